Source: an optimization exercise on an open RTL-to-GDS flow (aim: small area). Production flows keep margins and buffers that such runs may drop.
At most, simulation tests tie the RTL to the original design; equivalence was not proved.
Runs are listed by start time; runs that overlapped did not see each other's results, and the first one shown may already differ from the original design.
Not every run is shown, and edits may drop behaviour that the tests do not exercise.
For runs 2 and 5, only the layout was checked, not whether the RTL still works.
No activity file was given, so power comes from the tool's default toggle rates. No driver is modelled on the clock port, so clocking that relies on it looks cheaper here than on a real chip.

`flow/run.sh`:
```
#!/bin/bash
# synth_recipe.tcl (not shown) runs the flow's synth.tcl, then flattens the netlist and writes it again
# the make line also repeats each setting of config.mk as NAME=value (left out here)
make -C /OpenROAD-flow-scripts/flow DESIGN_CONFIG=/design/flow/config.mk WORK_HOME=/design/flow/orfs CLKGATE_MAP_FILE= SYNTH_SCRIPT=/design/flow/synth_recipe.tcl finish
```
`flow/config.mk`:
```
export PLATFORM = sky130hd
export DESIGN_NAME = regfile_wb
export DESIGN_NICKNAME = regfile_wb
export VERILOG_FILES = /design/flow/design.v
export SDC_FILE = /design/flow/constraint.sdc
export NUM_CORES = 4
export LEC_CHECK = 0
export CAP_MARGIN = 20
export CORE_MARGIN = 2
export CORE_UTILIZATION = 40
export SETUP_SLACK_MARGIN = 0.5
export SLEW_MARGIN = 20
```
`flow/constraint.sdc`:
```
create_clock -name core_clock -period 7.0 [get_ports {clk}]
set_input_delay 1.4000 -clock core_clock [delete_from_list [all_inputs] [get_ports {clk}]]
set_output_delay 1.4000 -clock core_clock [all_outputs]
set_load 0.01 [all_outputs]
```
`flow/design.v`:
```
package riscv_pkg;
   localparam int XLEN = 32;
   localparam int NREGS = 32;
   localparam int REG_ADDR_W = 5;
   localparam logic [REG_ADDR_W-1:0] ZERO_REG = 5'd0;
endpackage
module wb_mux #(
   parameter int XLEN = 32
) (
   input  logic [XLEN-1:0] read_data42,
   input  logic [XLEN-1:0] alu_out42,
   input  logic            memtoreg42,
   output logic [XLEN-1:0] wb_data
);
   always_comb wb_data = memtoreg42 ? read_data42 : alu_out42;
endmodule
module regfile_wb #(
   parameter int XLEN = 32,
   parameter int NREGS = 32
) (
   input  logic            clk,
   input  logic            rst,
   input  logic [XLEN-1:0] read_data42,
   input  logic [XLEN-1:0] alu_out42,
   input  logic            memtoreg42,
   input  logic            wr_en42,
   input  logic [4:0]      write_reg42,
   input  logic [4:0]      rs1_addr,
   input  logic [4:0]      rs2_addr,
   output logic [XLEN-1:0] rs1_data,
   output logic [XLEN-1:0] rs2_data,
   output logic [XLEN-1:0] wb_data,
   output logic [31:0]     wb_count
);
   logic [XLEN-1:0] regs_q [1:NREGS-1];
   logic [XLEN-1:0] regs_d [1:NREGS-1];
   logic [31:0]     wb_count_q, wb_count_d;
   logic            wr_hit;
   logic            commit;
   wb_mux #(.XLEN(XLEN)) u_wb_mux (
      .read_data42 (read_data42),
      .alu_out42   (alu_out42),
      .memtoreg42  (memtoreg42),
      .wb_data     (wb_data)
   );
   always_comb begin
      wr_hit = wr_en42 && (write_reg42 != riscv_pkg::ZERO_REG);
      commit = wr_hit && !rst;
      for (int i = 1; i < NREGS; i++)
         regs_d[i] = (commit && write_reg42 == 5'(i)) ? wb_data : regs_q[i];
      wb_count_d = commit ? wb_count_q + 32'd1 : wb_count_q;
   end
   always_ff @(posedge clk) begin
      if (rst) begin
         for (int i = 1; i < NREGS; i++) regs_q[i] <= '0;
         wb_count_q <= '0;
      end else begin
         for (int i = 1; i < NREGS; i++) regs_q[i] <= regs_d[i];
         wb_count_q <= wb_count_d;
      end
   end
   always_comb begin
      rs1_data = (rs1_addr == riscv_pkg::ZERO_REG) ? '0 : regs_q[rs1_addr];
      rs2_data = (rs2_addr == riscv_pkg::ZERO_REG) ? '0 : regs_q[rs2_addr];
   end
   assign wb_count = wb_count_q;
endmodule
```
==> out/metrics.cfg, run 1 <==
[pwr]
pwr-share-comb_pct = 7.5
ir_drop_mv = 0.202
total_power_uw = 13100
power.share.clock_pct = 47.1
p_switching_uw = 3430
netSwitchingFraction_pct = 26.3
power.density_nw_per_um2 = 234
power_frac_seq_pct = 45.3
leakage_uw = 0.0176
intPower_uw = 9630

[yosys]
synth_cell_types = 64
syn-num-nets = 5752
ys_warn_count = 36
synthArstFlopShare_pct = 0
synth.area.top_cells = dfxtp_1 (43%), a211oi_1 (16%), a22oi_1 (13%)
netlist_instances = 5668
synth_top_area_share_pct = 43.5
postSynthRegisterBits = 1024
yosysTopAreaCell = dfxtp_1
avgSynthCellArea_um2 = 8.32
synth-edff-count = 0
netlist_area_um2 = 47100
yosysSeqAreaShare_pct = 43.5
ys.flop_type = dfxtp_1

[final_layout]
utilization_pct = 47.8
fillers = 11104
fin_cells = 7254
drive_gt1_share_pct = 10.8
final_common_cell = nor2_1
design_area_um2 = 55700
final_cell_mix = nor2_1 (1,091), dfxtp_1 (1,024), a211oi_1 (996)
syn_to_final_growth_pct = 18.1
fin_nets = 5713

[placement]
port_buffers = 210
dpl.cell_count = 7033
hpwl_um = 161000
place_congestion = 1.01
placed_area_um2 = 51800

[detailed_routing]
drc_errors = 0
wl_per_cell_um = 36.0
route.vias.total = 51145
drtIter0Drc = 11133
routed_via_density = 7.05
ant_nets = 0
routed_wl_um = 261000
drt-pass1-iter-count = 10

[status]
status = timing/DRC/antenna clean

[timing]
fin_crit_ns = 6.59
clock_skew_ns = 0.00765
rsz0062_at_grt = true
finalSetupViolCount = 0
whs_ns = 0.506
fmax_mhz = 152
maxSlewHeadroom_pct = 16.4
hold_viol_final = 0
tightest_slew_ns = 1.25
period_share_pct = 94.1
slew_violations = 0

[clocking]
clk_pin_slew_ns = 0.06
hold_buffers = 0
cts_buffers = 113
clk_latency_ns = 0.74
cts.sink_count = 1024
cts_tree = done
htreeDepth = 3
clockRootBuffer = clkbuf_16
clock_path_buffers = 3

[die]
start_util_pct = 40.5
dieArea_um2 = 121000
row_count = 125
die_h_um = 347
fp.dieW_um = 347
coreArea_um2 = 117000
io_pins = 211

[critical_path]
worstSetupStartpointType = input pin
critical_path_class = in2out
path_max_fanout = 10
cpPeakStageDelay_ns = 0.82
critPathArrivalTime_ns = 5.19
critPathCaptureType = output pin
path_cells = clkdlybuf4s50_1 > or2_1 > nor2_4 > a22oi_1 > nand4_1 > a2111oi_1 > a21oi_1 > clkdlybuf4s50_1
cpMostUsedCell = clkdlybuf4s50_1
worst_ep_required_time_ns = 5.60
crit_slowest_cell = a2111oi_1

[grt]
grt_pass1_wl_um = 361000
grt_max_degree = 212
antenna_found_initial = 12
gr-total-overflow = 0
grt_pass1_vias = 46594
grt_usage_pct = 41.4

[run]
maxCapViolCount = 0

[min_path]
hold_path.class = reg2reg

stage by stage:
| stage | TNS [ns] | worst slack, ns |
|---|---|---|
| after floorplan | 0 | 2.63 |
| after global placement | -0.0679 | -0.0679 |
| after detailed placement | 0 | 0.00710 |
| after CTS | 0 | 0.518 |
| after global routing | 0 | 0.477 |
| final | 0 | 0.414 |
metal layers:
metal	routed length, µm	vias to the layer above	global-route usage, %
met1	96500	23887	53.4
li1	-	21187	-
met3	39300	1399	14.3
met2	104000	4656	58.4
met5	230	-	0.680
met4	21100	16	26.6
cell usage after synthesis (3+ instances only):
cell and n:
a2111oi_0 6, a211oi_1 996, a21oi_1 179, a221oi_1 4
a222oi_1 37, a22o_1 9, a22oi_1 811, a31oi_1 5
a32o_1 3, a32oi_1 9, a41oi_1 3, and2_1 5
and3_1 10, and4_1 6, buf_1 6, buf_2 178
buf_4 8, clkbuf_1 447, dfxtp_1 1024, inv_1 42
mux2i_1 46, nand2_1 241, nand2b_1 18, nand3_1 72
nand3b_1 8, nand4_1 111, nand4b_1 3, nor2_1 1136
nor2_2 27, nor2_4 7, nor2b_1 4, nor3_1 76
nor3b_1 3, nor4_1 30, o21ai_0 20, o31ai_1 3
or2_2 5, or3_1 7, or3b_2 4, xnor2_1 9
xor2_1 20
sequential cells by signal, indices dropped and copies added, names as in the netlist:
name	count
regs_q	992
wb_count_q	32
power groups by stage:
stage               clock [µW]  sequential, µW  combinational (µW)
floorplan                    0            6030                 459
global placement             0            6040                 926
detailed placement           0            6040                 927
CTS                       6140            5910                 929
global route              6360            5920                 993
finish                    6150            5920                 985
kinds of logic (layout without fill, tap and decap cells):
| logic type | Yosys count | count (layout) | synth area share, % |
|---|---|---|---|
| AOI/OAI and AO/OA | 2098 | 2098 | 32.7 |
| and+or+nand+nor | 1785 | 1785 | 16.2 |
| DFF | 1024 | 1024 | 43.5 |
| buffers and inverters | 683 | 738 | 5.99 |
| muxes | 48 | 48 | 1.02 |
| xor gates and xnor gates | 29 | 29 | 0.539 |
| adders and majority gates | 1 | 1 | 0.0265 |
| other | 0 | 7 | 0 |
worst max-delay path, delay by kind of cell:
kind | cells | cell delay, ns
AND/OR/NAND/NOR | 3 | 1.05
AO/OA/AOI/OAI | 3 | 1.41
buffers and inverters | 2 | 1.30
final timing paths:
kind / start / end / slack [ns] / cells after the start
worst min-delay path: wb_count_q[16] / wb_count_q[16] / 0.51 / 2
worst min register to register: wb_count_q[16] / wb_count_q[16] / 0.51 / 2
worst max register to register: wb_count_q[3] / wb_count_q[31] / 4.69 / 6
worst max-delay path: rs1_addr[1] / rs1_data[6] / 0.41 / 8
final cells by class:
type	instances	area, µm²	share of cell area [%]
Clock inverter	50	520	0.935
Tap cell	1524	1910	3.42
Sequential cell	1024	20500	36.8
Antenna cell	7	17.5	0.0315
Clock buffer	159	3240	5.82
Timing Repair Buffer	487	4660	8.36
Inverter	42	158	0.283
Multi-Input combinational cell	3961	24700	44.3
what timing repair did:
item / in CTS / in global routing
pin swaps: 1 / 1
setup buffers: 0 / 2
resized for setup: 3 / 4
setup endpoints to repair: 10 / 7
==> inputs of run 2 (changes only) <==
==> flow/design.v (replaced) <==
package riscv_pkg;
   localparam int XLEN = 32;
   localparam int NREGS = 32;
   localparam int REG_ADDR_W = 5;
   localparam logic [REG_ADDR_W-1:0] ZERO_REG = 5'd0;
endpackage
module wb_sel (
   input  logic a,
   input  logic b,
   input  logic s,
   input  logic s_n,
   output logic y
);
   assign y = (s & a) | (s_n & b);
endmodule
module wb_mux #(
   parameter int XLEN = 32
) (
   input  logic [XLEN-1:0] read_data42,
   input  logic [XLEN-1:0] alu_out42,
   input  logic            memtoreg42,
   output logic [XLEN-1:0] wb_data
);
   logic memtoreg42_n;
   assign memtoreg42_n = ~memtoreg42;
   for (genvar b = 0; b < XLEN; b++) begin : g_bit
      wb_sel u_sel (.a(read_data42[b]), .b(alu_out42[b]), .s(memtoreg42), .s_n(memtoreg42_n), .y(wb_data[b]));
   end
endmodule
module rf_hold (
   input  logic en,
   input  logic en_n,
   input  logic d,
   input  logic q,
   output logic y
);
   assign y = (en & d) | (en_n & q);
endmodule
module rd_aoi3 (
   input  logic [2:0] s,
   input  logic [2:0] q,
   output logic       y_n
);
   assign y_n = ~|(s & q);
endmodule
module rd_bit (
   input  logic [31:1] s,
   input  logic [31:1] q,
   output logic        y
);
   logic [9:0] t_n;
   for (genvar g = 0; g < 10; g++) begin : g_aoi
      rd_aoi3 u_aoi (.s(s[3*g+3:3*g+1]), .q(q[3*g+3:3*g+1]), .y_n(t_n[g]));
   end
   assign y = ~(&t_n) | (s[31] & q[31]);
endmodule
module regfile_wb #(
   parameter int XLEN = 32,
   parameter int NREGS = 32
) (
   input  logic            clk,
   input  logic            rst,
   input  logic [XLEN-1:0] read_data42,
   input  logic [XLEN-1:0] alu_out42,
   input  logic            memtoreg42,
   input  logic            wr_en42,
   input  logic [4:0]      write_reg42,
   input  logic [4:0]      rs1_addr,
   input  logic [4:0]      rs2_addr,
   output logic [XLEN-1:0] rs1_data,
   output logic [XLEN-1:0] rs2_data,
   output logic [XLEN-1:0] wb_data,
   output logic [31:0]     wb_count
);
   logic [XLEN-1:0] regs_q [1:NREGS-1];
   logic [XLEN-1:0] regs_d [1:NREGS-1];
   logic [NREGS-1:1] wsel, ld, hold, sel1, sel2;
   logic            commit;
   logic [32:0]     carry;
   logic [31:0]     wb_count_q;
   wb_mux #(.XLEN(XLEN)) u_wb_mux (
      .read_data42 (read_data42),
      .alu_out42   (alu_out42),
      .memtoreg42  (memtoreg42),
      .wb_data     (wb_data)
   );
   assign commit = wr_en42 && (write_reg42 != riscv_pkg::ZERO_REG) && !rst;
   always_comb begin
      for (int i = 1; i < NREGS; i++) begin
         wsel[i] = wr_en42 && (write_reg42 == 5'(i));
         ld[i]   = wsel[i] && !rst;
         hold[i] = !wsel[i] && !rst;
         sel1[i] = (rs1_addr == 5'(i));
         sel2[i] = (rs2_addr == 5'(i));
      end
   end
   for (genvar i = 1; i < NREGS; i++) begin : g_ent
      for (genvar b = 0; b < XLEN; b++) begin : g_bit
         rf_hold u_hold (
            .en(ld[i]), .en_n(hold[i]), .d(wb_data[b]), .q(regs_q[i][b]), .y(regs_d[i][b])
         );
      end
   end
   always_ff @(posedge clk) begin
      for (int i = 1; i < NREGS; i++) regs_q[i] <= regs_d[i];
   end
   always_comb begin
      carry[0] = commit;
      for (int b = 0; b < 32; b++) carry[b+1] = carry[b] & wb_count_q[b];
   end
   always_ff @(posedge clk)
      wb_count_q <= (wb_count_q ^ carry[31:0]) & {32{~rst}};
   for (genvar b = 0; b < XLEN; b++) begin : g_rd
      logic [NREGS-1:1] col;
      for (genvar i = 1; i < NREGS; i++) begin : g_col
         assign col[i] = regs_q[i][b];
      end
      rd_bit u_rd1 (.s(sel1), .q(col), .y(rs1_data[b]));
      rd_bit u_rd2 (.s(sel2), .q(col), .y(rs2_data[b]));
   end
   assign wb_count = wb_count_q;
endmodule
--- a/flow/config.mk
+++ b/flow/config.mk
@@ -8,5 +8,8 @@
 export CAP_MARGIN = 20
 export CORE_MARGIN = 2
-export CORE_UTILIZATION = 40
-export SETUP_SLACK_MARGIN = 0.5
+export CORE_UTILIZATION = 60
+export CTS_BUF_LIST = sky130_fd_sc_hd__clkbuf_8
+export SETUP_SLACK_MARGIN = 0.2
 export SLEW_MARGIN = 20
+export SYNTH_HIERARCHICAL = 1
+export SYNTH_MINIMUM_KEEP_SIZE = 0
==> run 2 against run 1 <==
Compared with the run above:
- global-route usage grew 14 points
- via count fell by 16%
- non-clock buffer count shrank 83
- wire length down 25%
- highest routed layer unchanged
==> out/metrics.cfg, run 2 <==
[pwr]
leakage_uw = 0.0183
power_frac_seq_pct = 49.5
power.share.clock_pct = 43.4
power.density_nw_per_um2 = 245
netSwitchingFraction_pct = 26.7
pwr-share-comb_pct = 7.1
p_switching_uw = 3190
ir_drop_mv = 0.211
intPower_uw = 8740

[timing]
fmax_mhz = 144
slew_violations = 0
fin_crit_ns = 6.96
maxSlewHeadroom_pct = 18.2
finalSetupTns_ns = 0
rsz0062_at_grt = false
clock_skew_ns = 0.0107
hold_viol_final = 0
tightest_slew_ns = 1.22
finalSetupViolCount = 0
period_share_pct = 99.4

[detailed_routing]
route.vias.total = 42964
routed_wl_um = 195000
drc_errors = 0
drtIter0Drc = 12252
ant_nets = 0
routed_via_density = 9.05
wl_per_cell_um = 41.0
drt-pass1-iter-count = 20

[final_layout]
drive_gt1_share_pct = 15.3
regMostFlops = regs_q
fin_nets = 3874
final_cell_mix = a22o_1 (1,024), dfxtp_1 (1,024), a222oi_1 (640)
fillers = 4315
largest_registers = regs_q x992, wb_count_q x32
utilization_pct = 75.3
syn_to_final_growth_pct = 23.7
largest_reg_flops = 992

[clocking]
cts_buffers = 161
postCtsSetupBuffers = 0
clk_latency_ns = 0.85
clockRootBuffer = clkbuf_8
htreeDepth = 4
cts_tree = done
clock_path_buffers = 3
clk_pin_slew_ns = 0.05
cts.sink_count = 1024
cts_resized = 0
hold_buffers = 0

[die]
die_h_um = 260
fp.dieW_um = 260
coreArea_um2 = 64700
start_util_pct = 60.9
row_count = 93
io_pins = 211
dieArea_um2 = 67700

[min_path]
hold_path.class = reg2reg
hold_depth = 1

[yosys]
synthArstFlopShare_pct = 0
netlist_area_um2 = 39400
postSynthRegisterBits = 1024
netlist_instances = 3220
ys_warn_count = 10
ys.flop_type = dfxtp_1
yosysSeqAreaShare_pct = 52.1
synth_top_area_share_pct = 52.1
yosysTopAreaCell = dfxtp_1
syn-num-nets = 3334
netlist_top_cells_count = a22o_1 (1,024), dfxtp_1 (1,024), a222oi_1 (640)
synth_cell_types = 35
synth-edff-count = 0
avgSynthCellArea_um2 = 12.2
synth.area.top_cells = dfxtp_1 (52%), a22o_1 (23%), a222oi_1 (16%)

[placement]
port_buffers = 210
hpwl_um = 112000
place_congestion = 0.989

[run]
maxCapViolCount = 0

[critical_path]
critPathCaptureType = output pin
worst_ep_required_time_ns = 5.60
path_cells = clkdlybuf4s50_1 > nand2b_1 > nor2_2 > a222oi_1 > nand4_1 > a2111o_1 > clkdlybuf4s50_1
worstSetupStartpointType = input pin
critPathArrivalTime_ns = 5.56
path_max_fanout = 12
crit_slowest_cell = a222oi_1
rr_worst_depth = 33
cpMostUsedCell = clkdlybuf4s50_1
cpPeakStageDelay_ns = 0.95
critical_path_class = in2out

[status]
status = timing/DRC/antenna clean

[grt]
grt_usage_pct = 55.3
gr-total-overflow = 0
grt_pass1_wl_um = 276000
grt_max_degree = 46
grt_pass1_vias = 41516
antenna_found_initial = 14

[run 2: cell count changes after synthesis, sizes merged, moves of 435 or more]
cell    delta
a211oi   -996
nor2    -1118
clkbuf   -435
a22oi    -811
a222oi   +603
a22o    +1015
[run 2: area by class of cell]
cell class                      count  area [µm²]  share of cell area, %
Antenna cell                        6        15.0                 0.0308
Clock buffer                      204        2810                   5.76
Clock inverter                     85         448                  0.919
Inverter                            2        7.51                 0.0154
Sequential cell                  1024       20500                   42.1
Multi-Input combinational cell   2167       20000                   41.0
Tap cell                          855        1070                   2.20
Timing Repair Buffer              404        3910                   8.02
[run 2: kinds of logic after synthesis]
kind of cell,after synthesis,share of synthesized area (%)
compound gates,1760,41.3
fa+ha+maj,31,0.985
simple gates,375,5.32
flops,1024,52.1
xor+xnor,1,0.0222
buf+inv,29,0.334
[run 2: worst max-delay path: cells and delay by family]
family / cells / cell delay [ns]
buffers and inverters: 2 / 1.28
AND/OR/NAND/NOR: 3 / 1.33
AO/OA/AOI/OAI: 2 / 1.53
[run 2: power by group through the flow]
stage / Combinational [µW] / Clock [µW] / Sequential, µW
after global placement: 760 / 0 / 6020
after CTS: 782 / 5110 / 5900
after global routing: 833 / 5380 / 5900
final: 853 / 5170 / 5900
after detailed placement: 778 / 0 / 6030
after floorplan: 310 / 0 / 6020
[run 2: worst paths after layout]
path / end / slack, ns / startpoint
min reg2reg: regs_q[14][30] / 0.50 / regs_q[14][30]
max: rs2_data[13] / 0.04 / rs2_addr[1]
min: regs_q[14][30] / 0.50 / regs_q[14][30]
max reg2reg: wb_count_q[31] / 1.41 / wb_count_q[0]
[run 2: metrics by stage]
| step | hold slack [ns] | cells | total power (µW) | worst slack [ns] | instance area [µm²] |
|---|---|---|---|---|---|
| finish | 0.497 | 4747 | 11900 | 0.0432 | 48700 |
| global route | 0.505 | 4743 | 12100 | 0.223 | 48700 |
| CTS | 0.496 | 4739 | 11800 | 0.209 | 48600 |
| detailed placement | 0.475 | 4450 | 6810 | -0.630 | 45400 |
| global placement | 0.472 | 4446 | 6780 | -0.574 | 45300 |
| floorplan | 0.460 | 3220 | 6330 | 0.134 | 39800 |
[run 2: routing by layer]
layer / GRT usage, % / part of all wire (%) / vias up
met4: 41.7 / 10 / 24
met2: 74.7 / 38 / 4962
met1: 63.7 / 32 / 20199
li1: - / - / 16159
met3: 32.5 / 20 / 1620
met5: 0.641 / 0.12 / -
[run 2: per-module statistics from Yosys (local to each module, per instance), a selection]
module	flip-flops and latches	cells inside	times used	area [µm²]
rf_hold	0	1	992	8.76
wb_sel	0	1	32	8.76
rd_bit	0	4	64	27.5
regfile_wb	1024	1299	1	22200
rd_aoi3	0	1	640	10.0
==> inputs of run 3 (changes only) <==
--- a/flow/design.v
+++ b/flow/design.v
@@ -36,4 +36,11 @@
 );
    assign y = (en & d) | (en_n & q);
+endmodule
+module dec_nor (
+   input  logic a_n,
+   input  logic b_n,
+   output logic y
+);
+   assign y = ~(a_n | b_n);
 endmodule
 module rd_aoi3 (
@@ -75,5 +82,7 @@
    logic [XLEN-1:0] regs_q [1:NREGS-1];
    logic [XLEN-1:0] regs_d [1:NREGS-1];
-   logic [NREGS-1:1] wsel, ld, hold, sel1, sel2;
+   logic [NREGS-1:1] ld, hold, sel1, sel2;
+   logic [3:0]      wlo_n, r1lo_n, r2lo_n;
+   logic [7:0]      whi_n, r1hi_n, r2hi_n;
    logic            commit;
    logic [32:0]     carry;
@@ -85,13 +94,21 @@
       .wb_data     (wb_data)
    );
-   assign commit = wr_en42 && (write_reg42 != riscv_pkg::ZERO_REG) && !rst;
    always_comb begin
-      for (int i = 1; i < NREGS; i++) begin
-         wsel[i] = wr_en42 && (write_reg42 == 5'(i));
-         ld[i]   = wsel[i] && !rst;
-         hold[i] = !wsel[i] && !rst;
-         sel1[i] = (rs1_addr == 5'(i));
-         sel2[i] = (rs2_addr == 5'(i));
+      for (int j = 0; j < 4; j++) begin
+         wlo_n[j]  = !(write_reg42[1:0] == 2'(j));
+         r1lo_n[j] = !(rs1_addr[1:0] == 2'(j));
+         r2lo_n[j] = !(rs2_addr[1:0] == 2'(j));
       end
+      for (int k = 0; k < 8; k++) begin
+         whi_n[k]  = !(wr_en42 && !rst && write_reg42[4:2] == 3'(k));
+         r1hi_n[k] = !(rs1_addr[4:2] == 3'(k));
+         r2hi_n[k] = !(rs2_addr[4:2] == 3'(k));
+      end
+   end
+   for (genvar i = 1; i < NREGS; i++) begin : g_dec
+      dec_nor u_ld   (.a_n(wlo_n[i % 4]),  .b_n(whi_n[i / 4]),  .y(ld[i]));
+      dec_nor u_hold (.a_n(ld[i]),         .b_n(rst),           .y(hold[i]));
+      dec_nor u_sel1 (.a_n(r1lo_n[i % 4]), .b_n(r1hi_n[i / 4]), .y(sel1[i]));
+      dec_nor u_sel2 (.a_n(r2lo_n[i % 4]), .b_n(r2hi_n[i / 4]), .y(sel2[i]));
    end
    for (genvar i = 1; i < NREGS; i++) begin : g_ent
@@ -105,4 +122,5 @@
       for (int i = 1; i < NREGS; i++) regs_q[i] <= regs_d[i];
    end
+   assign commit = wr_en42 && (write_reg42 != riscv_pkg::ZERO_REG) && !rst;
    always_comb begin
       carry[0] = commit;
==> flow/flow/run.sh (new file) <==
#!/bin/bash
# Standard ORFS layout with two changes: small port buffers, and a clock
# tree with its own leaf clustering and no dummy loads. Each tool's output
# is kept in the ORFS logs under orfs/logs; make's own output goes to
# flow_make.log.
set -euo pipefail
export BUFFER_PORTS_ARGS="-buffer_cell sky130_fd_sc_hd__buf_1"
export CTS_ARGS="-sink_clustering_enable -repair_clock_nets -dont_use_dummy_load -buf_list sky130_fd_sc_hd__clkbuf_8 -sink_clustering_size 14 -sink_clustering_max_diameter 40"
bash standard.sh > flow_make.log 2>&1
==> flow/standard.sh (new file) <==
#!/bin/bash
# synth_recipe.tcl (not shown) runs the flow's synth.tcl, then flattens the netlist and writes it again
# the make line also repeats each setting of config.mk as NAME=value (left out here)
make -C /OpenROAD-flow-scripts/flow DESIGN_CONFIG=/design/flow/config.mk WORK_HOME=/design/flow/orfs CLKGATE_MAP_FILE= SYNTH_SCRIPT=/design/flow/synth_recipe.tcl "${@:-finish}"
--- a/flow/config.mk
+++ b/flow/config.mk
@@ -8,6 +8,5 @@
 export CAP_MARGIN = 20
 export CORE_MARGIN = 2
-export CORE_UTILIZATION = 60
-export CTS_BUF_LIST = sky130_fd_sc_hd__clkbuf_8
+export CORE_UTILIZATION = 45
 export SETUP_SLACK_MARGIN = 0.2
 export SLEW_MARGIN = 20
removed: flow/run.sh
==> run 3 against run 2 <==
Compared with the run above:
- clock power is 25% lower
- core utilization is 22 points lower
- cell count is 2.2% higher
- sequential power hardly changed
- sequential share of layout area is 2.7 points higher
- global-route usage is 12 points lower
- maximum frequency is 8.1% higher
- clock skew is 0.028 ns higher
- power is 11% lower
- critical endpoint is now wb_count_q[31]
- largest power group unchanged
==> out/metrics.cfg, run 3 <==
[timing]
finalSetupViolCount = 0
clock_skew_ns = 0.0388
maxSlewHeadroom_pct = 11.2
tightest_slew_ns = 1.33
slew_violations = 0
period_share_pct = 92.0
fmax_mhz = 155
rsz0062_at_grt = false
fin_crit_ns = 6.44
hold_viol_final = 0
finalSetupTns_ns = 0

[final_layout]
drive_gt1_share_pct = 12.8
seq_area_um2 = 20500
multi_input_area_um2 = 19500
regMostFlops = regs_q
fin_nets = 3814
final_common_cell = dfxtp_1
syn_to_final_growth_pct = 17.5
largest_registers = regs_q x992, wb_count_q x32
final_cell_mix = dfxtp_1 (1,024), a22o_1 (1,021), a222oi_1 (640)
largest_reg_flops = 992
utilization_pct = 53.5
fillers = 7339

[pwr]
power_frac_seq_pct = 55.8
intPower_uw = 7800
power.share.clock_pct = 36.8
p_switching_uw = 2780
leakage_uw = 0.0167
netSwitchingFraction_pct = 26.3
pwr-share-comb_pct = 7.4
ir_drop_mv = 0.177
power.density_nw_per_um2 = 231

[yosys]
synth-edff-count = 0
synth_cell_types = 21
postSynthRegisterBits = 1024
ys_warn_count = 10
ys.flop_type = dfxtp_1
yosysTopAreaCell = dfxtp_1
avgSynthCellArea_um2 = 12.3
syn-num-nets = 3296
netlist_instances = 3182
synth.area.top_cells = dfxtp_1 (53%), a22o_1 (23%), a222oi_1 (16%)
netlist_area_um2 = 39000
synth_top_area_share_pct = 52.6
yosysSeqAreaShare_pct = 52.6
netlist_top_cells_count = a22o_1 (1,024), dfxtp_1 (1,024), a222oi_1 (640)
synthArstFlopShare_pct = 0

[detailed_routing]
routed_wl_um = 202000
routed_via_density = 8.40
route.vias.total = 40727
wl_per_cell_um = 41.7
drt-pass1-iter-count = 13
ant_nets = 0
drc_errors = 0
drtIter0Drc = 10008

[clocking]
cts_resized = 0
htreeDepth = 4
postCtsSetupBuffers = 0
clk_latency_ns = 0.80
clock_path_buffers = 3
cts.sink_count = 1024
clockRootBuffer = clkbuf_8
clk_pin_slew_ns = 0.06
cts_buffers = 141
hold_buffers = 0
cts_tree = done

[status]
status = timing/DRC/antenna clean

[placement]
place_congestion = 0.957
port_buffers = 210
hpwl_um = 123000

[run]
maxCapViolCount = 0

[critical_path]
path_max_fanout = 2
critPathCaptureType = flop
cpPeakStageDelay_ns = 0.19
cpMostUsedCell = ha_2
critPathArrivalTime_ns = 7.10
critical_path_class = in2reg
crit_slowest_cell = ha_2
worst_ep_required_time_ns = 7.66
worstSetupStartpointType = input pin

[grt]
grt_max_degree = 40
grt_usage_pct = 43.1
grt_pass1_vias = 39077
grt_pass1_wl_um = 282000
antenna_found_initial = 25
gr-total-overflow = 0

[die]
coreArea_um2 = 85500
io_pins = 211
dieArea_um2 = 89000
row_count = 107
start_util_pct = 45.6
fp.dieW_um = 298
die_h_um = 298

[min_path]
hold_path.class = reg2reg

==> run 3: cell types whose count changed in the layout (fill, tap and decap cells not counted), moves of 25 or more <==
cell | before | now
ha_4 | 30 | 4
buf_1 | 0 | 208
inv_1 | 61 | 1
a21oi_4 | 27 | 0
clkbuf_8 | 204 | 141
nor2_4 | 17 | 112
nor3_2 | 34 | 1
ha_2 | 1 | 26
clkdlybuf4s50_1 | 207 | 0
buf_4 | 167 | 142
==> run 3: cells by family (layout without fill, tap and decap cells) <==
group | count (synthesis) | count (layout) | synth area share (%)
other cells | 0 | 9 | 0
flops | 1024 | 1024 | 52.6
buf+inv | 4 | 520 | 0.0481
compound gates | 1729 | 1729 | 41.3
fa+ha+maj | 31 | 31 | 0.995
simple gates | 393 | 393 | 5.05
xor+xnor | 1 | 1 | 0.0225
==> run 3: cell type report <==
class	count	share of cell area, %
Multi-Input combinational cell	2154	42.5
Timing Repair Buffer	378	5.33
Sequential cell	1024	44.8
Antenna cell	9	0.0492
Clock buffer	141	4.24
Inverter	1	0.00819
Tap cell	1144	3.12
==> run 3: Yosys stat by module, one instance, submodules excluded, a selection <==
module      cell area, µm²  times used  cells  flops+latches
regfile_wb           21400           1   1137           1024
wb_sel                8.76          32      1              0
rf_hold               8.76         992      1              0
rd_bit                27.5          64      4              0
dec_nor               3.75         124      1              0
rd_aoi3               10.0         640      1              0
==> run 3: path summary, 6_finish.rpt <==
kind                                startpoint              to  slack [ns]  cells after the start
worst max-delay path            write_reg42[3]  wb_count_q[31]        0.56                     36
worst min-delay path             regs_q[11][7]   regs_q[11][7]        0.50                      1
worst max register to register   wb_count_q[0]  wb_count_q[31]        1.24                     33
worst min register to register   regs_q[11][7]   regs_q[11][7]        0.50                      1
==> run 3: metal layers <==
metal,track usage (%),vias to the layer above,part of all wire [%]
li1,-,15794,-
met1,53.1,19859,35
met2,61.2,4085,41
met3,17.7,963,17
met4,29.6,26,7.7
met5,0.265,-,0.074
==> run 3: critical path, delay by kind of cell <==
kind	cells	cell delay (ns)
buffers and inverters	1	0.10
AO/OA/AOI/OAI	1	0.10
XOR/XNOR	1	0.15
adder cells (fa/ha/maj)	31	5.11
AND/OR/NAND/NOR	2	0.22
==> run 3: per-stage QoR <==
stage	instance area (µm²)	hold WS, ns	setup slack (ns)	instances	power [µW]
after floorplan	39100	0.460	0.201	3182	6310
after global placement	43300	0.472	-0.244	4679	6720
after detailed placement	43600	0.475	-0.290	4691	6750
after CTS	45500	0.496	0.540	4832	10500
after global routing	45800	0.510	0.311	4844	10800
final	45800	0.498	0.562	4851	10600
==> run 3: power by group through the flow <==
| stage | Sequential (µW) | Clock, µW | Combinational [µW] |
|---|---|---|---|
| floorplan | 6020 | 0 | 287 |
| global placement | 6020 | 0 | 695 |
| detailed placement | 6030 | 0 | 722 |
| CTS | 5900 | 3900 | 724 |
| global route | 5900 | 4140 | 774 |
| finish | 5900 | 3890 | 784 |
==> inputs of run 4 (changes only) <==
--- a/flow/design.v
+++ b/flow/design.v
@@ -44,4 +44,16 @@
    assign y = ~(a_n | b_n);
 endmodule
+module cnt_bit (
+   input  logic q,
+   input  logic c,
+   input  logic inc,
+   input  logic hold,
+   output logic d,
+   output logic c_out
+);
+   logic s;
+   assign {c_out, s} = q + c;
+   assign d = (inc & s) | (hold & q);
+endmodule
 module rd_aoi3 (
    input  logic [2:0] s,
@@ -85,7 +97,8 @@
    logic [3:0]      wlo_n, r1lo_n, r2lo_n;
    logic [7:0]      whi_n, r1hi_n, r2hi_n;
-   logic            commit;
+   logic            commit, cnt_inc, cnt_hold;
    logic [32:0]     carry;
-   logic [31:0]     wb_count_q;
+   logic [31:0]     carry_in;
+   logic [31:0]     wb_count_q, wb_count_d;
    wb_mux #(.XLEN(XLEN)) u_wb_mux (
       .read_data42 (read_data42),
@@ -122,11 +135,20 @@
       for (int i = 1; i < NREGS; i++) regs_q[i] <= regs_d[i];
    end
-   assign commit = wr_en42 && (write_reg42 != riscv_pkg::ZERO_REG) && !rst;
-   always_comb begin
-      carry[0] = commit;
-      for (int b = 0; b < 32; b++) carry[b+1] = carry[b] & wb_count_q[b];
+   assign commit = wr_en42 && (write_reg42 != riscv_pkg::ZERO_REG);
+   assign cnt_inc  = commit && !rst;
+   assign cnt_hold = !commit && !rst;
+   for (genvar b = 0; b < 32; b++) begin : g_cnt
+      if (b == 0)
+         assign carry_in[b] = 1'b1;
+      else if (b % 8 == 0)
+         assign carry_in[b] = &wb_count_q[b-1:0];
+      else
+         assign carry_in[b] = carry[b];
+      cnt_bit u_bit (
+         .q(wb_count_q[b]), .c(carry_in[b]), .inc(cnt_inc), .hold(cnt_hold),
+         .d(wb_count_d[b]), .c_out(carry[b+1])
+      );
    end
-   always_ff @(posedge clk)
-      wb_count_q <= (wb_count_q ^ carry[31:0]) & {32{~rst}};
+   always_ff @(posedge clk) wb_count_q <= wb_count_d;
    for (genvar b = 0; b < XLEN; b++) begin : g_rd
       logic [NREGS-1:1] col;
--- a/flow/flow/run.sh
+++ b/flow/flow/run.sh
@@ -6,4 +6,4 @@
 set -euo pipefail
 export BUFFER_PORTS_ARGS="-buffer_cell sky130_fd_sc_hd__buf_1"
-export CTS_ARGS="-sink_clustering_enable -repair_clock_nets -dont_use_dummy_load -buf_list sky130_fd_sc_hd__clkbuf_8 -sink_clustering_size 14 -sink_clustering_max_diameter 40"
+export CTS_ARGS="-sink_clustering_enable -repair_clock_nets -dont_use_dummy_load -buf_list sky130_fd_sc_hd__clkbuf_16 -sink_clustering_size 28 -sink_clustering_max_diameter 60"
 bash standard.sh > flow_make.log 2>&1
==> run 4 against run 3 <==
Compared with the run above:
- die area rose by 0.36%
- flip-flop and latch count did not move
- area after synthesis rose by 0.37%
- setup slack gained 0.37 ns
- maximum frequency is 6.0% higher
- core utilization is 0.66 points lower
- register-to-register slack improved by 2.9 ns
- sequential share of layout area is 0.070 points higher
- non-clock buffer count fell by 12
==> out/metrics.cfg, run 4 <==
[yosys]
synth_compound_area_share_pct = 41.9
synth_cell_types = 22
synth_most_common_cell = a22o_1
synthArstFlopShare_pct = 0
synth_top_area_share_pct = 52.4
muxShareOfSynthArea_pct = 0
netlist_area_um2 = 39100
netlist_top_cells_count = a22o_1 (1,056), dfxtp_1 (1,024), a222oi_1 (640)
yosysTopAreaCell = dfxtp_1
synth_simple_gate_area_share_pct = 4.68
synth-edff-count = 0
avgSynthCellArea_um2 = 12.3
synth_comb_area_leader = compound AO/OA/AOI/OAI gates
ys.flop_type = dfxtp_1
synth-xor-area-share_pct = 0
postSynthRegisterBits = 1024
yosysSeqAreaShare_pct = 52.4
netlist_instances = 3194
ys_warn_count = 10
synthAdderAreaFrac_pct = 1.02
syn-num-nets = 3309
synth.area.top_cells = dfxtp_1 (52%), a22o_1 (24%), a222oi_1 (16%)

[die]
row_count = 108
start_util_pct = 45.2
coreArea_um2 = 86500
die_h_um = 299
fp.dieW_um = 299
dieArea_um2 = 89300
io_pins = 211

[timing]
hold_viol_final = 0
maxSlewHeadroom_pct = 16.4
clock_skew_ns = 0.0224
finalSetupViolCount = 0
slew_violations = 0
whs_ns = 0.497
rsz0062_at_grt = false
period_share_pct = 86.8
finalSetupTns_ns = 0
fin_crit_ns = 6.07
tightest_slew_ns = 1.25
fmax_mhz = 165

[clocking]
cts_tree = done
clk_latency_ns = 0.64
cts_buffers = 76
cts_resized = 0
clk_pin_slew_ns = 0.06
cts.sink_count = 1024
htreeDepth = 3
clock_path_buffers = 3
postCtsSetupBuffers = 0
clockRootBuffer = clkbuf_16
hold_buffers = 0

[critical_path]
cpMostUsedCell = buf_1
critPathCaptureType = output pin
crit_buf_inv = 2
path_max_fanout = 32
cpLargestDelayFamily = simple AND/OR/NAND/NOR gates
worstSetupStartpointType = input pin
path_cells = buf_1 > nand2b_1 > nor2_4 > a222oi_1 > nand4_1 > a2111o_1 > buf_1
worst_ep_required_time_ns = 5.60
crit_slowest_cell = nand2b_1
cpPeakStageDelay_ns = 0.74
critical_path_class = in2out
critPathArrivalTime_ns = 4.67

[final_layout]
fin_nets = 3753
final_common_cell = a22o_1
final_cell_mix = a22o_1 (1,047), dfxtp_1 (1,024), a222oi_1 (640)
regMostFlops = regs_q
largest_reg_flops = 992
drive_gt1_share_pct = 10.4
fin_cells = 4801
largest_registers = regs_q x992, wb_count_q x32
syn_to_final_growth_pct = 16.9

[grt]
grt_pass1_vias = 39326
grt_pass1_wl_um = 278000
antenna_found_initial = 21
grt_max_degree = 34
grt_usage_pct = 42.1
gr-total-overflow = 0

[detailed_routing]
drt-pass1-iter-count = 13
ant_nets = 0
drc_errors = 0
wl_per_cell_um = 41.4
route.vias.total = 40616
drtIter0Drc = 10393
routed_wl_um = 199000
routed_via_density = 8.46

[status]
status = timing/DRC/antenna clean

[placement]
port_buffers = 210
dpl.cell_count = 4704
hpwl_um = 119000
place_congestion = 0.932

[min_path]
hold_path.class = reg2reg

[run]
maxCapViolCount = 0

[pwr]
power.density_nw_per_um2 = 233
leakage_uw = 0.0167
ir_drop_mv = 0.159

## run 4: cell types whose count changed in the layout (fill, tap and decap cells not counted), sizes merged, moves of 2 or more
| cell | delta |
|---|---|
| nor2b | -30 |
| buf | -11 |
| a22o | +32 |
| nand4 | +4 |
| nand2 | +4 |
| and3b | -2 |
| nor2 | +3 |
| clkbuf | -66 |
## run 4: per-module statistics from Yosys, one instance, submodules excluded, a selection
module / cells / flip-flops and latches / area, µm²
regfile_wb: 1085 / 1024 / 20800
rd_bit: 4 / 0 / 27.5
cnt_bit: 2 / 0 / 21.3
rd_aoi3: 1 / 0 / 10.0
rf_hold: 1 / 0 / 8.76
wb_sel: 1 / 0 / 8.76
dec_nor: 1 / 0 / 3.75
## run 4: per-layer routing
metal  up-vias  routed length, µm  GRT usage (%)
met4        30              13500           24.5
met2      4101              81300           60.7
li1      15769                  -              -
met5         -                545           2.59
met1     19797              69800           52.2
met3       919              33600           18.1
## run 4: power breakdown
group,total [µW],internal [µW],switching [µW]
logic,785,148,637
registers,5900,5860,34.1
clock network,3970,1920,2050
## run 4: kinds of logic after synthesis
logic type,Yosys count
flops,1024
fa+ha+maj,32
compound gates,1762
buf+inv,2
simple gates,373
other cells,1
## run 4: layout make-up
class	count	area, µm²
diodes	10	25.0
clock buffers	76	1900
fillers	7476	40800
inverters	2	7.51
multi-input cells	2168	19500
flip-flops and latches	1024	20500
well taps	1155	1450
repair buffers	366	2320
## run 4: final timing paths
kind | startpoint | endpoint | slack (ns) | cells after the start
max | rs1_addr[1] | rs1_data[9] | 0.93 | 7
min | regs_q[11][7] | regs_q[11][7] | 0.50 | 1
max reg2reg | wb_count_q[0] | wb_count_q[31] | 4.13 | 12
min reg2reg | regs_q[11][7] | regs_q[11][7] | 0.50 | 1
## run 4: stage by stage
| step | area (µm²) | setup slack (ns) | power (µW) | utilization (%) |
|---|---|---|---|---|
| 3_3_place_gp | 43300 | 1.31 | 6720 | 50.1 |
| 4_1_cts | 45400 | 1.30 | 10600 | 52.5 |
| 5_1_grt | 45700 | 1.04 | 10900 | 52.9 |
| 2_1_floorplan | 39100 | 2.13 | 6310 | - |
| 6_report | 45700 | 0.927 | 10700 | 52.9 |
| 3_5_place_dp | 43500 | 1.30 | 6750 | 50.3 |
==> inputs of run 5 (changes only) <==
--- a/flow/design.v
+++ b/flow/design.v
@@ -94,5 +94,5 @@
    logic [XLEN-1:0] regs_q [1:NREGS-1];
    logic [XLEN-1:0] regs_d [1:NREGS-1];
-   logic [NREGS-1:1] ld, hold, sel1, sel2;
+   logic [NREGS-1:1] ld [2], hold [2], sel1 [2], sel2 [2];
    logic [3:0]      wlo_n, r1lo_n, r2lo_n;
    logic [7:0]      whi_n, r1hi_n, r2hi_n;
@@ -120,13 +120,16 @@
    end
    for (genvar i = 1; i < NREGS; i++) begin : g_dec
-      dec_nor u_ld   (.a_n(wlo_n[i % 4]),  .b_n(whi_n[i / 4]),  .y(ld[i]));
-      dec_nor u_hold (.a_n(ld[i]),         .b_n(rst),           .y(hold[i]));
-      dec_nor u_sel1 (.a_n(r1lo_n[i % 4]), .b_n(r1hi_n[i / 4]), .y(sel1[i]));
-      dec_nor u_sel2 (.a_n(r2lo_n[i % 4]), .b_n(r2hi_n[i / 4]), .y(sel2[i]));
+      for (genvar h = 0; h < 2; h++) begin : g_half
+         dec_nor u_ld   (.a_n(wlo_n[i % 4]),  .b_n(whi_n[i / 4]),  .y(ld[h][i]));
+         dec_nor u_hold (.a_n(ld[h][i]),      .b_n(rst),           .y(hold[h][i]));
+         dec_nor u_sel1 (.a_n(r1lo_n[i % 4]), .b_n(r1hi_n[i / 4]), .y(sel1[h][i]));
+         dec_nor u_sel2 (.a_n(r2lo_n[i % 4]), .b_n(r2hi_n[i / 4]), .y(sel2[h][i]));
+      end
    end
    for (genvar i = 1; i < NREGS; i++) begin : g_ent
       for (genvar b = 0; b < XLEN; b++) begin : g_bit
          rf_hold u_hold (
-            .en(ld[i]), .en_n(hold[i]), .d(wb_data[b]), .q(regs_q[i][b]), .y(regs_d[i][b])
+            .en(ld[b / 16][i]), .en_n(hold[b / 16][i]), .d(wb_data[b]), .q(regs_q[i][b]),
+            .y(regs_d[i][b])
          );
       end
@@ -156,6 +159,6 @@
          assign col[i] = regs_q[i][b];
       end
-      rd_bit u_rd1 (.s(sel1), .q(col), .y(rs1_data[b]));
-      rd_bit u_rd2 (.s(sel2), .q(col), .y(rs2_data[b]));
+      rd_bit u_rd1 (.s(sel1[b / 16]), .q(col), .y(rs1_data[b]));
+      rd_bit u_rd2 (.s(sel2[b / 16]), .q(col), .y(rs2_data[b]));
    end
    assign wb_count = wb_count_q;
--- a/flow/flow/run.sh
+++ b/flow/flow/run.sh
@@ -6,4 +6,4 @@
 set -euo pipefail
 export BUFFER_PORTS_ARGS="-buffer_cell sky130_fd_sc_hd__buf_1"
-export CTS_ARGS="-sink_clustering_enable -repair_clock_nets -dont_use_dummy_load -buf_list sky130_fd_sc_hd__clkbuf_16 -sink_clustering_size 28 -sink_clustering_max_diameter 60"
+export CTS_ARGS="-sink_clustering_enable -repair_clock_nets -dont_use_dummy_load -buf_list sky130_fd_sc_hd__clkbuf_8 -sink_clustering_size 18 -sink_clustering_max_diameter 50"
 bash standard.sh > flow_make.log 2>&1
==> run 5 against run 4 <==
Compared with the run above:
- register-to-register slack about the same
- clock skew is 0.020 ns higher
- sequential share of layout area is 0.061 points higher
- wire length shrank 6.2%
- highest routed layer unchanged
- hold slack improved by 0.0025 ns
- critical path type unchanged
- critical endpoint is now rs1_data[16]
- largest power group unchanged
- global-route usage down 2.9 points
- clock-buffer cell count rose by 39
- still clean on timing, DRC and antenna
- area after synthesis up 1.2%
- sequential power about the same
==> out/metrics.cfg, run 5 <==
[detailed_routing]
drc_errors = 0
routed_wl_um = 186000
route.vias.total = 40318
ant_nets = 0
drt-pass1-iter-count = 13
drtIter0Drc = 9811
wl_per_cell_um = 36.7
routed_via_density = 7.94

[timing]
rsz0062_at_grt = false
hold_viol_final = 0
tightest_slew_ns = 1.07
clock_skew_ns = 0.0422
fin_crit_ns = 6.00
period_share_pct = 85.7
whs_ns = 0.499
fmax_mhz = 167
finalSetupTns_ns = 0
maxSlewHeadroom_pct = 28.3
finalSetupViolCount = 0
slew_violations = 0

[run]
maxCapViolCount = 0

[die]
io_pins = 211
coreArea_um2 = 87000
die_h_um = 301
fp.dieW_um = 301
start_util_pct = 45.5
dieArea_um2 = 90400
row_count = 108

[yosys]
ys_warn_count = 14
netlist_area_um2 = 39600
netlist_top_cells_count = a22o_1 (1,056), dfxtp_1 (1,024), a222oi_1 (640)
synth.area.top_cells = dfxtp_1 (52%), a22o_1 (23%), a222oi_1 (16%)
synth_top_area_share_pct = 51.8
synth-edff-count = 0
yosysTopAreaCell = dfxtp_1
avgSynthCellArea_um2 = 11.9
synth_most_common_cell = a22o_1
ys.flop_type = dfxtp_1
syn-num-nets = 3433
synthArstFlopShare_pct = 0
synth_cell_types = 22
yosysSeqAreaShare_pct = 51.8
postSynthRegisterBits = 1024
netlist_instances = 3318

[critical_path]
reg2reg_slack_ns = 4.12
critPathArrivalTime_ns = 4.60
path_max_fanout = 16
critPathCaptureType = output pin
critical_path_class = in2out
worst_ep_required_time_ns = 5.60
worstSetupStartpointType = input pin

[status]
status = timing/DRC/antenna clean

[final_layout]
largest_registers = regs_q x992, wb_count_q x32
syn_to_final_growth_pct = 15.3
final_common_cell = a22o_1
drive_gt1_share_pct = 11.9
final_cell_mix = a22o_1 (1,035), dfxtp_1 (1,024), a222oi_1 (640)
fin_nets = 4038
fillers = 7741
regMostFlops = regs_q
largest_reg_flops = 992
design_area_um2 = 45700

[clocking]
clk_pin_slew_ns = 0.07
cts_resized = 0
clock_path_buffers = 3
cts_tree = done
cts.sink_count = 1024
cts_buffers = 115
hold_buffers = 0
htreeDepth = 3
clockRootBuffer = clkbuf_8
postCtsSetupBuffers = 0
clk_latency_ns = 0.79

[grt]
grt_pass1_vias = 37231
gr-total-overflow = 0
grt_pass1_wl_um = 265000
grt_usage_pct = 39.2
antenna_found_initial = 15
grt_max_degree = 42

[pwr]
leakage_uw = 0.0172
power.density_nw_per_um2 = 222
ir_drop_mv = 0.149

[min_path]
hold_path.class = reg2reg

[placement]
hpwl_um = 125000
place_congestion = 1.04
port_buffers = 210
placed_area_um2 = 44000

-- run 5: layout make-up --
type | instances | area, µm² | area share [%]
well taps | 1155 | 1450 | 3.16
repair buffers | 488 | 2900 | 6.35
flip-flops and latches | 1024 | 20500 | 44.9
multi-input cells | 2292 | 19200 | 42.1
clock buffers | 115 | 1580 | 3.47
diodes | 4 | 10.0 | 0.0219
inverters | 2 | 7.51 | 0.0164
-- run 5: final timing paths --
| path | from | endpoint | cells after the start |
|---|---|---|---|
| worst min register to register | regs_q[15][9] | regs_q[15][9] | 1 |
| worst min-delay path | regs_q[15][9] | regs_q[15][9] | 1 |
| worst max register to register | wb_count_q[0] | wb_count_q[31] | 12 |
| worst max-delay path | rs1_addr[1] | rs1_data[16] | 8 |
-- run 5: metrics by stage --
step	power [µW]	instances	worst slack, ns	util, %
3_5_place_dp	6750	4961	1.14	50.6
6_report	10200	5080	1.00	52.5
5_1_grt	10400	5077	1.04	52.5
3_3_place_gp	6730	4956	1.16	50.5
4_1_cts	10100	5076	1.13	52.4
2_1_floorplan	6320	3318	2.64	-
-- run 5: per-module statistics from Yosys (local to each module, per instance), excerpt --
module | cell area [µm²] | cells inside | copies in the design
cnt_bit | 21.3 | 2 | 32
dec_nor | 3.75 | 1 | 248
rd_aoi3 | 10.0 | 1 | 640
rd_bit | 27.5 | 4 | 64
regfile_wb | 20800 | 1085 | 1
rf_hold | 8.76 | 1 | 992
wb_sel | 8.76 | 1 | 32
-- run 5: logic make-up after synthesis --
logic type                 after synthesis  share of synthesized area, %
and+or+nand+nor                        497                          5.80
AOI/OAI and AO/OA                     1762                          41.4
other                                    1                       0.00947
adders and majority gates               32                          1.01
buffers and inverters                    2                        0.0190
DFF                                   1024                          51.8
-- run 5: where the power goes --
part | switching, µW | total (µW) | internal (µW)
logic | 603 | 751 | 148
registers | 35.9 | 5900 | 5860
clock network | 2060 | 3500 | 1450
total | 2700 | 10200 | 7460
-- run 5: critical path: stages --
cell,delay [ns]
buf_1,0.12
nand2b_1,0.84
nor2_1,0.18
buf_4,0.27
a222oi_1,0.62
nand4_1,0.45
a2111o_1,0.52
buf_1,0.16
-- run 5: routing by layer --
layer / wire, µm / global-route usage [%]
met3: 26200 / 11.1
met4: 10600 / 17.8
met5: 132 / 0
met1: 70700 / 52.5
met2: 78900 / 58.8
==> inputs of run 6 (changes only) <==
--- a/flow/design.v
+++ b/flow/design.v
@@ -94,5 +94,5 @@
    logic [XLEN-1:0] regs_q [1:NREGS-1];
    logic [XLEN-1:0] regs_d [1:NREGS-1];
-   logic [NREGS-1:1] ld [2], hold [2], sel1 [2], sel2 [2];
+   logic [NREGS-1:1] ld, hold, sel1, sel2;
    logic [3:0]      wlo_n, r1lo_n, r2lo_n;
    logic [7:0]      whi_n, r1hi_n, r2hi_n;
@@ -120,16 +120,13 @@
    end
    for (genvar i = 1; i < NREGS; i++) begin : g_dec
-      for (genvar h = 0; h < 2; h++) begin : g_half
-         dec_nor u_ld   (.a_n(wlo_n[i % 4]),  .b_n(whi_n[i / 4]),  .y(ld[h][i]));
-         dec_nor u_hold (.a_n(ld[h][i]),      .b_n(rst),           .y(hold[h][i]));
-         dec_nor u_sel1 (.a_n(r1lo_n[i % 4]), .b_n(r1hi_n[i / 4]), .y(sel1[h][i]));
-         dec_nor u_sel2 (.a_n(r2lo_n[i % 4]), .b_n(r2hi_n[i / 4]), .y(sel2[h][i]));
-      end
+      dec_nor u_ld   (.a_n(wlo_n[i % 4]),  .b_n(whi_n[i / 4]),  .y(ld[i]));
+      dec_nor u_hold (.a_n(ld[i]),         .b_n(rst),           .y(hold[i]));
+      dec_nor u_sel1 (.a_n(r1lo_n[i % 4]), .b_n(r1hi_n[i / 4]), .y(sel1[i]));
+      dec_nor u_sel2 (.a_n(r2lo_n[i % 4]), .b_n(r2hi_n[i / 4]), .y(sel2[i]));
    end
    for (genvar i = 1; i < NREGS; i++) begin : g_ent
       for (genvar b = 0; b < XLEN; b++) begin : g_bit
          rf_hold u_hold (
-            .en(ld[b / 16][i]), .en_n(hold[b / 16][i]), .d(wb_data[b]), .q(regs_q[i][b]),
-            .y(regs_d[i][b])
+            .en(ld[i]), .en_n(hold[i]), .d(wb_data[b]), .q(regs_q[i][b]), .y(regs_d[i][b])
          );
       end
@@ -159,6 +156,6 @@
          assign col[i] = regs_q[i][b];
       end
-      rd_bit u_rd1 (.s(sel1[b / 16]), .q(col), .y(rs1_data[b]));
-      rd_bit u_rd2 (.s(sel2[b / 16]), .q(col), .y(rs2_data[b]));
+      rd_bit u_rd1 (.s(sel1), .q(col), .y(rs1_data[b]));
+      rd_bit u_rd2 (.s(sel2), .q(col), .y(rs2_data[b]));
    end
    assign wb_count = wb_count_q;
--- a/flow/config.mk
+++ b/flow/config.mk
@@ -6,9 +6,9 @@
 export NUM_CORES = 4
 export LEC_CHECK = 0
-export CAP_MARGIN = 20
+export CAP_MARGIN = 5
 export CORE_MARGIN = 2
 export CORE_UTILIZATION = 45
 export SETUP_SLACK_MARGIN = 0.2
-export SLEW_MARGIN = 20
+export SLEW_MARGIN = 5
 export SYNTH_HIERARCHICAL = 1
 export SYNTH_MINIMUM_KEEP_SIZE = 0
==> run 6 against run 5 <==
Compared with the run above:
- first-iteration DRC count grew 4.8%
- setup slack improved by 0.081 ns
- global-route usage grew 2.8 points
- synthesized cell count is 3.7% lower
- wire length grew 6.5%
- power decreased by 0.89%
- flip-flop and latch count is the same
- maximum frequency increased by 1.4%
- combinational power up 0.8%
- hold slack improved by 0.0014 ns
- cell count down 5.1%
- critical path type unchanged
==> out/metrics.cfg, run 6 <==
[yosys]
syn-num-nets = 3309
synthArstFlopShare_pct = 0
synth-edff-count = 0
yosysSeqAreaShare_pct = 52.4
avgSynthCellArea_um2 = 12.3
netlist_area_um2 = 39100
ys.flop_type = dfxtp_1
netlist_instances = 3194
ys_warn_count = 10
synth_most_common_cell = a22o_1
postSynthRegisterBits = 1024
synth_cell_types = 22
synth_top_area_share_pct = 52.4
synth.area.top_cells = dfxtp_1 (52%), a22o_1 (24%), a222oi_1 (16%)
yosysTopAreaCell = dfxtp_1
netlist_top_cells_count = a22o_1 (1,056), dfxtp_1 (1,024), a222oi_1 (640)

[final_layout]
syn_to_final_growth_pct = 14.6
regMostFlops = regs_q
largest_registers = regs_q x992, wb_count_q x32
final_cell_mix = a22o_1 (1,047), dfxtp_1 (1,024), a222oi_1 (640)
fin_nets = 3768
utilization_pct = 51.9
largest_reg_flops = 992
final_common_cell = a22o_1
fin_cells = 4819
drive_gt1_share_pct = 10.7
fillers = 7629

[placement]
hpwl_um = 118000
port_buffers = 210
place_ws_ns = 1.30
place_congestion = 0.932
dpl.cell_count = 4696

[critical_path]
reg2reg_to = wb_count_q[31]
critical_path_class = in2out
crit_slowest_cell = nand2b_1
startpoint = rs1_addr[1]
reg2reg_slack_ns = 4.17
rr_startpoint = wb_count_q[0]
cpMostUsedCell = buf_1
critPathCaptureType = output pin
critPathArrivalTime_ns = 4.51
endpoint = rs1_data[18]
worstSetupStartpointType = input pin
rr_worst_depth = 12
path_cells = buf_1 > nand2b_1 > nor2_4 > a222oi_1 > nand4_1 > a2111o_1 > buf_1
worst_ep_required_time_ns = 5.60
path_max_fanout = 32
cpPeakStageDelay_ns = 0.73

[die]
row_count = 108
fp.dieW_um = 299
coreArea_um2 = 86500
die_h_um = 299
io_pins = 211
start_util_pct = 45.2
dieArea_um2 = 89300

[min_path]
hold_path.class = reg2reg

[clocking]
cts_tree = done
cts_resized = 0
postCtsSetupBuffers = 0
clk_pin_slew_ns = 0.07
clock_path_buffers = 3
clockRootBuffer = clkbuf_8
htreeDepth = 3
clk_latency_ns = 0.75
cts.sink_count = 1024
cts_buffers = 110
hold_buffers = 0

[timing]
fin_ws_ns = 1.09
hold_viol_final = 0
clock_skew_ns = 0.0204
fin_crit_ns = 5.91
finalSetupTns_ns = 0
period_share_pct = 84.5
rsz0062_at_grt = false
finalSetupViolCount = 0
slew_violations = 0
maxSlewHeadroom_pct = 5.16
tightest_slew_ns = 1.42
fmax_mhz = 169

[pwr]
power.density_nw_per_um2 = 224
ir_drop_mv = 0.144
power_frac_seq_pct = 58.6
p_switching_uw = 2690
pwr-share-comb_pct = 7.5
intPower_uw = 7380
total_power_uw = 10100
power.share.clock_pct = 33.9
netSwitchingFraction_pct = 26.7
leakage_uw = 0.0163

[run]
maxCapViolCount = 0

[detailed_routing]
drt-pass1-iter-count = 13
drc_errors = 0
routed_wl_um = 199000
ant_nets = 0
wl_per_cell_um = 41.2
drtIter0Drc = 10279
route.vias.total = 40591
routed_via_density = 8.42

[grt]
grt_pass1_vias = 39170
gr-total-overflow = 0
antenna_found_initial = 28
grt_pass1_wl_um = 277000
grt_usage_pct = 42.0
grt_max_degree = 34

[status]
status = timing/DRC/antenna clean

run 6: changes by cell type after synthesis, sizes merged:
cell / before / now
nor2: 256 / 132
run 6: per-module statistics from Yosys (local to each module, per instance), a selection:
module      flops+latches  copies in the design  cell area (µm²)
cnt_bit                 0                    32             21.3
dec_nor                 0                   124             3.75
rd_aoi3                 0                   640             10.0
rd_bit                  0                    64             27.5
regfile_wb           1024                     1            20800
rf_hold                 0                   992             8.76
wb_sel                  0                    32             8.76
run 6: final cells by class:
class / instances / area [µm²] / share of cell area, %
sequential: 1024 / 20500 / 45.7
multi-input combinational: 2168 / 19500 / 43.6
timing repair buffer: 347 / 1820 / 4.06
clock buffer: 110 / 1510 / 3.38
tap: 1155 / 1450 / 3.22
antenna: 13 / 32.5 / 0.0725
inverter: 2 / 7.51 / 0.0167
run 6: layer usage:
layer / vias to the layer above / share of wire (%) / global-route usage, % / wire length [µm]
met5: - / 0.35 / 2.43 / 687
met3: 975 / 17 / 19.3 / 34300
met2: 4066 / 41 / 61.0 / 81400
met4: 40 / 6.9 / 23.9 / 13700
met1: 19719 / 35 / 51.1 / 68600
li1: 15791 / - / - / -
run 6: cells by family after synthesis:
logic type               count (synthesis)  synth area share, %
AND/OR/NAND/NOR                        373                 4.68
adder cells (fa/ha/maj)                 32                 1.02
buffers and inverters                    2               0.0192
flip-flops                            1024                 52.4
AO/OA/AOI/OAI                         1762                 41.9
other                                    1              0.00958
run 6: through the flow:
step	area (µm²)	hold slack, ns
3_5_place_dp	43300	0.477
5_1_grt	44800	0.508
6_report	44900	0.501
2_1_floorplan	39100	0.460
4_1_cts	44800	0.497
3_3_place_gp	43300	0.472
run 6: worst max-delay path, delay by kind of cell:
kind                   cells  cell delay [ns]
AND/OR/NAND/NOR            3             1.73
buffers and inverters      2             0.28
AO/OA/AOI/OAI              2             1.06
run 6: power by group through the flow:
stage	registers, µW	logic (µW)	clock network (µW)
4_1_cts	5900	710	3410
2_1_floorplan	6020	289	0
3_3_place_gp	6030	696	0
3_5_place_dp	6030	709	0
6_report	5900	757	3410
5_1_grt	5900	749	3630
run 6: worst min-delay path by stage:
stage                                end  cells after the start  slack (ns)           start
after global placement     regs_q[25][8]                      1        0.47   regs_q[25][8]
after floorplan            regs_q[10][0]                      1        0.46   regs_q[10][0]
final                     regs_q[17][13]                      1        0.50  regs_q[17][13]
after detailed placement   regs_q[20][1]                      1        0.48   regs_q[20][1]
after CTS                  regs_q[20][6]                      1        0.50   regs_q[20][6]
after global routing      regs_q[14][14]                      1        0.51  regs_q[14][14]
==> inputs of run 7 (changes only) <==
--- a/flow/flow/run.sh
+++ b/flow/flow/run.sh
@@ -6,4 +6,4 @@
 set -euo pipefail
 export BUFFER_PORTS_ARGS="-buffer_cell sky130_fd_sc_hd__buf_1"
-export CTS_ARGS="-sink_clustering_enable -repair_clock_nets -dont_use_dummy_load -buf_list sky130_fd_sc_hd__clkbuf_8 -sink_clustering_size 18 -sink_clustering_max_diameter 50"
+export CTS_ARGS="-sink_clustering_enable -repair_clock_nets -dont_use_dummy_load -buf_list sky130_fd_sc_hd__clkbuf_16 -sink_clustering_size 30 -sink_clustering_max_diameter 90"
 bash standard.sh > flow_make.log 2>&1
--- a/flow/config.mk
+++ b/flow/config.mk
@@ -9,4 +9,5 @@
 export CORE_MARGIN = 2
 export CORE_UTILIZATION = 45
+export GPL_TIMING_DRIVEN = 0
 export SETUP_SLACK_MARGIN = 0.2
 export SLEW_MARGIN = 5
==> run 7 against run 6 <==
Compared with the run above:
- non-clock buffer count rose by 2
- hold slack improved by 0.0041 ns
- largest cell class unchanged
- global-route usage rose by 0.42 points
- combinational power rose by 12%
==> out/metrics.cfg, run 7 <==
[status]
status = timing/DRC/antenna clean

[min_path]
hold_path.class = reg2reg
worstHoldStart = regs_q[14][27]
hold-path-endpoint = regs_q[14][27]
hold_depth = 1

[die]
io_pins = 211
die_h_um = 299
start_util_pct = 45.2
row_count = 108
fp.dieW_um = 299
dieArea_um2 = 89300
coreArea_um2 = 86500

[final_layout]
syn_to_final_growth_pct = 19.2
regMostFlops = regs_q
multi_input_area_um2 = 19600
design_area_um2 = 46600
largest_reg_flops = 992
fin_cells = 4748
fin_nets = 3702
drive_gt1_share_pct = 9.71
final_cell_mix = a22o_1 (1,024), dfxtp_1 (1,024), a222oi_1 (640)
largest_registers = regs_q x992, wb_count_q x32
seq_area_um2 = 20500
fillers = 7271

[run]
maxCapViolCount = 0

[grt]
grt_pass1_wl_um = 280000
grt_pass1_vias = 39566
grt_usage_pct = 42.5
use_met2_pct = 59.2
busiest_layer = met2
grt_use_met3_pct = 17.8
grt_max_degree = 33
antenna_found_initial = 18
grtUsageMet1_pct = 52.3
gr-total-overflow = 0

[clocking]
clockRootBuffer = clkbuf_16
clk_pin_slew_ns = 0.10
clock_path_buffers = 3
cts.sink_count = 1024
htreeDepth = 2
cts_buffers = 42
postCtsSetupBuffers = 0
cts_tree = done
hold_buffers = 0
clk_latency_ns = 0.63
cts_resized = 0

[timing]
period_share_pct = 90.1
tightest_slew_ns = 1.06
finalSetupTns_ns = 0
slew_violations = 0
rsz0062_at_grt = false
fin_crit_ns = 6.31
hold_viol_final = 0
maxSlewHeadroom_pct = 29.1
fmax_mhz = 159
clock_skew_ns = 0.0229
finalSetupViolCount = 0

[yosys]
synthArstFlopShare_pct = 0
yosysTopAreaCell = dfxtp_1
netlist_area_um2 = 39100
synth_cell_types = 22
synth_top_area_share_pct = 52.4
yosysSeqAreaShare_pct = 52.4
synth-edff-count = 0
synth.area.top_cells = dfxtp_1 (52%), a22o_1 (24%), a222oi_1 (16%)
syn-num-nets = 3309
postSynthRegisterBits = 1024
synth_most_common_cell = a22o_1
avgSynthCellArea_um2 = 12.3
ys_warn_count = 10
netlist_instances = 3194
ys.flop_type = dfxtp_1
netlist_top_cells_count = a22o_1 (1,056), dfxtp_1 (1,024), a222oi_1 (640)

[detailed_routing]
route.vias.total = 40314
routed_via_density = 8.49
ant_nets = 0
drt-pass1-iter-count = 14
routed_wl_um = 200000
drc_errors = 0
drtIter0Drc = 9990
wl_per_cell_um = 42.0

[critical_path]
rr_worst_depth = 12
rr_startpoint = wb_count_q[2]
reg2reg_slack_ns = 4.11
worst_ep_required_time_ns = 5.60
worstSetupStartpointType = input pin
path_max_fanout = 18
critPathCaptureType = output pin
critical_path_class = in2out
reg2reg_to = wb_count_q[31]
critPathArrivalTime_ns = 4.91

[placement]
place_congestion = 0.929
dpl.cell_count = 4698
placed_area_um2 = 45600
hpwl_um = 129000
port_buffers = 210

[pwr]
total_power_uw = 9700
power.density_nw_per_um2 = 208
ir_drop_mv = 0.249
leakage_uw = 0.0167

## run 7: cell counts after synthesis
No cell type changed its count.
## run 7: power by group
part           internal, µW  switching [µW]  leakage [µW]  total, µW
logic                   199             648       0.00798        847
registers              5860            34.2       0.00825       5900
clock network          1090            1860      0.000518       2950
total                  7150            2540        0.0167       9700
## run 7: final cells by class
cell class | count | share of cell area (%)
sequential | 1024 | 44.0
multi-input combinational | 2168 | 42.1
timing repair buffer | 349 | 8.58
tap | 1155 | 3.10
clock buffer | 42 | 2.25
antenna | 8 | 0.0429
inverter | 2 | 0.0161
## run 7: metal layers
layer,vias up,routed length (µm)
met2,3936,79800
met3,883,33200
met1,19799,69400
li1,15676,-
met4,20,16900
met5,-,206
## run 7: kinds of logic after synthesis
kind of cell             synth area share (%)
other                                 0.00958
buffers and inverters                  0.0192
AND/OR/NAND/NOR                          4.68
flip-flops                               52.4
adder cells (fa/ha/maj)                  1.02
AO/OA/AOI/OAI                            41.9
## run 7: worst max path at each step
stage,depth (start not counted),slack [ns],end,startpoint
6_report,8,0.69,rs1_data[17],rs1_addr[1]
5_1_grt,8,0.80,rs2_data[28],rs2_addr[0]
4_1_cts,8,1.13,rs1_data[19],rs1_addr[1]
3_5_place_dp,8,1.13,rs1_data[27],rs1_addr[0]
3_3_place_gp,7,-3.18,regs_q[31][10],rst
2_1_floorplan,5,2.13,rs1_data[0],rs1_addr[4]
## run 7: critical path: stages
cell and delay [ns]:
buf_1 0.14, nand2b_1 0.84, nor2_4 0.31, buf_12 0.28, a222oi_1 0.45, nand4_1 0.74, a2111o_1 0.60, buf_1 0.14
## run 7: through the flow
stage	worst slack, ns	hold WS (ns)	utilization (%)
floorplan	2.13	0.460	-
global placement	-3.18	0.472	47.8
detailed placement	1.13	0.477	52.7
CTS	1.13	0.506	53.9
global route	0.801	0.523	53.9
finish	0.694	0.505	53.9
## run 7: Yosys stat by module, one instance, submodules excluded, a selection
module,flip-flops and latches,times used,cell area [µm²]
regfile_wb,1024,1,20800
dec_nor,0,124,3.75
rd_bit,0,64,27.5
wb_sel,0,32,8.76
cnt_bit,0,32,21.3
rf_hold,0,992,8.76
==> inputs of run 8 (changes only) <==
--- a/flow/config.mk
+++ b/flow/config.mk
@@ -9,5 +9,4 @@
 export CORE_MARGIN = 2
 export CORE_UTILIZATION = 45
-export GPL_TIMING_DRIVEN = 0
 export SETUP_SLACK_MARGIN = 0.2
 export SLEW_MARGIN = 5
==> run 8 against run 7 <==
Compared with the run above:
- still clean on timing, DRC and antenna
- power shrank 0.52%
- setup slack gained 0.34 ns
- area after synthesis is the same
- clock power grew 1%
- first-iteration DRC count grew 1.8%
- clock skew grew 0.0019 ns
- critical path type unchanged
==> out/metrics.cfg, run 8 <==
[final_layout]
utilization_pct = 51.3
final_common_cell = a22o_1
syn_to_final_growth_pct = 13.5
final_cell_mix = a22o_1 (1,047), dfxtp_1 (1,024), a222oi_1 (640)
fin_cells = 4747
fillers = 7620
largest_reg_flops = 992
fin_nets = 3701
drive_gt1_share_pct = 9.07
largest_registers = regs_q x992, wb_count_q x32
regMostFlops = regs_q

[yosys]
netlist_instances = 3194
syn-num-nets = 3309
synth-edff-count = 0
yosysSeqAreaShare_pct = 52.4
synth.area.top_cells = dfxtp_1 (52%), a22o_1 (24%), a222oi_1 (16%)
avgSynthCellArea_um2 = 12.3
ys_warn_count = 10
netlist_top_cells_count = a22o_1 (1,056), dfxtp_1 (1,024), a222oi_1 (640)
ys.flop_type = dfxtp_1
synthArstFlopShare_pct = 0
yosysTopAreaCell = dfxtp_1
synth_top_area_share_pct = 52.4
postSynthRegisterBits = 1024
netlist_area_um2 = 39100
synth_cell_types = 22
synth_most_common_cell = a22o_1

[detailed_routing]
routed_wl_um = 197000
route.vias.total = 40230
drtIter0Drc = 10168
routed_via_density = 8.47
drt-pass1-iter-count = 14
ant_nets = 0
wl_per_cell_um = 41.5
drc_errors = 0

[timing]
finalSetupViolCount = 0
fin_crit_ns = 5.96
maxSlewHeadroom_pct = 6.70
slew_violations = 0
hold_viol_final = 0
finalSetupTns_ns = 0
clock_skew_ns = 0.0248
rsz0062_at_grt = false
tightest_slew_ns = 1.40
fmax_mhz = 168
period_share_pct = 85.2

[critical_path]
reg2reg_slack_ns = 4.16
critPathCaptureType = output pin
critPathArrivalTime_ns = 4.56
path_cells = buf_1 > nand2b_1 > nor2_4 > buf_4 > a222oi_1 > nand4_1 > a2111o_1 > buf_1
worst_ep_required_time_ns = 5.60
crit_slowest_cell = nand2b_1
cpPeakStageDelay_ns = 0.70
cpLargestDelayFamily = simple AND/OR/NAND/NOR gates
worstSetupStartpointType = input pin
path_max_fanout = 19
crit_buf_inv = 3
cpMostUsedCell = buf_1
critical_path_class = in2out

[status]
status = timing/DRC/antenna clean

[clocking]
clockRootBuffer = clkbuf_16
cts.sink_count = 1024
cts_buffers = 43
cts_tree = done
cts_resized = 0
clk_latency_ns = 0.65
clock_path_buffers = 3
htreeDepth = 2
clk_pin_slew_ns = 0.08
hold_buffers = 0
postCtsSetupBuffers = 0

[pwr]
total_power_uw = 9650
power.density_nw_per_um2 = 217
ir_drop_mv = 0.183
leakage_uw = 0.0161

[die]
die_h_um = 299
fp.dieW_um = 299
coreArea_um2 = 86500
row_count = 108
start_util_pct = 45.2
dieArea_um2 = 89300
io_pins = 211

[placement]
port_buffers = 210
hpwl_um = 118000
place_congestion = 0.932
dpl.cell_count = 4696

[grt]
antenna_found_initial = 24
gr-total-overflow = 0
grt_pass1_wl_um = 275000
grt_pass1_vias = 38555
grt_usage_pct = 41.6
grt_max_degree = 34

[min_path]
hold_path.class = reg2reg

[run]
maxCapViolCount = 0

[run 8: cell counts after synthesis]
No cell type changed its count.
[run 8: worst register-to-register path: cells and delay by family (launching register included)]
family / cells / cell delay (ns)
compound gates: 1 / 0.17
fa+ha+maj: 8 / 1.37
simple gates: 3 / 0.79
flops: 1 / 0.42
[run 8: Yosys stat by module (local to each module, per instance), excerpt]
module / copies in the design / area [µm²]
regfile_wb: 1 / 20800
rd_bit: 64 / 27.5
cnt_bit: 32 / 21.3
rd_aoi3: 640 / 10.0
rf_hold: 992 / 8.76
wb_sel: 32 / 8.76
dec_nor: 124 / 3.75
[run 8: layer usage]
| metal | up-vias | GRT usage (%) | share of wire (%) |
|---|---|---|---|
| met5 | - | 1.53 | 0.22 |
| met4 | 38 | 23.6 | 6.6 |
| met3 | 897 | 18.3 | 17 |
| met2 | 3975 | 60.3 | 41 |
| met1 | 19665 | 51.2 | 35 |
| li1 | 15655 | - | - |
[run 8: cell type report]
class	count	area (µm²)	share of cell area, %
diodes	8	20.0	0.0451
clock buffers	43	1080	2.42
inverters	2	7.51	0.0169
multi-input cells	2168	19500	44.0
flip-flops and latches	1024	20500	46.2
well taps	1155	1450	3.25
repair buffers	347	1820	4.10
[run 8: stage by stage]
| stage | hold WS (ns) | setup slack, ns | area, µm² |
|---|---|---|---|
| global placement | 0.472 | 1.31 | 43300 |
| CTS | 0.498 | 1.30 | 44400 |
| floorplan | 0.460 | 2.13 | 39100 |
| global route | 0.518 | 1.01 | 44400 |
| finish | 0.497 | 1.04 | 44400 |
| detailed placement | 0.477 | 1.30 | 43300 |
[run 8: logic make-up after synthesis]
group                      after synthesis  share of synthesized area, %
and+or+nand+nor                        373                          4.68
AOI/OAI and AO/OA                     1762                          41.9
other                                    1                       0.00958
DFF                                   1024                          52.4
adders and majority gates               32                          1.02
buffers and inverters                    2                        0.0192
[run 8: path summary, 6_finish.rpt]
kind	startpoint	cells past startpoint	end
min	regs_q[20][0]	1	regs_q[20][0]
max reg2reg	wb_count_q[1]	12	wb_count_q[31]
max	rs2_addr[0]	8	rs2_data[28]
min reg2reg	regs_q[20][0]	1	regs_q[20][0]
[run 8: power breakdown]
part           switching, µW  internal (µW)
Clock                   1880           1110
Sequential              34.0           5860
Combinational            630            127
==> inputs of run 9 (changes only) <==
--- a/flow/config.mk
+++ b/flow/config.mk
@@ -8,5 +8,5 @@
 export CAP_MARGIN = 5
 export CORE_MARGIN = 2
-export CORE_UTILIZATION = 45
+export CORE_UTILIZATION = 55
 export SETUP_SLACK_MARGIN = 0.2
 export SLEW_MARGIN = 5
==> run 9 against run 8 <==
Compared with the run above:
- setup slack worse by 0.15 ns
- hold slack better by 0.011 ns
- design area is 0.25% lower
- power is 0.43% lower
- still clean on timing, DRC and antenna
- flip-flop and latch count stayed put
- sequential power hardly changed
- highest routed layer unchanged
- die area is 18% lower
- area after synthesis stayed put
==> out/metrics.cfg, run 9 <==
[status]
status = timing/DRC/antenna clean

[clocking]
cts.sink_count = 1024
cts_buffers = 41
htreeDepth = 2
clockRootBuffer = clkbuf_16
cts_resized = 0
clk_pin_slew_ns = 0.11
clock_path_buffers = 3
postCtsSetupBuffers = 0
clk_latency_ns = 0.64
hold_buffers = 0
cts_tree = done

[yosys]
synth_cell_types = 22
netlist_instances = 3194
synth-edff-count = 0
synth.area.top_cells = dfxtp_1 (52%), a22o_1 (24%), a222oi_1 (16%)
yosysTopAreaCell = dfxtp_1
yosysSeqAreaShare_pct = 52.4
ys.flop_type = dfxtp_1
synth_most_common_cell = a22o_1
avgSynthCellArea_um2 = 12.3
postSynthRegisterBits = 1024
synth_top_area_share_pct = 52.4
synthArstFlopShare_pct = 0
syn-num-nets = 3309
netlist_area_um2 = 39100
netlist_top_cells_count = a22o_1 (1,056), dfxtp_1 (1,024), a222oi_1 (640)
ys_warn_count = 10

[timing]
clock_skew_ns = 0.00635
period_share_pct = 87.3
hold_viol_final = 0
maxSlewHeadroom_pct = 7.89
slew_violations = 0
finalSetupTns_ns = 0
tightest_slew_ns = 1.38
finalSetupViolCount = 0
fin_crit_ns = 6.11
fmax_mhz = 164
rsz0062_at_grt = false

[critical_path]
crit_slowest_cell = nand2b_1
path_max_fanout = 17
path_cells = buf_1 > nand2b_1 > nor2_4 > buf_4 > a222oi_1 > nand4_1 > a2111o_1 > buf_1
critPathArrivalTime_ns = 4.71
worst_ep_required_time_ns = 5.60
worstSetupStartpointType = input pin
critPathCaptureType = output pin
cpMostUsedCell = buf_1
critical_path_class = in2out
cpPeakStageDelay_ns = 0.78

[final_layout]
seq_area_um2 = 20500
fin_cells = 4564
regMostFlops = regs_q
final_cell_mix = a22o_1 (1,056), dfxtp_1 (1,024), a222oi_1 (640)
syn_to_final_growth_pct = 13.2
largest_reg_flops = 992
multi_input_area_um2 = 19500
fin_nets = 3736
fillers = 5629
drive_gt1_share_pct = 9.67
final_common_cell = a22o_1
utilization_pct = 63.0
largest_registers = regs_q x992, wb_count_q x32

[placement]
place_congestion = 1.02
port_buffers = 210
hpwl_um = 118000
dpl.cell_count = 4518

[pwr]
leakage_uw = 0.0162
total_power_uw = 9600
ir_drop_mv = 0.216
power.density_nw_per_um2 = 217

[detailed_routing]
drc_errors = 0
routed_via_density = 9.13
ant_nets = 0
drt-pass1-iter-count = 17
route.vias.total = 41681
wl_per_cell_um = 44.1
drtIter0Drc = 12497
routed_wl_um = 202000

[grt]
grt_usage_pct = 52.3
grt_use_met3_pct = 22.4
antenna_found_initial = 6
use_met2_pct = 70.8
grt_pass1_wl_um = 282000
busiest_layer = met2
grt_pass1_vias = 39645
grt_max_degree = 34
grtUsageMet1_pct = 65.4
gr-total-overflow = 0

[die]
dieArea_um2 = 73300
row_count = 97
die_h_um = 271
coreArea_um2 = 70300
start_util_pct = 55.7
fp.dieW_um = 271
io_pins = 211

[min_path]
hold_path.class = reg2reg

[run]
maxCapViolCount = 0

-- run 9: report_power, final --
group,internal (µW),switching (µW),leakage [µW]
logic,134,643,0.00748
registers,5860,34.9,0.00825
clock network,1060,1860,0.000505
-- run 9: metrics by stage --
stage	instance area (µm²)	setup slack [ns]	hold WS [ns]
5_1_grt	44300	1.01	0.512
2_1_floorplan	39100	2.13	0.460
3_5_place_dp	43300	1.24	0.477
3_3_place_gp	43300	1.32	0.472
6_report	44300	0.886	0.509
4_1_cts	44300	1.24	0.503
-- run 9: cell families (layout without fill, tap and decap cells) --
| kind of cell | Yosys count | in the layout | synth area share, % |
|---|---|---|---|
| AO/OA/AOI/OAI | 1762 | 1762 | 41.9 |
| adder cells (fa/ha/maj) | 32 | 32 | 1.02 |
| buffers and inverters | 2 | 427 | 0.0192 |
| flip-flops | 1024 | 1024 | 52.4 |
| other | 1 | 6 | 0.00958 |
| AND/OR/NAND/NOR | 373 | 373 | 4.68 |
-- run 9: area by class of cell --
cell class / count / area share (%)
sequential: 1024 / 46.3
clock buffer: 41 / 2.32
antenna: 5 / 0.0282
multi-input combinational: 2168 / 44.0
inverter: 2 / 0.0169
tap: 940 / 2.66
timing repair buffer: 384 / 4.73
-- run 9: path summary, 6_finish.rpt --
kind / start / endpoint / slack (ns) / cells past startpoint
min reg2reg: regs_q[8][29] / regs_q[8][29] / 0.51 / 1
min: regs_q[8][29] / regs_q[8][29] / 0.51 / 1
max: rs2_addr[0] / rs2_data[18] / 0.89 / 8
max reg2reg: wb_count_q[2] / wb_count_q[31] / 4.21 / 12
-- run 9: critical path, delay by kind of cell --
| kind | cells | cell delay (ns) |
|---|---|---|
| and+or+nand+nor | 3 | 1.68 |
| AOI/OAI and AO/OA | 2 | 0.89 |
| buffers and inverters | 3 | 0.73 |
-- run 9: layer usage --
metal	wire length, µm	vias to the layer above
met5	61	-
met4	19900	6
met3	37800	1238
met2	76600	4830
met1	67100	19854
li1	-	15753
-- run 9: per-module statistics from Yosys, one instance, submodules excluded, a selection --
module,cells inside,copies in the design,cell area (µm²),flops+latches
rd_bit,4,64,27.5,0
rf_hold,1,992,8.76,0
cnt_bit,2,32,21.3,0
rd_aoi3,1,640,10.0,0
dec_nor,1,124,3.75,0
wb_sel,1,32,8.76,0
regfile_wb,1085,1,20800,1024
==> inputs of run 10 (changes only) <==
--- a/flow/config.mk
+++ b/flow/config.mk
@@ -8,5 +8,6 @@
 export CAP_MARGIN = 5
 export CORE_MARGIN = 2
-export CORE_UTILIZATION = 55
+export CORE_UTILIZATION = 45
+export PLACE_DENSITY = 0.85
 export SETUP_SLACK_MARGIN = 0.2
 export SLEW_MARGIN = 5
==> run 10 against run 9 <==
Compared with the run above:
- synthesized cell count did not move
- register-to-register slack improved by 0.09 ns
- critical path type unchanged
- setup slack improved by 0.022 ns
- core utilization fell by 12 points
- design area down 0.61%
- critical path depth unchanged
- via count shrank 2.0%
- highest routed layer unchanged
- clock power shrank 3%
- area after synthesis stayed put
- largest power group unchanged
==> out/metrics.cfg, run 10 <==
[clocking]
clock_path_buffers = 3
htreeDepth = 2
postCtsSetupBuffers = 0
cts_tree = done
clockRootBuffer = clkbuf_16
clk_pin_slew_ns = 0.11
cts_resized = 0
hold_buffers = 0
cts_buffers = 40
clk_latency_ns = 0.65
cts.sink_count = 1024

[final_layout]
design_area_um2 = 44000
syn_to_final_growth_pct = 12.5
fin_nets = 3673
largest_reg_flops = 992
final_cell_mix = a22o_1 (1,056), dfxtp_1 (1,024), a222oi_1 (640)
final_common_cell = a22o_1
multi_input_area_um2 = 19400
regMostFlops = regs_q
largest_registers = regs_q x992, wb_count_q x32
fillers = 7498
drive_gt1_share_pct = 8.07
seq_area_um2 = 20500

[critical_path]
worst_ep_required_time_ns = 5.60
critPathArrivalTime_ns = 4.69
critPathCaptureType = output pin
path_max_fanout = 28
reg2reg_slack_ns = 4.30
worstSetupStartpointType = input pin
critical_path_class = in2out

[placement]
place_ws_ns = 1.31
place_congestion = 1.03
port_buffers = 210
placed_area_um2 = 43000
hpwl_um = 105000

[detailed_routing]
wl_per_cell_um = 38.2
drt-pass1-iter-count = 22
routed_via_density = 8.64
routed_wl_um = 181000
route.vias.total = 40857
drtIter0Drc = 13121
drc_errors = 0
ant_nets = 0

[yosys]
yosysTopAreaCell = dfxtp_1
synth-edff-count = 0
postSynthRegisterBits = 1024
syn-num-nets = 3309
yosysSeqAreaShare_pct = 52.4
ys.flop_type = dfxtp_1
synth_cell_types = 22
synth_most_common_cell = a22o_1
netlist_instances = 3194
avgSynthCellArea_um2 = 12.3
netlist_top_cells_count = a22o_1 (1,056), dfxtp_1 (1,024), a222oi_1 (640)
synth_top_area_share_pct = 52.4
ys_warn_count = 10
synth.area.top_cells = dfxtp_1 (52%), a22o_1 (24%), a222oi_1 (16%)
netlist_area_um2 = 39100
synthArstFlopShare_pct = 0

[grt]
grt_max_degree = 34
grt_pass1_vias = 38085
grt_pass1_wl_um = 256000
gr-total-overflow = 0
antenna_found_initial = 20
grt_usage_pct = 37.9

[die]
die_h_um = 299
row_count = 108
coreArea_um2 = 86500
io_pins = 211
fp.dieW_um = 299
start_util_pct = 45.2
dieArea_um2 = 89300

[timing]
whs_ns = 0.509
finalSetupViolCount = 0
finalSetupTns_ns = 0
fin_crit_ns = 6.09
maxSlewHeadroom_pct = 5.62
fmax_mhz = 164
rsz0062_at_grt = false
slew_violations = 0
period_share_pct = 87.0
tightest_slew_ns = 1.41
fin_ws_ns = 0.909
clock_skew_ns = 0.0253
hold_viol_final = 0

[run]
maxCapViolCount = 0

[pwr]
ir_drop_mv = 0.170
p_switching_uw = 2450
power_frac_seq_pct = 62.2
netSwitchingFraction_pct = 25.9
power.density_nw_per_um2 = 215
leakage_uw = 0.0159
power.share.clock_pct = 29.9
total_power_uw = 9480
pwr-share-comb_pct = 7.9
intPower_uw = 7020

[min_path]
hold_path.class = reg2reg

[status]
status = timing/DRC/antenna clean

run 10: cell counts after synthesis:
No cell type changed its count.
run 10: routing by layer:
layer,GRT usage [%],vias to the layer above,share of wire [%]
met3,20.5,1327,20
met2,50.8,4790,38
met4,25.5,22,9.5
met5,0.423,-,0.15
li1,-,15616,-
met1,46.3,19102,33
run 10: power by group through the flow:
stage          clock (µW)  sequential [µW]  combinational (µW)
4_1_cts              2780             5900                 684
3_3_place_gp            0             6030                 674
5_1_grt              2970             5900                 730
6_report             2830             5900                 744
2_1_floorplan           0             6020                 289
3_5_place_dp            0             6030                 684
run 10: cells by family after synthesis:
logic type	Yosys count	share of synthesized area, %
AOI/OAI and AO/OA	1762	41.9
DFF	1024	52.4
and+or+nand+nor	373	4.68
adders and majority gates	32	1.02
buffers and inverters	2	0.0192
other	1	0.00958
run 10: metrics by stage:
stage | util [%] | std cells
after global routing | 50.9 | 4711
final | 50.9 | 4727
after global placement | 49.7 | 4670
after floorplan | - | 3194
after CTS | 50.8 | 4710
after detailed placement | 49.7 | 4670
run 10: per-module statistics from Yosys (local to each module, per instance), a selection:
module	cells	area, µm²	copies in the design
rd_aoi3	1	10.0	640
rd_bit	4	27.5	64
regfile_wb	1085	20800	1
dec_nor	1	3.75	124
wb_sel	1	8.76	32
cnt_bit	2	21.3	32
rf_hold	1	8.76	992
run 10: path summary, 6_finish.rpt:
kind	end	start	cells after the start
worst min register to register	regs_q[29][18]	regs_q[29][18]	1
worst min-delay path	regs_q[29][18]	regs_q[29][18]	1
worst max-delay path	rs1_data[28]	rs1_addr[0]	8
worst max register to register	wb_count_q[31]	wb_count_q[3]	12
run 10: final cells by class:
type | instances | area share (%)
inverter | 2 | 0.0171
sequential | 1024 | 46.6
tap | 1155 | 3.28
antenna | 16 | 0.0909
timing repair buffer | 322 | 3.74
multi-input combinational | 2168 | 44.0
clock buffer | 40 | 2.27
run 10: worst max-delay path: stages:
cell and delay (ns):
buf_1 0.27, nand2b_1 0.67, nor2_2 0.18, buf_4 0.35, a222oi_1 0.42, nand4_1 0.64, a2111o_1 0.57, buf_1 0.14

port drivers added, routing unchanged:
The results above use ideal ports. As a check the final layouts listed here were re-extracted and re-timed, cells and wires unchanged. Step 1, drivers: a clkbuf_16 drives clk and a buf_2 each remaining input, both assumed. Step 2 also shifts input and output timing later by t, the mid clock arrival at the registers, as if the neighbouring blocks saw the same clock. Three values: no drivers, after step 1, after step 2; two values: the first two.
run | shift t [ns] | setup slack, ns | worst hold slack (ns) | worst register clock-pin slew, ns
run 1 | 0.815 | 0.414 / 0.267 / 0.267 | 0.506 / 0.506 / 0.506 | 0.07 / 0.07
run 2 | 0.921 | 0.043 / 0.016 / -0.530 | 0.497 / 0.497 / 0.497 | 0.07 / 0.07
run 3 | 0.836 | 0.562 / 0.603 / -0.233 | 0.498 / 0.498 / 0.498 | 0.09 / 0.09
run 4 | 0.693 | 0.927 / 0.825 / 0.825 | 0.497 / 0.497 / 0.497 | 0.10 / 0.10
run 5 | 0.849 | 1.004 / 0.955 / 0.955 | 0.499 / 0.499 / 0.499 | 0.11 / 0.11
run 6 | 0.828 | 1.086 / 0.926 / 0.926 | 0.501 / 0.501 / 0.501 | 0.11 / 0.11
run 7 | 0.689 | 0.694 / 0.534 / 0.534 | 0.505 / 0.505 / 0.505 | 0.12 / 0.12
run 8 | 0.699 | 1.037 / 0.861 / 0.861 | 0.497 / 0.497 / 0.497 | 0.12 / 0.12
run 9 | 0.700 | 0.886 / 0.861 / 0.861 | 0.509 / 0.509 / 0.509 | 0.12 / 0.12
run 10 | 0.696 | 0.909 / 0.863 / 0.863 | 0.509 / 0.509 / 0.509 | 0.12 / 0.12
With both steps, setup timing fails in run 2 and run 3, where it was met with ideal ports. The setup slack of run 3, which loses most, moves by +0.041 ns with the drivers and by -0.795 ns with both steps.
